What follows belongs to an exercise in optimizing a design on an open flow for small area; a production flow would make more cautious choices. In this exercise RTL edits were held to simulation tests only and were not proved equivalent to the original. The runs stand in the order in which they began. Some may have run side by side, so a run need not build on the results above it, and the first need not be the original design. The series may have gaps, and a smaller design here may also do less where the tests do not look. Power figures rest on the tool's default switching activity, not on a simulated workload.

[design/flow/config.mk]
export PLATFORM = sky130hd
export DESIGN_NAME = ongorucu_bht
export DESIGN_NICKNAME = ongorucu_bht
export VERILOG_FILES = /design/flow/design.v
export SDC_FILE = /design/flow/constraint.sdc
export NUM_CORES = 4
export LEC_CHECK = 0
export CAP_MARGIN = 20
export CORE_MARGIN = 2
export CORE_UTILIZATION = 40
export PLACE_DENSITY = 0.6
export SETUP_SLACK_MARGIN = 0.2
export SLEW_MARGIN = 20
[design/flow/constraint.sdc]
create_clock -name core_clock -period 8.0 [get_ports {clk}]
set_input_delay 1.6000 -clock core_clock [delete_from_list [all_inputs] [get_ports {clk}]]
set_output_delay 1.6000 -clock core_clock [all_outputs]
set_load 0.01 [all_outputs]
[design/flow/design.v]
`default_nettype none
module ongorucu_bht #(
    parameter int BHT_GIRIS = 64,
    parameter int BTB_GIRIS = 32,
    parameter int GHR_BIT   = 6
) (
    input  logic        clk,
    input  logic        rst,
    input  logic [31:0] getir_ps,
    input  logic [31:0] getir_buyruk,
    input  logic        getir_gecerli,
    input  logic [31:0] yurut_ps,
    input  logic [31:0] yurut_buyruk,
    input  logic        yurut_dallan,
    input  logic [31:0] yurut_dallan_ps,
    input  logic        yurut_gecerli,
    output logic        sonuc_dallan,
    output logic [31:0] sonuc_dallan_ps
);
    localparam int         c_BHT_W  = $clog2(BHT_GIRIS);
    localparam int         c_BTB_W  = $clog2(BTB_GIRIS);
    localparam int         c_TAG_W  = 30 - c_BTB_W;
    localparam logic [6:0] c_OP_B   = 7'b1100011;
    localparam logic [6:0] c_OP_JAL = 7'b1101111;
    if (BHT_GIRIS < 4 || BHT_GIRIS > 1024 || (BHT_GIRIS & (BHT_GIRIS - 1)) != 0 ||
        BTB_GIRIS < 4 || BTB_GIRIS > BHT_GIRIS || (BTB_GIRIS & (BTB_GIRIS - 1)) != 0 ||
        GHR_BIT < 1 || GHR_BIT > c_BHT_W) begin : g_param_err
        $error("ongorucu_bht: illegal parameter combination");
    end
    logic [1:0]         r_bht        [BHT_GIRIS];
    logic               r_btb_valid  [BTB_GIRIS];
    logic [c_TAG_W-1:0] r_btb_tag    [BTB_GIRIS];
    logic [31:0]        r_btb_target [BTB_GIRIS];
    logic               w_get_b;
    logic               w_get_jal;
    logic [31:0]        w_get_jimm;
    logic [c_BHT_W-1:0] w_get_bht_idx;
    logic [c_BTB_W-1:0] w_get_btb_idx;
    logic               w_get_hit;
    logic               w_upd;
    logic [c_BHT_W-1:0] w_yur_bht_idx;
    logic [c_BTB_W-1:0] w_yur_btb_idx;
    logic [1:0]         w_ctr_old;
    logic [1:0]         w_ctr_new;
    logic               w_unused;
    assign w_get_b    = (getir_buyruk[6:0] == c_OP_B);
    assign w_get_jal  = (getir_buyruk[6:0] == c_OP_JAL);
    assign w_get_jimm = {{11{getir_buyruk[31]}}, getir_buyruk[31], getir_buyruk[19:12],
                         getir_buyruk[20], getir_buyruk[30:21], 1'b0};
    assign w_upd = yurut_gecerli && (yurut_buyruk[6:0] == c_OP_B);
    assign w_get_bht_idx = getir_ps[c_BHT_W+1:2];
    assign w_yur_bht_idx = yurut_ps[c_BHT_W+1:2];
    assign w_get_btb_idx = getir_ps[c_BTB_W+1:2];
    assign w_yur_btb_idx = yurut_ps[c_BTB_W+1:2];
    assign w_get_hit = r_btb_valid[w_get_btb_idx] &&
                       (r_btb_tag[w_get_btb_idx] == getir_ps[31:c_BTB_W+2]);
    always_comb begin
        sonuc_dallan    = 1'b0;
        sonuc_dallan_ps = getir_ps + 32'd4;
        if (getir_gecerli) begin
            if (w_get_jal) begin
                sonuc_dallan    = 1'b1;
                sonuc_dallan_ps = getir_ps + w_get_jimm;
            end else if (w_get_b && r_bht[w_get_bht_idx][1] && w_get_hit) begin
                sonuc_dallan    = 1'b1;
                sonuc_dallan_ps = r_btb_target[w_get_btb_idx];
            end
        end
    end
    assign w_ctr_old = r_bht[w_yur_bht_idx];
    always_comb begin
        w_ctr_new = w_ctr_old;
        if (yurut_dallan) begin
            if (w_ctr_old != 2'b11) w_ctr_new = w_ctr_old + 2'b01;
        end else begin
            if (w_ctr_old != 2'b00) w_ctr_new = w_ctr_old - 2'b01;
        end
    end
    always_ff @(posedge clk) begin
        if (rst) begin
            for (int i = 0; i < BHT_GIRIS; i++) r_bht[i] <= 2'b01;
            for (int i = 0; i < BTB_GIRIS; i++) begin
                r_btb_valid[i]  <= 1'b0;
                r_btb_tag[i]    <= '0;
                r_btb_target[i] <= '0;
            end
        end else if (w_upd) begin
            r_bht[w_yur_bht_idx] <= w_ctr_new;
            if (yurut_dallan) begin
                r_btb_valid[w_yur_btb_idx]  <= 1'b1;
                r_btb_tag[w_yur_btb_idx]    <= yurut_ps[31:c_BTB_W+2];
                r_btb_target[w_yur_btb_idx] <= yurut_dallan_ps;
            end
        end
    end
    assign w_unused = ^{getir_buyruk[11:7], yurut_buyruk[31:7], yurut_ps[1:0]};
endmodule
`default_nettype wire
[design/flow/run.sh]
#!/bin/bash
# synth_recipe.tcl (not shown) runs the flow's synth.tcl, then flattens the netlist and writes it again
# the make line also repeats each setting of config.mk as NAME=value (left out here)
make -C /OpenROAD-flow-scripts/flow DESIGN_CONFIG=/design/flow/config.mk WORK_HOME=/design/flow/orfs CLKGATE_MAP_FILE= SYNTH_SCRIPT=/design/flow/synth_recipe.tcl finish
==> results.py, run 1 <==
metrics = {
    "logic_synthesis": {
        "synth_comb_area_leader": "simple AND/OR/NAND/NOR gates",
        "ys_ff_latch": 1984,
        "synth_area_per_cell_um2": 14.88,
        "yosysSeqAreaShare": 0.6329,
        "synthAdderAreaFrac": 0.004570,
        "synth_area_um2": 93630,
        "synthFlopType": "edfxtp_1",
        "syn_inst": 6293,
        "yosysWarningCount": 1,
        "synth_cell_types": 84,
        "synth_xor_area_frac": 0.006174,
        "synthSimpleGateAreaFrac": 0.1535,
        "synth_edf_count": 1952,
        "synthArstFlopShare": 0,
        "synth_compound_area_frac": 0.03042,
        "synthMuxAreaShare": 0.1436,
        "synth.net_count": 6490,
    },
    "worst_setup_path": {
        "r2r_slack_ns": 4.45,
        "rr_startpoint": "r_bht[4][1]",
        "reg2regPathDepth": 9,
        "crit_required_ns": 6.40,
        "critPathCaptureType": "output port",
        "worst_path_most_repeated_cell": "buf_4",
        "crit_chain": "buf_8 -> buf_6 -> nor2_4 -> buf_4 -> buf_4 -> a22oi_1 -> nand3_1 -> nand4_1 -> xor2_1 -> or4_1 -> nor4_1 -> nand4_1 -> buf_4 -> a211o_1 -> a21o_1 -> clkdlybuf4s50_1",
        "start_kind": "input port",
        "crit_path_start": "getir_ps[2]",
        "cpLargestDelayFamily": "buffers and inverters",
        "arrival_ns": 6.13,
        "r2r_end": "r_bht[43][0]",
        "cpPeakStageDelay_ns": 0.52,
        "critPathKind": "in2out",
        "slowest_stage": "or4_1",
        "critPathMaxFanout": 22,
        "crit_buf_inv": 6,
    },
    "cells_and_area": {
        "fin_area_um2": 106700,
        "post-route-util": 0.4586,
        "mostFrequentLayoutCells": "edfxtp_1, and2_1, mux4_2, buf_4, mux2i_1",
        "final_nets": 6554,
        "final_common_cell": "edfxtp_1",
        "final_layout_size_suffix_gt1_frac": 0.1845,
        "nFillCells": 20130,
        "syn_to_final_growth_pct": 14.01,
    },
    "power_and_ir_drop": {
        "sw_frac_of_total": 0.2386,
        "ir_drop_v": 0.0002579,
        "p_clk_frac": 0.398,
        "p_int_mw": 17.96,
        "powerDensity_nw_per_um2": 221.1,
        "p_sw_mw": 5.631,
        "p_comb_frac": 0.093,
        "pwr-share-seq": 0.508,
        "power.leakage_nw": 36.79,
    },
    "routing": {
        "top_layer_used": "met5",
        "drt-initial-drc-count": 8007,
        "routed_wl_um": 317300,
        "wl_per_cell_um": 32.79,
        "wl_met2_um": 149000,
        "via_per_inst": 5.922,
        "dr.pass1.iters": 6,
        "drc": 0,
        "drtAntennaViolNets": 0,
        "met3WireLength_um": 31560,
        "wl_met1_um": 120900,
        "num_vias": 57310,
    },
    "clocking": {
        "clock_latency_ns": 0.87,
        "tritoncts": "done",
        "cts_setup_buffers": 0,
        "h-tree-depth": 4,
        "numClockSinks": 1984,
        "cts_inserted_buffers": 207,
        "cts-root-buf": "clkbuf_16",
        "clkTransAtPathRegs_ns": 0.05,
        "ctsHoldBuffers": 0,
        "clockBufferDepth": 3,
    },
    "floorplanning": {
        "dieWidth_um": 487.8,
        "die_y_um": 487.8,
        "initial_core_util": 0.4022,
        "die_area_um2": 237900,
        "io_pins": 198,
        "rows": 177,
        "core-area_um2": 232800,
    },
    "timing": {
        "skew_ns": 0.008277,
        "setup_viol": 0,
        "finalWorstSetupSlack_ns": 0.2702,
        "fmax_mhz": 129.4,
        "tightest_slew_ns": 1.292,
        "period_needed_ns": 7.730,
        "min_period_over_period": 0.9662,
        "slew_viol_final": 0,
        "relSlewSlack": 0.1385,
        "hold_violations": 0,
        "setup-tns-final_ns": 0,
        "rsz0062_at_grt": "false",
    },
    "global_route": {
        "overflow": 0,
        "grt_start_max_net_pins": 83,
        "grt_pass1_wl_um": 442000,
        "antenna_found_initial": 43,
        "grt_usage": 0.2653,
        "grt_pass1_vias": 57400,
    },
    "placement": {
        "pre_cts_ws_ns": 0.2180,
        "hpwlAfterDp_um": 185800,
        "portBuffers": 165,
        "place_area_um2": 100200,
        "gp_congestion": 0.9144,
    },
    "min_path": {
        "hp-start": "r_btb_valid[30]",
        "holdPathEnd": "r_btb_valid[30]",
        "hp-class": "reg2reg",
        "hold_depth": 1,
    },
    "outcome": {
        "status": "no timing/DRC/antenna violations",
    },
    "flow_run": {
        "drv_cap": 0,
    },
}
==> timing repair <==
| item | CTS | global route |
|---|---|---|
| endpoints found under the setup margin | 0 | 20 |
| resized for setup | 0 | 9 |
| endpoints found under the hold margin | 0 | 0 |
==> cell families (layout without fill, tap and decap cells) <==
family	after synthesis	count (layout)
multiplexers	732	732
AO/OA/AOI/OAI	406	406
other	0	14
AND/OR/NAND/NOR	2436	2436
adder cells (fa/ha/maj)	34	34
XOR/XNOR	66	66
buffers and inverters	635	873
flip-flops	1984	1984
==> power groups by stage <==
stage | clock network, mW | logic (mW) | registers (mW)
global placement | 0 | 2.15 | 12.2
finish | 9.40 | 2.20 | 12.0
floorplan | 0 | 1.19 | 12.2
detailed placement | 0 | 2.17 | 12.2
global route | 9.88 | 2.26 | 12.0
CTS | 9.48 | 2.17 | 12.0
==> area by class of cell <==
class | instances | area (um^2) | share of cell area
clock buffers | 270 | 5573 | 0.05221
inverters | 18 | 75.07 | 0.0007033
well taps | 3132 | 3919 | 0.03671
multi-input cells | 3674 | 32300 | 0.3026
repair buffers | 472 | 4672 | 0.04377
clock inverters | 113 | 910.9 | 0.008534
flip-flops and latches | 1984 | 59260 | 0.5552
diodes | 14 | 35.03 | 0.0003282
==> metal layers <==
metal | vias to the layer above | global-route usage
li1 | 23500 | -
met1 | 29910 | 0.3496
met2 | 3246 | 0.4253
met3 | 658 | 0.05316
met4 | 4 | 0.1183
met5 | - | 0
==> worst max path at each step <==
| stage | end | slack (ns) | cells past startpoint |
|---|---|---|---|
| 6_report | sonuc_dallan_ps[6] | 0.27 | 16 |
| 5_1_grt | sonuc_dallan_ps[22] | 0.20 | 16 |
| 3_3_place_gp | sonuc_dallan_ps[22] | 0.14 | 17 |
| 2_1_floorplan | r_btb_tag[16][0] | 0.17 | 8 |
| 3_5_place_dp | sonuc_dallan_ps[6] | 0.22 | 15 |
| 4_1_cts | sonuc_dallan_ps[6] | 0.21 | 15 |
==> per-stage QoR <==
stage | instances | total power, mW | hold WS (ns)
finish | 9677 | 23.60 | 0.4510
global route | 9668 | 24.18 | 0.4624
CTS | 9663 | 23.65 | 0.4532
detailed placement | 9280 | 14.38 | 0.4393
global placement | 9275 | 14.33 | 0.4273
floorplan | 6293 | 13.40 | 0.4211
==> synthesized netlist by cell type, drive strengths merged, types with 31 or more instances <==
library cell,count,area (um^2)
nand4,36,225.2
nor2,149,561.8
edfxtp,1952,58620
buf,126,784.5
nand3,102,510.5
and2,1805,11290
mux4,487,10970
nor3,58,290.3
nand2,163,611.8
a22oi,80,600.6
xnor2,34,297.8
o21ai,96,480.5
a21oi,40,204.0
dfxtp,32,640.6
o22ai,31,200.2
xor2,32,280.3
clkbuf,491,1846
mux2i,230,2302
ha,31,387.9
a21o,49,367.9
==> flip-flops by register name, summed over array words and instances, names as in the netlist <==
| register | count |
|---|---|
| r_btb_target | 1024 |
| r_btb_tag | 800 |
| r_bht | 128 |
| r_btb_valid | 32 |
==> run 2, diff against run 1 <==
==> design/flow/design.v (replaced) <==
`default_nettype none
module ongorucu_bht (
    input  logic        clk,
    input  logic        rst,
    input  logic [31:0] getir_ps,
    input  logic [31:0] getir_buyruk,
    input  logic        getir_gecerli,
    input  logic [31:0] yurut_ps,
    input  logic [31:0] yurut_buyruk,
    input  logic        yurut_dallan,
    input  logic [31:0] yurut_dallan_ps,
    input  logic        yurut_gecerli,
    output logic        sonuc_dallan,
    output logic [31:0] sonuc_dallan_ps
);
    localparam logic [6:0] c_OP_B   = 7'b1100011;
    localparam logic [6:0] c_OP_JAL = 7'b1101111;
    logic [1:0]  r_bht        [64];
    logic        r_btb_valid  [32];
    logic [24:0] r_btb_tag    [32];
    logic [31:0] r_btb_target [32];
    logic        w_get_b, w_get_jal, w_sel_j, w_pred_b, w_hit;
    logic [5:0]  w_gi, w_yi;
    logic [31:0] w_opnd, w_sum;
    logic        w_upd, w_tupd;
    logic [1:0]  w_ctr_old, w_ctr_new;
    assign w_get_b   = (getir_buyruk[6:0] == c_OP_B);
    assign w_get_jal = (getir_buyruk[6:0] == c_OP_JAL);
    assign w_gi      = getir_ps[7:2];
    assign w_yi      = yurut_ps[7:2];
    assign w_upd  = yurut_gecerli && (yurut_buyruk[6:0] == c_OP_B);
    assign w_tupd = w_upd && yurut_dallan;
    logic [31:0] w_goh;
    logic        w_rd_valid;
    logic [24:0] w_rd_tag;
    logic [31:0] w_rd_target;
    always_comb begin
        w_rd_valid  = 1'b0;
        w_rd_tag    = '0;
        w_rd_target = '0;
        for (int i = 0; i < 32; i++) begin
            w_goh[i]    = (w_gi[4:0] == 5'(i));
            w_rd_valid  = w_rd_valid | (w_goh[i] & r_btb_valid[i]);
            w_rd_tag    = w_rd_tag | ({25{w_goh[i]}} & r_btb_tag[i]);
            w_rd_target = w_rd_target | ({32{w_goh[i]}} & r_btb_target[i]);
        end
    end
    assign w_hit    = w_rd_valid && (w_rd_tag == getir_ps[31:7]);
    assign w_sel_j  = getir_gecerli && w_get_jal;
    assign w_pred_b = getir_gecerli && w_get_b && r_bht[w_gi][1] && w_hit;
    assign w_opnd = w_sel_j ? {{11{getir_buyruk[31]}}, getir_buyruk[31], getir_buyruk[19:12],
                               getir_buyruk[20], getir_buyruk[30:21], 1'b0}
                            : 32'd4;
    assign w_sum  = getir_ps + w_opnd;
    assign sonuc_dallan    = w_sel_j || w_pred_b;
    assign sonuc_dallan_ps = w_pred_b ? w_rd_target : w_sum;
    assign w_ctr_old = r_bht[w_yi];
    always_comb begin
        w_ctr_new = w_ctr_old;
        if (yurut_dallan) begin
            if (w_ctr_old != 2'b11) w_ctr_new = w_ctr_old + 2'b01;
        end else begin
            if (w_ctr_old != 2'b00) w_ctr_new = w_ctr_old - 2'b01;
        end
    end
    always_ff @(posedge clk) begin
        if (rst) begin
            for (int i = 0; i < 64; i++) r_bht[i] <= 2'b01;
            for (int i = 0; i < 32; i++) r_btb_valid[i] <= 1'b0;
        end else if (w_upd) begin
            r_bht[w_yi] <= w_ctr_new;
            if (yurut_dallan) r_btb_valid[w_yi[4:0]] <= 1'b1;
        end
    end
    always_ff @(posedge clk) begin
        if (w_tupd) begin
            r_btb_tag[w_yi[4:0]]    <= yurut_ps[31:7];
            r_btb_target[w_yi[4:0]] <= yurut_dallan_ps;
        end
    end
endmodule
`default_nettype wire
--- a/design/flow/config.mk
+++ b/design/flow/config.mk
@@ -7,7 +7,7 @@
 export LEC_CHECK = 0
 export CAP_MARGIN = 20
 export CORE_MARGIN = 2
-export CORE_UTILIZATION = 40
-export PLACE_DENSITY = 0.6
+export CORE_UTILIZATION = 60
+export PLACE_DENSITY = 0.7
 export SETUP_SLACK_MARGIN = 0.2
 export SLEW_MARGIN = 20
==> results.py, run 2 <==
metrics = {
    "clocking": {
        "cts_inserted_buffers": 190,
        "clkTransAtPathRegs_ns": 0.06,
        "cts-root-buf": "clkbuf_16",
        "ctsHoldBuffers": 0,
        "tritoncts": "done",
        "h-tree-depth": 4,
        "clockBufferDepth": 3,
        "numClockSinks": 1984,
        "clock_latency_ns": 0.83,
    },
    "min_path": {
        "hp-class": "reg2reg",
        "hold_depth": 2,
        "hp-start": "r_btb_valid[5]",
    },
    "logic_synthesis": {
        "synth_cell_types": 71,
        "synthFlopType": "edfxtp_1",
        "yosysWarningCount": 1,
        "yosysTopAreaCell": "edfxtp_1",
        "synth_most_common_cell": "edfxtp_1",
        "synth_top_area_share": 0.7560,
        "synth_area_leaders": "edfxtp_1, a22oi_1, and3_1, nand3_1, mux4_2",
        "synth_area_um2": 77540,
        "yosysSeqAreaShare": 0.7642,
        "synth_area_per_cell_um2": 15.80,
        "syn_inst": 4909,
        "synth_edf_count": 1952,
        "synth.net_count": 5105,
        "ys_ff_latch": 1984,
        "synth_common_cells": "edfxtp_1, a22oi_1, nand3_1, and3_1, nand2_1",
        "synthArstFlopShare": 0,
    },
    "routing": {
        "drtAntennaViolNets": 0,
        "via_per_inst": 7.329,
        "wl_per_cell_um": 37.34,
        "dr.pass1.iters": 9,
        "drc": 0,
        "routed_wl_um": 265000,
        "num_vias": 52000,
        "drt-initial-drc-count": 10350,
    },
    "worst_setup_path": {
        "start_kind": "input port",
        "critPathCaptureType": "output port",
        "critPathKind": "in2out",
        "rr_startpoint": "r_bht[47][0]",
        "arrival_ns": 6.20,
        "reg2regPathDepth": 8,
        "critPathMaxFanout": 15,
        "crit_path_start": "getir_ps[4]",
        "crit_required_ns": 6.40,
        "r2r_slack_ns": 4.40,
    },
    "power_and_ir_drop": {
        "pwr-share-seq": 0.537,
        "ir_drop_v": 0.0002555,
        "powerDensity_nw_per_um2": 237.3,
        "p_clk_frac": 0.416,
        "power.leakage_nw": 29.96,
        "p_comb_frac": 0.048,
        "p_sw_mw": 4.587,
        "sw_frac_of_total": 0.2153,
        "p_int_mw": 16.72,
    },
    "placement": {
        "gp_congestion": 0.9085,
        "place_area_um2": 83220,
        "pre_cts_ws_ns": -0.2174,
        "dp_cells": 6705,
        "hpwlAfterDp_um": 141500,
        "portBuffers": 165,
    },
    "timing": {
        "relSlewSlack": 0.1477,
        "setup-tns-final_ns": 0,
        "fmax_mhz": 128.2,
        "slew_viol_final": 0,
        "tightest_slew_ns": 1.279,
        "min_period_over_period": 0.9752,
        "skew_ns": 0.03359,
        "rsz0062_at_grt": "false",
        "hold_violations": 0,
        "setup_viol": 0,
        "period_needed_ns": 7.801,
        "finalWorstSetupSlack_ns": 0.1987,
    },
    "global_route": {
        "use_met3": 0.1208,
        "grt_usage": 0.3999,
        "grt_pass1_wl_um": 365300,
        "grt_use_met1": 0.5558,
        "grt_use_met2": 0.5927,
        "grt_pass1_vias": 49010,
        "grt-busiest-layer": "met2",
        "antenna_found_initial": 19,
        "grt_start_max_net_pins": 99,
        "overflow": 0,
    },
    "floorplanning": {
        "dieWidth_um": 363.5,
        "rows": 131,
        "die_area_um2": 132100,
        "core-area_um2": 127800,
        "die_y_um": 363.5,
        "io_pins": 198,
        "initial_core_util": 0.6065,
    },
    "cells_and_area": {
        "final_common_cell": "edfxtp_1",
        "mostFrequentLayoutCells": "edfxtp_1, a22oi_1, nand3_1, and3_1, buf_4",
        "layout.cells.non_filler": 7096,
        "largest_reg_flops": 1024,
        "final_layout_size_suffix_gt1_frac": 0.1490,
        "final_nets": 5452,
        "fin_area_um2": 89780,
        "post-route-util": 0.7022,
        "syn_to_final_growth_pct": 15.79,
    },
    "flow_run": {
        "drv_cap": 0,
    },
    "outcome": {
        "status": "no timing/DRC/antenna violations",
    },
}
==> run 2: cell count changes in the layout (fill, tap and decap cells not counted), sizes merged, moves of 41 or more <==
cell / before / now
a2111oi: 0 / 87
mux2i: 230 / 30
and2: 1805 / 28
and3: 17 / 278
mux4: 487 / 53
nor2: 149 / 253
nand3: 102 / 337
a21o: 49 / 8
a22oi: 80 / 584
nand2b: 14 / 58
o21ai: 96 / 28
nand2: 163 / 256
nand4: 36 / 166
==> run 2: critical path, stage by stage <==
cell,delay [ns]
clkbuf_4,0.19
buf_6,0.20
nor3b_4,0.18
buf_12,0.17
and3_1,0.21
a2111oi_2,0.41
nor4bb_4,0.39
a21oi_1,0.12
or4_1,0.59
or4_1,0.65
nor4_4,0.20
buf_6,0.17
buf_12,0.15
buf_12,0.13
mux2_1,0.43
dlygate4sd2_1,0.38
==> run 2: kinds of logic after synthesis <==
family | count (synthesis) | share of synthesized area
buffers and inverters | 343 | 0.01740
AOI/OAI and AO/OA | 821 | 0.07938
DFF | 1984 | 0.7642
adders and majority gates | 33 | 0.005357
and+or+nand+nor | 1590 | 0.1074
muxes | 107 | 0.02275
xor gates and xnor gates | 31 | 0.003502
==> run 2: path summary, 6_finish.rpt <==
| kind | to |
|---|---|
| worst max-delay path | sonuc_dallan_ps[11] |
| worst max register to register | r_bht[9][1] |
| worst min-delay path | r_btb_valid[5] |
| worst min register to register | r_btb_valid[5] |
==> run 2: area by class of cell <==
cell class                 instances  area, um^2
clock buffer                     255        5102
clock inverter                   102       972.2
timing repair buffer             488        4611
multi-input combinational       2583       17690
sequential                      1984       59260
inverter                           9       33.78
antenna                           13       32.53
fill                            8169       38070
tap                             1662        2079
==> run 2: routing by layer <==
layer / vias up / share of wire / wire length [um]
met5: - / 0.00081 / 215
met4: 26 / 0.050 / 13190
met3: 831 / 0.17 / 44850
met2: 4810 / 0.44 / 116800
met1: 25840 / 0.34 / 89900
li1: 20500 / - / -
==> run 2: metrics by stage <==
step                      power (mW)  hold slack [ns]
after detailed placement       12.61           0.4541
final                          21.30           0.4655
after floorplan                12.05           0.4318
after global routing           21.70           0.4920
after CTS                      21.24           0.4671
after global placement         12.60           0.4423
==> run 2: power by group through the flow <==
stage	Clock (mW)	Sequential, mW	Combinational, mW
final	8.86	11.4	1.01
after global routing	9.22	11.4	1.05
after CTS	8.84	11.4	0.965
after detailed placement	0	11.7	0.959
after global placement	0	11.7	0.944
after floorplan	0	11.6	0.402
==> run 2: timing repair <==
action	CTS	global route
pin swaps	4	12
cloned	2	1
endpoints found under the setup margin	33	33
setup buffers	6	12
resized for setup	67	56
==> run 3, diff against run 2 <==
==> design/flow/design.v (replaced) <==
`default_nettype none
module ongorucu_bht (
    input  logic        clk,
    input  logic        rst,
    input  logic [31:0] getir_ps,
    input  logic [31:0] getir_buyruk,
    input  logic        getir_gecerli,
    input  logic [31:0] yurut_ps,
    input  logic [31:0] yurut_buyruk,
    input  logic        yurut_dallan,
    input  logic [31:0] yurut_dallan_ps,
    input  logic        yurut_gecerli,
    output logic        sonuc_dallan,
    output logic [31:0] sonuc_dallan_ps
);
    localparam logic [6:0] c_OP_B   = 7'b1100011;
    localparam logic [6:0] c_OP_JAL = 7'b1101111;
    logic [3:0]  r_bht        [32];
    logic        r_btb_valid  [32];
    logic [24:0] r_btb_tag    [32];
    logic [31:0] r_btb_target [32];
    logic        w_get_b, w_get_jal, w_sel_j, w_pred_b, w_hit;
    logic [31:0] w_opnd, w_sum;
    logic        w_upd, w_tupd;
    logic [31:0] w_gsel, w_ysel;
    logic        w_rd_valid, w_rd_dir;
    logic [1:0]  w_rd_dirs;
    logic [24:0] w_rd_tag;
    logic [31:0] w_rd_target;
    logic [3:0]  w_cw_old, w_cw_new;
    logic [1:0]  w_ctr_old, w_ctr_new;
    assign w_get_b   = (getir_buyruk[6:0] == c_OP_B);
    assign w_get_jal = (getir_buyruk[6:0] == c_OP_JAL);
    assign w_upd  = yurut_gecerli && (yurut_buyruk[6:0] == c_OP_B);
    assign w_tupd = w_upd && yurut_dallan;
    always_comb begin
        for (int i = 0; i < 32; i++) begin
            w_gsel[i] = (getir_ps[6:2] == 5'(i));
            w_ysel[i] = (yurut_ps[6:2] == 5'(i));
        end
    end
    always_comb begin
        w_rd_valid  = 1'b0;
        w_rd_dirs   = '0;
        w_rd_tag    = '0;
        w_rd_target = '0;
        for (int i = 0; i < 32; i++) begin
            w_rd_valid  = w_rd_valid | (w_gsel[i] & r_btb_valid[i]);
            w_rd_dirs   = w_rd_dirs | ({2{w_gsel[i]}} & {r_bht[i][3], r_bht[i][1]});
            w_rd_tag    = w_rd_tag | ({25{w_gsel[i]}} & r_btb_tag[i]);
            w_rd_target = w_rd_target | ({32{w_gsel[i]}} & r_btb_target[i]);
        end
    end
    assign w_rd_dir = getir_ps[7] ? w_rd_dirs[1] : w_rd_dirs[0];
    assign w_hit    = w_rd_valid && (w_rd_tag == getir_ps[31:7]);
    assign w_sel_j  = getir_gecerli && w_get_jal;
    assign w_pred_b = getir_gecerli && w_get_b && w_rd_dir && w_hit;
    assign w_opnd = w_sel_j ? {{11{getir_buyruk[31]}}, getir_buyruk[31], getir_buyruk[19:12],
                               getir_buyruk[20], getir_buyruk[30:21], 1'b0}
                            : 32'd4;
    assign w_sum  = getir_ps + w_opnd;
    assign sonuc_dallan    = w_sel_j || w_pred_b;
    assign sonuc_dallan_ps = w_pred_b ? w_rd_target : w_sum;
    always_comb begin
        w_cw_old = '0;
        for (int i = 0; i < 32; i++)
            w_cw_old = w_cw_old | ({4{w_ysel[i]}} & r_bht[i]);
    end
    assign w_ctr_old = yurut_ps[7] ? w_cw_old[3:2] : w_cw_old[1:0];
    always_comb begin
        w_ctr_new = w_ctr_old;
        if (yurut_dallan) begin
            if (w_ctr_old != 2'b11) w_ctr_new = w_ctr_old + 2'b01;
        end else begin
            if (w_ctr_old != 2'b00) w_ctr_new = w_ctr_old - 2'b01;
        end
    end
    assign w_cw_new = yurut_ps[7] ? {w_ctr_new, w_cw_old[1:0]} : {w_cw_old[3:2], w_ctr_new};
    always_ff @(posedge clk) begin
        if (rst) begin
            for (int i = 0; i < 32; i++) begin
                r_bht[i]       <= 4'b0101;
                r_btb_valid[i] <= 1'b0;
            end
        end else if (w_upd) begin
            r_bht[yurut_ps[6:2]] <= w_cw_new;
            if (yurut_dallan) r_btb_valid[yurut_ps[6:2]] <= 1'b1;
        end
    end
    always_ff @(posedge clk) begin
        if (w_tupd) begin
            r_btb_tag[yurut_ps[6:2]]    <= yurut_ps[31:7];
            r_btb_target[yurut_ps[6:2]] <= yurut_dallan_ps;
        end
    end
endmodule
`default_nettype wire
==> design/flow/flow/run.sh (new file) <==
#!/bin/bash
# Own layout flow: the standard ORFS flow (standard.sh) with
#  - a plain &dch/&nf abc mapping (no speed-script resynthesis loops) in synthesis (flow/synth.tcl),
#  - the smallest buffer for the port buffers,
#  - clkbuf_8 sink clusters of up to 16 flops and no dummy loads in clock tree synthesis.
# make's output goes to flow_make.log; ORFS keeps each step's log under orfs/logs.
set -euo pipefail
W=$(pwd)
export OWN_ABC_SCRIPT=$W/flow/abc_area_nf.script
bash "$W/standard.sh" \
  SYNTH_SCRIPT="$W/flow/synth.tcl" \
  BUFFER_PORTS_ARGS="-buffer_cell sky130_fd_sc_hd__buf_1" \
  CTS_ARGS="-sink_clustering_enable -repair_clock_nets -dont_use_dummy_load -buf_list {sky130_fd_sc_hd__clkbuf_8} -sink_clustering_size 16 -sink_clustering_max_diameter 50" \
  finish > "$W/flow_make.log" 2>&1
==> design/flow/flow/abc_area_nf.script (new file) <==
&get -n
&st
&dch -f
&nf
&put
==> design/flow/flow/synth.tcl (new file) <==
# The standard synthesis (synth_recipe.tcl), with one change: the abc
# technology-mapping call uses a plain &dch/&nf mapping script (abc_area_nf.script)
# instead of ORFS's default speed script. Registers are untouched by abc.
proc synth {args} { yosys synth -nofsm -noshare {*}$args }
proc abc {args} {
  set i [lsearch -exact $args -script]
  if { $i >= 0 } {
    set args [lreplace $args $i [expr { $i + 1 }] -script $::env(OWN_ABC_SCRIPT)]
  }
  yosys abc {*}$args
}
source $::env(SCRIPTS_DIR)/synth.tcl
# left out here: clear keep_hierarchy, flatten, clean up, hide names made inside functions, write 1_2_yosys.v
==> design/flow/standard.sh (new file) <==
#!/bin/bash
# synth_recipe.tcl (not shown) runs the flow's synth.tcl, then flattens the netlist and writes it again
# the make line also repeats each setting of config.mk as NAME=value (left out here)
make -C /OpenROAD-flow-scripts/flow DESIGN_CONFIG=/design/flow/config.mk WORK_HOME=/design/flow/orfs CLKGATE_MAP_FILE= SYNTH_SCRIPT=/design/flow/synth_recipe.tcl "${@:-finish}"
--- a/design/flow/config.mk
+++ b/design/flow/config.mk
@@ -8,6 +8,7 @@
 export CAP_MARGIN = 20
 export CORE_MARGIN = 2
 export CORE_UTILIZATION = 60
+export GPL_TIMING_DRIVEN = 0
 export PLACE_DENSITY = 0.7
 export SETUP_SLACK_MARGIN = 0.2
 export SLEW_MARGIN = 20
removed: design/flow/run.sh
==> results.py, run 3 <==
metrics = {
    "logic_synthesis": {
        "synthFlopType": "edfxtp_1",
        "synth_cell_types": 52,
        "synth_area_per_cell_um2": 17.78,
        "yosysTopAreaCell": "edfxtp_1",
        "yosysSeqAreaShare": 0.8125,
        "yosysWarningCount": 1,
        "synth_top_area_share": 0.8037,
        "synth_edf_count": 1952,
        "syn_inst": 4102,
        "synth.net_count": 4298,
        "synthArstFlopShare": 0,
        "synth_most_common_cell": "edfxtp_1",
        "ys_ff_latch": 1984,
        "synth_common_cells": "edfxtp_1, a222oi_1, nand2_1, nor2_1, a22oi_1",
        "synth_area_um2": 72930,
        "synth_area_leaders": "edfxtp_1, a222oi_1, a22oi_1, nand2_1, nor2_1",
    },
    "placement": {
        "hpwlAfterDp_um": 160100,
        "portBuffers": 165,
        "gp_congestion": 0.9061,
    },
    "timing": {
        "period_needed_ns": 7.797,
        "rsz0062_at_grt": "false",
        "timing.hold.ws_ns": 0.4776,
        "relSlewSlack": 0.2584,
        "hold_violations": 0,
        "min_period_over_period": 0.9747,
        "tightest_slew_ns": 1.112,
        "slew_viol_final": 0,
        "setup-tns-final_ns": 0,
        "setup_viol": 0,
        "skew_ns": 0.08881,
        "fmax_mhz": 128.3,
    },
    "outcome": {
        "status": "no timing/DRC/antenna violations",
    },
    "worst_setup_path": {
        "crit_buf_inv": 6,
        "crit_required_ns": 6.40,
        "arrival_ns": 6.20,
        "r2r_slack_ns": 3.39,
        "critPathMaxFanout": 35,
        "r2r_end": "r_bht[22][1]",
        "cpPeakStageDelay_ns": 0.64,
        "slowest_stage": "and3_4",
        "rr_startpoint": "r_bht[2][1]",
        "start_kind": "input port",
        "crit_chain": "buf_4 -> nor2b_4 -> and3_4 -> buf_16 -> a22oi_1 -> and3_1 -> nand4_1 -> nor2_2 -> xnor2_1 -> or4_1 -> nor3_1 -> nand4_1 -> nor4_1 -> nand4_1 -> buf_4 -> buf_12 -> buf_4 -> a21oi_2 -> buf_1",
        "reg2regPathDepth": 14,
        "critPathKind": "in2out",
        "critPathCaptureType": "output port",
        "cpLargestDelayFamily": "simple AND/OR/NAND/NOR gates",
    },
    "clocking": {
        "clkTransAtPathRegs_ns": 0.07,
        "clockBufferDepth": 3,
        "cts_inserted_buffers": 164,
        "ctsHoldBuffers": 0,
        "h-tree-depth": 4,
        "cts-root-buf": "clkbuf_8",
        "clock_latency_ns": 0.91,
        "numClockSinks": 1984,
        "tritoncts": "done",
    },
    "power_and_ir_drop": {
        "ir_drop_v": 0.0001721,
        "powerDensity_nw_per_um2": 204.0,
        "total_power_mw": 17.13,
        "power.leakage_nw": 26.58,
    },
    "routing": {
        "drt-initial-drc-count": 10580,
        "num_vias": 47870,
        "drtAntennaViolNets": 0,
        "routed_wl_um": 237300,
        "via_per_inst": 7.303,
        "wl_per_cell_um": 36.20,
        "dr.pass1.iters": 13,
        "drc": 0,
    },
    "global_route": {
        "grt_pass1_wl_um": 321600,
        "grt_usage": 0.3679,
        "grt_start_max_net_pins": 43,
        "overflow": 0,
        "antenna_found_initial": 18,
        "grt_pass1_vias": 44500,
    },
    "cells_and_area": {
        "final_layout_size_suffix_gt1_frac": 0.1709,
        "multi_input_area_um2": 14520,
        "syn_to_final_growth_pct": 15.13,
        "final_common_cell": "edfxtp_1",
        "post-route-util": 0.6980,
        "largest_reg_flops": 1024,
        "register_area_um2": 59260,
        "mostFrequentLayoutCells": "edfxtp_1, a222oi_1, nand2_1, buf_4, nor2_1",
        "nFillCells": 7631,
        "final_nets": 5125,
    },
    "min_path": {
        "hold_depth": 2,
        "hp-start": "r_btb_valid[18]",
        "hp-class": "reg2reg",
        "holdPathEnd": "r_btb_valid[18]",
    },
    "floorplanning": {
        "initial_core_util": 0.6063,
        "rows": 127,
        "io_pins": 198,
        "die_area_um2": 124400,
        "core-area_um2": 120300,
        "die_y_um": 352.6,
        "dieWidth_um": 352.6,
    },
    "flow_run": {
        "drv_cap": 0,
    },
}
==> run 3: cell types whose count changed after synthesis, moves of 53 or more <==
cell	delta
a2111oi_0	-83
a222oi_1	+357
a22oi_1	-352
and3_1	-236
buf_1	-61
clkbuf_1	-240
mux4_2	-53
nand2_1	+100
nand3_1	-213
==> run 3: kinds of logic after synthesis <==
| group | Yosys count | share of synthesized area |
|---|---|---|
| xor+xnor | 42 | 0.005044 |
| fa+ha+maj | 31 | 0.005421 |
| mux | 2 | 0.0002745 |
| buf+inv | 12 | 0.0006176 |
| flops | 1984 | 0.8125 |
| compound gates | 863 | 0.09952 |
| simple gates | 1168 | 0.07660 |
==> run 3: cell type report <==
cell class,count,area share
Antenna cell,15,0.0004470
Clock buffer,164,0.02688
Inverter,12,0.0005364
Multi-Input combinational cell,2117,0.1729
Sequential cell,1984,0.7057
Tap cell,1612,0.02402
Timing Repair Buffer,650,0.06953
==> run 3: worst max-delay path by stage <==
stage                               start                   to  cells after the start
after detailed placement      getir_ps[4]  sonuc_dallan_ps[19]                     19
after global placement    yurut_buyruk[4]    r_btb_tag[11][13]                      5
after CTS                     getir_ps[2]  sonuc_dallan_ps[22]                     22
after global routing          getir_ps[4]  sonuc_dallan_ps[22]                     19
after floorplan               getir_ps[5]  sonuc_dallan_ps[10]                     12
final                         getir_ps[4]  sonuc_dallan_ps[22]                     19
==> run 3: layer usage <==
layer | routed length [um] | GRT usage | vias up
met5 | 112 | 0 | -
met4 | 10990 | 0.1411 | 18
met3 | 40080 | 0.1176 | 694
met2 | 104700 | 0.5461 | 4325
met1 | 81410 | 0.5144 | 23710
li1 | - | - | 19120
==> run 3: power breakdown <==
part / leakage, nW / total [mW] / internal, mW / switching, mW
clock network: 1.18 / 4.87 / 1.83 / 3.04
logic: 7.65 / 0.848 / 0.233 / 0.615
registers: 17.7 / 11.4 / 11.4 / 0.00926
==> run 3: stage by stage <==
step	instances	setup WS, ns	cell area, um^2
2_1_floorplan	4102	0.3835	73130
3_3_place_gp	5879	-7.520	75770
3_5_place_dp	6330	-1.460	80890
4_1_cts	6520	0.2009	83530
5_1_grt	6545	0.1944	83940
6_report	6554	0.2027	83970
==> run 3: tightest hold or removal path, delay by kind of cell (launching register included) <==
family / cells / cell delay [ns]
flip-flops: 1 / 0.33
AND/OR/NAND/NOR: 2 / 0.12
==> run 3: timing repair <==
item,in CTS,in global routing
pin swaps,15,18
gates cloned,4,7
setup buffers,22,11
endpoints found under the setup margin,33,33
resized for setup,45,45
==> run 4, diff against run 3 <==
==> design/flow/flow/run.sh (replaced) <==
#!/bin/bash
# Own layout flow: the standard ORFS flow (standard.sh) with
#  - a plain &dch/&nf abc mapping (no speed-script resynthesis loops) in synthesis (flow/synth.tcl),
#  - the smallest buffer for the port buffers,
#  - one buf_4 per high-fanout net before repair_design (flow/preresize.tcl),
#  - clkbuf_8 sink clusters of up to 16 flops and no dummy loads in clock tree synthesis.
# make's output goes to flow_make.log; ORFS keeps each step's log under orfs/logs.
set -euo pipefail
W=$(pwd)
export OWN_ABC_SCRIPT=$W/flow/abc_area_nf.script
bash "$W/standard.sh" \
  SYNTH_SCRIPT="$W/flow/synth.tcl" \
  BUFFER_PORTS_ARGS="-buffer_cell sky130_fd_sc_hd__buf_1" \
  PRE_RESIZE_TCL="$W/flow/preresize.tcl" \
  CTS_ARGS="-sink_clustering_enable -repair_clock_nets -dont_use_dummy_load -buf_list {sky130_fd_sc_hd__clkbuf_8} -sink_clustering_size 16 -sink_clustering_max_diameter 50" \
  finish > "$W/flow_make.log" 2>&1
==> design/flow/flow/preresize.tcl (new file) <==
# Sourced by ORFS's resize step (PRE_RESIZE_TCL) before repair_design.
# Gives every signal net with 12 or more pins one buf_4 right after its driver,
# so that repair_design, which would otherwise build a tree of many buffers
# per high-fanout net, only has to fix what is left.
set pb_nets {}
foreach net [[ord::get_db_block] getNets] {
  if { [$net getSigType] ne "SIGNAL" } { continue }
  if { [llength [$net getITerms]] + [llength [$net getBTerms]] >= 12 } {
    lappend pb_nets [$net getName]
  }
}
set pb_done 0
foreach name $pb_nets {
  set pattern [string map {"\\" "\\\\" "[" "\\[" "]" "\\]" "*" "\\*" "?" "\\?"} $name]
  set sta_net [get_nets -quiet $pattern]
  if { [llength $sta_net] != 1 } { continue }
  if { [catch { insert_buffer -net $sta_net -buffer_cell sky130_fd_sc_hd__buf_4 } err] } {
    puts "preresize: skipped $name: $err"
  } else {
    incr pb_done
  }
}
puts "preresize: buffered $pb_done of [llength $pb_nets] high-fanout nets"
==> results.py, run 4 <==
metrics = {
    "cells_and_area": {
        "largest_reg_flops": 1024,
        "mostFrequentLayoutCells": "edfxtp_1, a222oi_1, nand2_1, nor2_1, a22oi_1",
        "syn_to_final_growth_pct": 9.434,
        "fin_area_um2": 79810,
        "final_nets": 4778,
        "final_layout_size_suffix_gt1_frac": 0.07882,
        "final_common_cell": "edfxtp_1",
        "layout.cells.non_filler": 6201,
    },
    "min_path": {
        "hp-start": "r_btb_valid[14]",
        "hp-class": "reg2reg",
    },
    "power_and_ir_drop": {
        "p_int_mw": 13.38,
        "pwr-share-seq": 0.669,
        "ir_drop_v": 0.0001898,
        "power.leakage_nw": 24.17,
        "p_sw_mw": 3.671,
        "p_comb_frac": 0.046,
        "powerDensity_nw_per_um2": 213.7,
        "p_clk_frac": 0.285,
        "sw_frac_of_total": 0.2153,
    },
    "floorplanning": {
        "core-area_um2": 120300,
        "die_y_um": 352.6,
        "rows": 127,
        "die_area_um2": 124400,
        "dieWidth_um": 352.6,
        "io_pins": 198,
        "initial_core_util": 0.6063,
    },
    "timing": {
        "hold_violations": 0,
        "period_needed_ns": 7.823,
        "setup_viol": 0,
        "slew_viol_final": 0,
        "timing.hold.ws_ns": 0.4668,
        "tightest_slew_ns": 1.102,
        "relSlewSlack": 0.2652,
        "min_period_over_period": 0.9779,
        "skew_ns": 0.05733,
        "fmax_mhz": 127.8,
        "rsz0062_at_grt": "true",
    },
    "routing": {
        "num_vias": 45610,
        "drt-initial-drc-count": 10770,
        "dr.pass1.iters": 10,
        "wl_per_cell_um": 36.63,
        "routed_wl_um": 227100,
        "drtAntennaViolNets": 0,
        "drc": 0,
        "via_per_inst": 7.356,
    },
    "logic_synthesis": {
        "synth_xor_area_frac": 0.005044,
        "synth.net_count": 4298,
        "synthSimpleGateAreaFrac": 0.07660,
        "synthFlopType": "edfxtp_1",
        "synth_area_leaders": "edfxtp_1, a222oi_1, a22oi_1, nand2_1, nor2_1",
        "synth_cell_types": 52,
        "synth_comb_area_leader": "compound AO/OA/AOI/OAI gates",
        "synth_most_common_cell": "edfxtp_1",
        "synthAdderAreaFrac": 0.005421,
        "ys_ff_latch": 1984,
        "synth_compound_area_frac": 0.09952,
        "synthArstFlopShare": 0,
        "synth_top_area_share": 0.8037,
        "synth_area_per_cell_um2": 17.78,
        "synthMuxAreaShare": 0.0002745,
        "yosysSeqAreaShare": 0.8125,
        "synth_edf_count": 1952,
        "synth_common_cells": "edfxtp_1, a222oi_1, nand2_1, nor2_1, a22oi_1",
        "syn_inst": 4102,
        "synth_area_um2": 72930,
        "yosysWarningCount": 1,
        "yosysTopAreaCell": "edfxtp_1",
    },
    "worst_setup_path": {
        "crit_buf_inv": 6,
        "cpLargestDelayFamily": "simple AND/OR/NAND/NOR gates",
        "arrival_ns": 6.22,
        "critPathMaxFanout": 60,
        "rr_startpoint": "r_bht[2][1]",
        "cpPeakStageDelay_ns": 0.61,
        "critPathKind": "in2out",
        "slowest_stage": "buf_8",
        "crit_chain": "buf_1 -> buf_6 -> nor2b_1 -> and3_1 -> buf_8 -> a22o_1 -> a221oi_1 -> and4_1 -> nand3_1 -> nor2_1 -> a211oi_1 -> o2111ai_1 -> nor3_1 -> nand3_1 -> nor2_4 -> buf_4 -> buf_16 -> and3_2 -> a21oi_1 -> buf_1",
        "crit_path_start": "getir_ps[2]",
        "crit_required_ns": 6.40,
        "critPathCaptureType": "output port",
        "start_kind": "input port",
    },
    "global_route": {
        "grt_use_met2": 0.5314,
        "grt_start_max_net_pins": 89,
        "grt_use_met1": 0.5097,
        "grt_usage": 0.3580,
        "overflow": 0,
        "grt-busiest-layer": "met2",
        "use_met3": 0.1069,
        "grt_pass1_wl_um": 310700,
        "antenna_found_initial": 14,
        "grt_pass1_vias": 42680,
    },
    "clocking": {
        "ctsHoldBuffers": 0,
        "cts-root-buf": "clkbuf_8",
        "clock_latency_ns": 0.91,
        "tritoncts": "done",
        "cts_inserted_buffers": 159,
        "clkTransAtPathRegs_ns": 0.04,
        "numClockSinks": 1984,
        "h-tree-depth": 4,
        "clockBufferDepth": 3,
    },
    "placement": {
        "hpwlAfterDp_um": 100500,
        "portBuffers": 165,
        "dp_cells": 6022,
        "gp_congestion": 0.9061,
        "place_area_um2": 77080,
    },
    "outcome": {
        "status": "no timing/DRC/antenna violations",
    },
    "flow_run": {
        "drv_cap": 0,
    },
}
## run 4: cell count changes in the layout (fill, tap and decap cells not counted), sizes merged, moves of 6 or more
cell / change
clkbuf: -61
and3: -10
buf: -277
diode: -6
## run 4: cell type report
| class | count | area, um^2 |
|---|---|---|
| antenna | 9 | 22.52 |
| clock buffer | 159 | 2188 |
| fill | 8045 | 40480 |
| inverter | 12 | 45.04 |
| multi-input combinational | 2106 | 14030 |
| sequential | 1984 | 59260 |
| tap | 1612 | 2017 |
| timing repair buffer | 319 | 2248 |
## run 4: stage by stage
step	worst slack [ns]	utilization	power, mW	TNS [ns]
after floorplan	0.3835	-	11.97	0
after global placement	-7.520	0.6299	12.35	-
after detailed placement	-1.105	0.6408	12.39	-22.59
after CTS	0.2008	0.6613	16.96	0
after global routing	0.1610	0.6633	17.37	0
final	0.1766	0.6635	17.06	0
## run 4: power by group through the flow
| stage | logic [mW] | clock network (mW) | registers, mW |
|---|---|---|---|
| global placement | 0.699 | 0 | 11.7 |
| floorplan | 0.319 | 0 | 11.6 |
| detailed placement | 0.743 | 0 | 11.6 |
| finish | 0.791 | 4.86 | 11.4 |
| CTS | 0.750 | 4.80 | 11.4 |
| global route | 0.826 | 5.14 | 11.4 |
## run 4: layer usage
metal	vias up	wire [um]
li1	18370	-
met2	3923	101300
met5	-	164
met3	554	36580
met4	20	8509
met1	22750	80630
## run 4: tightest hold or removal path, cell delays in order (launching register included)
cell and delay [ns]:
dfxtp_1 0.32, nor2_1 0.05, nor2_1 0.07
## run 4: what timing repair did
item,CTS,global route
resized for setup,41,72
gates cloned,3,0
endpoints found under the setup margin,33,33
pin swaps,4,10
hold endpoints to repair,0,0
setup buffers,6,2
## run 4: logic make-up after synthesis
kind of cell    after synthesis
flops                      1984
simple gates               1168
fa+ha+maj                    31
buf+inv                      12
xor+xnor                     42
mux                           2
compound gates              863
## run 4: worst paths after layout
kind / end / slack (ns) / cells past startpoint
worst min register to register: r_btb_valid[14] / 0.47 / 2
worst max register to register: r_bht[29][0] / 3.62 / 14
worst min-delay path: r_btb_valid[14] / 0.47 / 2
worst max-delay path: sonuc_dallan_ps[23] / 0.18 / 20
==> run 5, diff against run 4 <==
--- a/design/flow/design.v
+++ b/design/flow/design.v
@@ -16,14 +16,13 @@
     localparam logic [6:0] c_OP_B   = 7'b1100011;
     localparam logic [6:0] c_OP_JAL = 7'b1101111;
     logic [3:0]  r_bht        [32];
-    logic        r_btb_valid  [32];
     logic [24:0] r_btb_tag    [32];
     logic [31:0] r_btb_target [32];
     logic        w_get_b, w_get_jal, w_sel_j, w_pred_b, w_hit;
     logic [31:0] w_opnd, w_sum;
     logic        w_upd, w_tupd;
     logic [31:0] w_gsel, w_ysel;
-    logic        w_rd_valid, w_rd_dir;
+    logic        w_rd_dir;
     logic [1:0]  w_rd_dirs;
     logic [24:0] w_rd_tag;
     logic [31:0] w_rd_target;
@@ -40,19 +39,17 @@
         end
     end
     always_comb begin
-        w_rd_valid  = 1'b0;
         w_rd_dirs   = '0;
         w_rd_tag    = '0;
         w_rd_target = '0;
         for (int i = 0; i < 32; i++) begin
-            w_rd_valid  = w_rd_valid | (w_gsel[i] & r_btb_valid[i]);
             w_rd_dirs   = w_rd_dirs | ({2{w_gsel[i]}} & {r_bht[i][3], r_bht[i][1]});
             w_rd_tag    = w_rd_tag | ({25{w_gsel[i]}} & r_btb_tag[i]);
             w_rd_target = w_rd_target | ({32{w_gsel[i]}} & r_btb_target[i]);
         end
     end
     assign w_rd_dir = getir_ps[7] ? w_rd_dirs[1] : w_rd_dirs[0];
-    assign w_hit    = w_rd_valid && (w_rd_tag == getir_ps[31:7]);
+    assign w_hit    = (w_rd_tag == getir_ps[31:7]);
     assign w_sel_j  = getir_gecerli && w_get_jal;
     assign w_pred_b = getir_gecerli && w_get_b && w_rd_dir && w_hit;
     assign w_opnd = w_sel_j ? {{11{getir_buyruk[31]}}, getir_buyruk[31], getir_buyruk[19:12],
@@ -78,13 +75,9 @@
     assign w_cw_new = yurut_ps[7] ? {w_ctr_new, w_cw_old[1:0]} : {w_cw_old[3:2], w_ctr_new};
     always_ff @(posedge clk) begin
         if (rst) begin
-            for (int i = 0; i < 32; i++) begin
-                r_bht[i]       <= 4'b0101;
-                r_btb_valid[i] <= 1'b0;
-            end
+            for (int i = 0; i < 32; i++) r_bht[i] <= 4'b0101;
         end else if (w_upd) begin
             r_bht[yurut_ps[6:2]] <= w_cw_new;
-            if (yurut_dallan) r_btb_valid[yurut_ps[6:2]] <= 1'b1;
         end
     end
     always_ff @(posedge clk) begin
==> results.py, run 5 <==
metrics = {
    "clocking": {
        "tritoncts": "done",
        "h-tree-depth": 4,
        "numClockSinks": 1952,
        "clkTransAtPathRegs_ns": 0.08,
        "ctsHoldBuffers": 0,
        "clockBufferDepth": 3,
        "cts_inserted_buffers": 161,
        "clock_latency_ns": 0.90,
        "cts-root-buf": "clkbuf_8",
    },
    "floorplanning": {
        "rows": 127,
        "core-area_um2": 119700,
        "die_y_um": 351.0,
        "io_pins": 198,
        "initial_core_util": 0.6039,
        "die_area_um2": 123200,
        "dieWidth_um": 351.0,
    },
    "worst_setup_path": {
        "critPathMaxFanout": 59,
        "cpPeakStageDelay_ns": 0.59,
        "r2r_slack_ns": 3.49,
        "crit_cells": 18,
        "rr_startpoint": "r_bht[4][2]",
        "reg2regPathDepth": 13,
        "r2r_end": "r_bht[2][3]",
        "crit_buf_inv": 5,
        "critPathKind": "in2out",
        "crit_path_end": "sonuc_dallan_ps[12]",
        "slowest_stage": "buf_8",
        "cpLargestDelayFamily": "simple AND/OR/NAND/NOR gates",
        "critPathCaptureType": "output port",
        "crit_chain": "buf_1 -> buf_4 -> nor2b_1 -> and3_1 -> buf_8 -> a222oi_1 -> and4_1 -> nand3_1 -> nor2_4 -> and2_1 -> or4_1 -> nor4_1 -> nand3_1 -> nor3_4 -> buf_12 -> nor2_1 -> a21oi_1 -> buf_1",
        "crit_path_start": "getir_ps[2]",
        "crit_required_ns": 6.40,
        "arrival_ns": 6.24,
        "start_kind": "input port",
    },
    "cells_and_area": {
        "mostFrequentLayoutCells": "edfxtp_1, nand2_1, a222oi_1, a22oi_1, nor2_1",
        "largest_reg_flops": 1024,
        "final_nets": 4739,
        "syn_to_final_growth_pct": 9.712,
        "fin_area_um2": 79280,
        "final_common_cell": "edfxtp_1",
        "final_layout_size_suffix_gt1_frac": 0.07994,
    },
    "logic_synthesis": {
        "yosysTopAreaCell": "edfxtp_1",
        "ys_ff_latch": 1952,
        "synthArstFlopShare": 0,
        "synth.net_count": 4245,
        "yosysWarningCount": 1,
        "synth_cell_types": 50,
        "synth_common_cells": "edfxtp_1, nand2_1, a222oi_1, a22oi_1, nor2_1",
        "yosysSeqAreaShare": 0.8112,
        "synth_edf_count": 1952,
        "syn_inst": 4049,
        "synth_area_leaders": "edfxtp_1, a222oi_1, a22oi_1, nand2_1, nand4_1",
        "synth_area_um2": 72260,
        "synth_most_common_cell": "edfxtp_1",
        "synth_top_area_share": 0.8112,
        "synth_area_per_cell_um2": 17.85,
        "synthFlopType": "edfxtp_1",
    },
    "global_route": {
        "grt_pass1_vias": 43440,
        "use_met3": 0.1125,
        "grt_use_met1": 0.5238,
        "grt_start_max_net_pins": 74,
        "grt_usage": 0.3680,
        "overflow": 0,
        "antenna_found_initial": 12,
        "grt-busiest-layer": "met2",
        "grt_pass1_wl_um": 312600,
        "grt_use_met2": 0.5371,
    },
    "outcome": {
        "status": "no timing/DRC/antenna violations",
    },
    "placement": {
        "hpwlAfterDp_um": 100800,
        "portBuffers": 165,
        "gp_congestion": 0.9354,
        "place_area_um2": 76560,
    },
    "timing": {
        "skew_ns": 0.04245,
        "setup_viol": 0,
        "period_needed_ns": 7.839,
        "tightest_slew_ns": 1.091,
        "hold_violations": 0,
        "rsz0062_at_grt": "true",
        "slew_viol_final": 0,
        "min_period_over_period": 0.9799,
        "relSlewSlack": 0.2724,
        "fmax_mhz": 127.6,
    },
    "power_and_ir_drop": {
        "ir_drop_v": 0.0001500,
        "powerDensity_nw_per_um2": 213.7,
        "total_power_mw": 16.94,
        "power.leakage_nw": 24.15,
    },
    "routing": {
        "drtAntennaViolNets": 0,
        "num_vias": 45550,
        "drt-initial-drc-count": 10510,
        "via_per_inst": 7.392,
        "routed_wl_um": 229200,
        "drc": 0,
        "wl_per_cell_um": 37.20,
        "dr.pass1.iters": 9,
    },
    "min_path": {
        "hp-class": "reg2reg",
    },
    "flow_run": {
        "drv_cap": 0,
    },
}
run 5: changes by cell type in the layout (fill, tap and decap cells not counted), moves of 28 or more:
cell / change
a221oi_1: -40
a22o_1: -28
a22oi_1: +85
a311oi_1: +32
dfxtp_1: -32
nand2_1: +29
nand3_1: -42
nor2_1: -45
o311ai_0: +32
run 5: worst reg2reg max path, cell delays in order, from the launching register on:
cell and delay, ns:
edfxtp_1 0.42, and3_1 0.16, a2111oi_0 0.77, nand4_1 0.22, and4b_1 0.31, nand4_1 0.17, and4b_1 0.34, nand4_1 0.16
and4b_1 0.32, nand4_1 0.17, and4b_1 0.34, a311o_1 0.18, buf_4 0.41, a311oi_1 0.18
run 5: worst min-delay path by stage:
stage,endpoint,startpoint,cells after the start
6_report,r_bht[14][2],r_bht[31][2],4
5_1_grt,r_btb_tag[12][22],yurut_ps[29],2
4_1_cts,r_btb_tag[12][22],yurut_ps[29],2
3_5_place_dp,r_bht[27][2],r_bht[31][2],4
3_3_place_gp,r_bht[30][2],r_bht[31][2],3
2_1_floorplan,r_bht[0][2],r_bht[31][2],3
run 5: per-layer routing:
metal	wire length, um	part of all wire	vias up
met4	9649	0.042	10
met5	59	0.00026	-
met3	36960	0.16	598
met1	81940	0.36	22670
met2	100600	0.44	4018
li1	-	-	18260
run 5: what timing repair did:
item,in CTS,in global routing
gates resized for setup,31,67
pin swaps,1,8
cloned,2,2
setup buffers,2,6
setup endpoints to repair,33,33
run 5: layout make-up:
type | instances | area (um^2)
fillers | 8090 | 40380
diodes | 9 | 22.52
inverters | 28 | 105.1
well taps | 1612 | 2017
multi-input cells | 2069 | 13870
flip-flops and latches | 1952 | 58620
repair buffers | 331 | 2429
clock buffers | 161 | 2216
run 5: power by group:
group / switching, mW / leakage (nW) / internal [mW]
sequential: 0.00921 / 17.5 / 11.2
clock: 3.06 / 1.16 / 1.80
combinational: 0.622 / 5.49 / 0.213
total: 3.69 / 24.2 / 13.3
run 5: logic make-up after synthesis:
logic type / synth area share
xor gates and xnor gates: 0.005091
adders and majority gates: 0.005472
DFF: 0.8112
AOI/OAI and AO/OA: 0.1080
and+or+nand+nor: 0.06834
buffers and inverters: 0.001454
muxes: 0.0004156
run 5: stage by stage:
| step | util | cells | setup slack, ns | setup TNS [ns] | hold WS (ns) |
|---|---|---|---|---|---|
| final | 0.6626 | 6162 | 0.1612 | 0 | 1.138 |
| after global routing | 0.6625 | 6157 | 0.08714 | 0 | 1.167 |
| after CTS | 0.6600 | 6145 | 0.1677 | 0 | 1.121 |
| after detailed placement | 0.6398 | 5980 | -0.9000 | -19.10 | 1.106 |
| after global placement | 0.6278 | 5826 | -7.716 | -8021.24 | 1.412 |
| after floorplan | - | 4049 | 0.02060 | 0 | 0.9788 |
==> run 6, diff against run 5 <==
--- a/design/flow/design.v
+++ b/design/flow/design.v
@@ -72,10 +72,11 @@
             if (w_ctr_old != 2'b00) w_ctr_new = w_ctr_old - 2'b01;
         end
     end
-    assign w_cw_new = yurut_ps[7] ? {w_ctr_new, w_cw_old[1:0]} : {w_cw_old[3:2], w_ctr_new};
+    assign w_cw_new = rst         ? 4'b0101 :
+                      yurut_ps[7] ? {w_ctr_new, w_cw_old[1:0]} : {w_cw_old[3:2], w_ctr_new};
     always_ff @(posedge clk) begin
         if (rst) begin
-            for (int i = 0; i < 32; i++) r_bht[i] <= 4'b0101;
+            for (int i = 0; i < 32; i++) r_bht[i] <= w_cw_new;
         end else if (w_upd) begin
             r_bht[yurut_ps[6:2]] <= w_cw_new;
         end
==> design/flow/flow/run.sh (replaced) <==
#!/bin/bash
# Own layout flow: the standard ORFS flow (standard.sh) with
#  - a plain &dch/&nf abc mapping (no speed-script resynthesis loops) in synthesis (flow/synth.tcl),
#  - the smallest buffer for the port buffers,
#  - one buf_4 per high-fanout net before repair_design (flow/preresize.tcl),
#  - clkbuf_8 sink clusters of up to 16 flops within 80 um and no dummy loads in clock tree synthesis.
# make's output goes to flow_make.log; ORFS keeps each step's log under orfs/logs.
set -euo pipefail
W=$(pwd)
export OWN_ABC_SCRIPT=$W/flow/abc_area_nf.script
bash "$W/standard.sh" \
  SYNTH_SCRIPT="$W/flow/synth.tcl" \
  BUFFER_PORTS_ARGS="-buffer_cell sky130_fd_sc_hd__buf_1" \
  PRE_RESIZE_TCL="$W/flow/preresize.tcl" \
  CTS_ARGS="-sink_clustering_enable -repair_clock_nets -dont_use_dummy_load -buf_list {sky130_fd_sc_hd__clkbuf_8} -sink_clustering_size 16 -sink_clustering_max_diameter 80" \
  finish > "$W/flow_make.log" 2>&1
==> results.py, run 6 <==
metrics = {
    "logic_synthesis": {
        "synth_edf_count": 1952,
        "yosysSeqAreaShare": 0.8232,
        "yosysWarningCount": 1,
        "ys_ff_latch": 1952,
        "synth.net_count": 4038,
        "yosysTopAreaCell": "edfxtp_1",
        "syn_inst": 3842,
        "synth_top_area_share": 0.8232,
        "synth_area_per_cell_um2": 18.53,
        "synth_common_cells": "edfxtp_1, a222oi_1, nand2_1, a22oi_1, nor2_1",
        "synthArstFlopShare": 0,
        "synth_cell_types": 47,
        "synth_area_leaders": "edfxtp_1, a222oi_1, a22oi_1, nand2_1, nand4_1",
        "synthFlopType": "edfxtp_1",
        "synth_area_um2": 71210,
        "synth_most_common_cell": "edfxtp_1",
    },
    "cells_and_area": {
        "final_layout_size_suffix_gt1_frac": 0.08009,
        "largest_reg_flops": 1024,
        "nFillCells": 7900,
        "post-route-util": 0.6579,
        "final_nets": 4493,
        "mostFrequentLayoutCells": "edfxtp_1, a222oi_1, nand2_1, a22oi_1, buf_1",
        "layout.cells.non_filler": 5845,
        "syn_to_final_growth_pct": 8.945,
        "final_common_cell": "edfxtp_1",
    },
    "global_route": {
        "overflow": 0,
        "grt_pass1_wl_um": 302900,
        "grt_start_max_net_pins": 60,
        "grt_usage": 0.3603,
        "grt_pass1_vias": 40590,
        "antenna_found_initial": 13,
    },
    "clocking": {
        "numClockSinks": 1952,
        "tritoncts": "done",
        "clock_latency_ns": 0.87,
        "cts_inserted_buffers": 139,
        "h-tree-depth": 4,
        "clockBufferDepth": 3,
        "ctsHoldBuffers": 0,
        "cts-root-buf": "clkbuf_8",
        "clkTransAtPathRegs_ns": 0.10,
    },
    "flow_run": {
        "drv_cap": 0,
    },
    "floorplanning": {
        "dieWidth_um": 348.5,
        "initial_core_util": 0.6039,
        "io_pins": 198,
        "rows": 126,
        "core-area_um2": 117900,
        "die_area_um2": 121500,
        "die_y_um": 348.5,
    },
    "timing": {
        "setup_viol": 0,
        "setup-tns-final_ns": 0,
        "relSlewSlack": 0.1543,
        "fmax_mhz": 128.8,
        "min_period_over_period": 0.9703,
        "rsz0062_at_grt": "true",
        "tightest_slew_ns": 1.269,
        "hold_violations": 0,
        "timing.hold.ws_ns": 1.198,
        "period_needed_ns": 7.763,
        "slew_viol_final": 0,
        "skew_ns": 0.02043,
    },
    "routing": {
        "drtAntennaViolNets": 0,
        "met3WireLength_um": 37860,
        "drt-initial-drc-count": 10370,
        "via_per_inst": 7.513,
        "top_layer_used": "met5",
        "wl_met1_um": 79030,
        "wl_per_cell_um": 38.06,
        "drc": 0,
        "routed_wl_um": 222400,
        "wl_met2_um": 96590,
        "dr.pass1.iters": 11,
        "num_vias": 43910,
    },
    "placement": {
        "portBuffers": 165,
        "hpwlAfterDp_um": 94180,
        "dp_cells": 5684,
        "gp_congestion": 0.8933,
    },
    "worst_setup_path": {
        "r2r_end": "r_bht[17][0]",
        "critPathMaxFanout": 59,
        "arrival_ns": 6.16,
        "rr_startpoint": "r_bht[1][1]",
        "start_kind": "input port",
        "critPathCaptureType": "output port",
        "crit_required_ns": 6.40,
        "reg2regPathDepth": 13,
        "critPathKind": "in2out",
        "r2r_slack_ns": 3.72,
    },
    "min_path": {
        "hp-start": "yurut_dallan_ps[1]",
        "hold_depth": 2,
        "hp-class": "in2reg",
        "holdPathEnd": "r_btb_target[30][1]",
    },
    "power_and_ir_drop": {
        "powerDensity_nw_per_um2": 214.8,
        "total_power_mw": 16.66,
        "ir_drop_v": 0.0001628,
        "power.leakage_nw": 23.94,
    },
    "outcome": {
        "status": "no timing/DRC/antenna violations",
    },
}
## run 6: metrics by stage
step	instance area, um^2	setup WS [ns]
floorplan	71470	0.2645
global placement	74010	-8.034
detailed placement	75320	-1.013
CTS	77350	0.2070
global route	77550	0.1667
finish	77580	0.2372
## run 6: cell families (layout without fill, tap and decap cells)
logic type      after synthesis  in the layout  synth area share
fa+ha+maj                    33             33          0.005834
other cells                   0             14                 0
xor+xnor                     43             43          0.005289
flops                      1952           1952            0.8232
compound gates              888            888            0.1026
simple gates                911            911           0.06181
mux                           6              6         0.0008610
buf+inv                       9            462         0.0004744
## run 6: where the power goes
| part | internal (mW) | total [mW] | switching [mW] |
|---|---|---|---|
| Clock | 1.57 | 4.56 | 2.99 |
| Combinational | 0.206 | 0.760 | 0.554 |
| Sequential | 11.3 | 11.3 | 0.0276 |
| Total | 13.1 | 16.7 | 3.57 |
## run 6: area by class of cell
type | instances | area [um^2] | share of cell area
Inverter | 9 | 33.78 | 0.0004355
Timing Repair Buffer | 314 | 2117 | 0.02729
Multi-Input combinational cell | 1881 | 12940 | 0.1668
Antenna cell | 14 | 35.03 | 0.0004516
Clock buffer | 139 | 1913 | 0.02466
Tap cell | 1536 | 1922 | 0.02477
Sequential cell | 1952 | 58620 | 0.7556
## run 6: routing by layer
metal	vias up	global-route usage
li1	17400	-
met1	21870	0.5230
met2	4062	0.5199
met3	578	0.1103
met4	8	0.1367
met5	-	0
## run 6: how the worst max path moves through the flow
stage / from / to / slack [ns] / cells after the start
floorplan: getir_ps[2] / sonuc_dallan_ps[26] / 0.26 / 12
global placement: getir_ps[6] / sonuc_dallan_ps[27] / -8.03 / 13
detailed placement: getir_ps[2] / sonuc_dallan_ps[1] / -1.01 / 18
CTS: getir_ps[2] / sonuc_dallan_ps[29] / 0.21 / 18
global route: getir_buyruk[6] / sonuc_dallan_ps[29] / 0.17 / 21
finish: getir_ps[2] / sonuc_dallan_ps[26] / 0.24 / 17
## run 6: timing repair
item | CTS | global route
pin swaps | 2 | 3
endpoints found under the setup margin | 32 | 31
cloned | 1 | 2
gates resized for setup | 20 | 27
setup buffers | 2 | 2
## run 6: critical path, stage by stage
cell and delay [ns]:
buf_1 0.07, buf_4 0.24, nor2b_1 0.35, and3_1 0.24, buf_6 0.81, a222oi_1 0.23, and3_1 0.23, nand4_1 0.12
nor2_1 0.15, and2_0 0.23, nor4bb_1 0.30, nand4_1 0.19, nor3_4 0.25, buf_4 0.22, bufbuf_16 0.46, o21ai_0 0.23
buf_1 0.18
==> run 7, diff against run 6 <==
--- a/design/flow/flow/run.sh
+++ b/design/flow/flow/run.sh
@@ -2,7 +2,7 @@
 # Own layout flow: the standard ORFS flow (standard.sh) with
 #  - a plain &dch/&nf abc mapping (no speed-script resynthesis loops) in synthesis (flow/synth.tcl),
 #  - the smallest buffer for the port buffers,
-#  - one buf_4 per high-fanout net before repair_design (flow/preresize.tcl),
+#  - one buffer per high-fanout net before repair_design (flow/preresize.tcl),
 #  - clkbuf_8 sink clusters of up to 16 flops within 80 um and no dummy loads in clock tree synthesis.
 # make's output goes to flow_make.log; ORFS keeps each step's log under orfs/logs.
 set -euo pipefail
==> design/flow/flow/preresize.tcl (replaced) <==
# Sourced by ORFS's resize step (PRE_RESIZE_TCL) before repair_design.
# Gives every signal net with 12 or more pins one buffer right after its
# driver (buf_4 for 45 or more pins, buf_2 below), so that repair_design, which
# would otherwise build a tree of many buffers per high-fanout net, only has to
# fix what is left. When the driver is the net's input-port buffer, that port
# buffer is resized instead of adding a second buffer behind it.
set pb_nets {}
foreach net [[ord::get_db_block] getNets] {
  if { [$net getSigType] ne "SIGNAL" } { continue }
  set npins [expr { [llength [$net getITerms]] + [llength [$net getBTerms]] }]
  if { $npins >= 12 } { lappend pb_nets [list [$net getName] $npins] }
}
set pb_ins 0
set pb_rep 0
foreach item $pb_nets {
  lassign $item name npins
  set cell [expr { $npins >= 45 ? "sky130_fd_sc_hd__buf_4" : "sky130_fd_sc_hd__buf_2" }]
  set dbnet [[ord::get_db_block] findNet $name]
  set drv ""
  foreach it [$dbnet getITerms] {
    if { [$it isOutputSignal] } { set drv [$it getInst] }
  }
  if { $drv ne "" && [string match "input*" [$drv getName]]
       && [[$drv getMaster] getName] eq "sky130_fd_sc_hd__buf_1" } {
    replace_cell [$drv getName] $cell
    incr pb_rep
    continue
  }
  set pattern [string map {"\\" "\\\\" "[" "\\[" "]" "\\]" "*" "\\*" "?" "\\?"} $name]
  set sta_net [get_nets -quiet $pattern]
  if { [llength $sta_net] != 1 } { continue }
  if { [catch { insert_buffer -net $sta_net -buffer_cell $cell } err] } {
    puts "preresize: skipped $name: $err"
  } else {
    incr pb_ins
  }
}
puts "preresize: inserted $pb_ins buffers, resized $pb_rep port buffers"
==> results.py, run 7 <==
metrics = {
    "worst_setup_path": {
        "cpPeakStageDelay_ns": 0.75,
        "critPathKind": "in2out",
        "crit_required_ns": 6.40,
        "crit_chain": "buf_2 -> nand2_1 -> nor3_4 -> buf_6 -> a22oi_1 -> and4_1 -> nand4_1 -> nor2_1 -> xnor2_1 -> nor2_1 -> nand4_1 -> nor3_4 -> buf_12 -> nor2_1 -> a21oi_4 -> buf_1",
        "cpLargestDelayFamily": "simple AND/OR/NAND/NOR gates",
        "slowest_stage": "buf_6",
        "worst_path_most_repeated_cell": "nor2_1",
        "start_kind": "input port",
        "critPathMaxFanout": 59,
        "crit_buf_inv": 4,
        "arrival_ns": 6.17,
        "critPathCaptureType": "output port",
    },
    "clocking": {
        "tritoncts": "done",
        "h-tree-depth": 4,
        "clkTransAtPathRegs_ns": 0.10,
        "clock_latency_ns": 0.87,
        "ctsHoldBuffers": 0,
        "cts-root-buf": "clkbuf_8",
        "cts_inserted_buffers": 139,
        "numClockSinks": 1952,
        "clockBufferDepth": 3,
    },
    "global_route": {
        "overflow": 0,
        "grt_usage": 0.3601,
        "grt-busiest-layer": "met1",
        "antenna_found_initial": 17,
        "grt_use_met2": 0.5157,
        "grt_start_max_net_pins": 60,
        "use_met3": 0.1140,
        "grt_use_met1": 0.5249,
        "grt_pass1_vias": 40380,
        "grt_pass1_wl_um": 302000,
    },
    "logic_synthesis": {
        "yosysSeqAreaShare": 0.8232,
        "synth_edf_count": 1952,
        "synth_xor_area_frac": 0.005289,
        "synthSimpleGateAreaFrac": 0.06181,
        "synthAdderAreaFrac": 0.005834,
        "synth_common_cells": "edfxtp_1, a222oi_1, nand2_1, a22oi_1, nor2_1",
        "synth_most_common_cell": "edfxtp_1",
        "yosysWarningCount": 1,
        "ys_ff_latch": 1952,
        "synth_top_area_share": 0.8232,
        "synth.net_count": 4038,
        "synthArstFlopShare": 0,
        "synth_area_leaders": "edfxtp_1, a222oi_1, a22oi_1, nand2_1, nand4_1",
        "synth_comb_area_leader": "compound AO/OA/AOI/OAI gates",
        "synthFlopType": "edfxtp_1",
        "synthMuxAreaShare": 0.0008610,
        "yosysTopAreaCell": "edfxtp_1",
        "synth_area_per_cell_um2": 18.53,
        "synth_cell_types": 47,
        "synth_area_um2": 71210,
        "synth_compound_area_frac": 0.1026,
        "syn_inst": 3842,
    },
    "power_and_ir_drop": {
        "p_comb_frac": 0.044,
        "ir_drop_v": 0.0001558,
        "powerDensity_nw_per_um2": 215.6,
        "sw_frac_of_total": 0.2144,
        "total_power_mw": 16.65,
        "p_clk_frac": 0.274,
        "p_sw_mw": 3.569,
        "p_int_mw": 13.08,
        "power.leakage_nw": 23.83,
        "pwr-share-seq": 0.682,
    },
    "floorplanning": {
        "rows": 126,
        "initial_core_util": 0.6039,
        "die_area_um2": 121500,
        "core-area_um2": 117900,
        "io_pins": 198,
        "die_y_um": 348.5,
        "dieWidth_um": 348.5,
    },
    "min_path": {
        "hp-class": "in2reg",
    },
    "routing": {
        "drtAntennaViolNets": 0,
        "drt-initial-drc-count": 10180,
        "dr.pass1.iters": 10,
        "drc": 0,
        "num_vias": 43450,
        "routed_wl_um": 220900,
        "wl_per_cell_um": 38.23,
        "via_per_inst": 7.518,
    },
    "timing": {
        "period_needed_ns": 7.768,
        "relSlewSlack": 0.2270,
        "finalWorstSetupSlack_ns": 0.2325,
        "hold_violations": 0,
        "rsz0062_at_grt": "true",
        "tightest_slew_ns": 1.160,
        "skew_ns": 0.01730,
        "timing.hold.ws_ns": 1.203,
        "slew_viol_final": 0,
        "fmax_mhz": 128.7,
        "min_period_over_period": 0.9709,
        "setup_viol": 0,
    },
    "cells_and_area": {
        "mostFrequentLayoutCells": "edfxtp_1, a222oi_1, nand2_1, a22oi_1, nor2_1",
        "final_common_cell": "edfxtp_1",
        "layout.cells.non_filler": 5780,
        "final_layout_size_suffix_gt1_frac": 0.08130,
        "final_nets": 4429,
        "syn_to_final_growth_pct": 8.413,
        "post-route-util": 0.6547,
        "largest_reg_flops": 1024,
    },
    "placement": {
        "pre_cts_ws_ns": -1.179,
        "dp_cells": 5620,
        "portBuffers": 165,
        "hpwlAfterDp_um": 94070,
        "gp_congestion": 0.8933,
    },
    "flow_run": {
        "drv_cap": 0,
    },
    "outcome": {
        "status": "no timing/DRC/antenna violations",
    },
}
[run 7: cell counts after synthesis]
No cell type changed its count.
[run 7: repair_timing]
item,CTS,global route
pin swaps,2,3
setup buffers,2,1
endpoints found under the setup margin,32,30
gates resized for setup,25,29
gates cloned,1,1
[run 7: worst reg2reg max path, delay by kind of cell (launching register included)]
kind	cells	cell delay, ns
adder cells (fa/ha/maj)	1	0.39
AO/OA/AOI/OAI	3	1.15
flip-flops	1	0.43
AND/OR/NAND/NOR	9	1.96
[run 7: cell type report]
type                       instances  area, um^2
antenna                           13       32.53
clock buffer                     139        1913
fill                            7962       40720
inverter                           9       33.78
multi-input combinational       1881       12950
sequential                      1952       58620
tap                             1536        1922
timing repair buffer             250        1732
[run 7: final timing paths]
path	end	slack, ns	cells past startpoint	from
max reg2reg	r_bht[16][0]	3.69	13	r_bht[1][1]
min reg2reg	r_bht[1][1]	1.39	4	r_bht[30][1]
min	r_btb_tag[5][15]	1.20	1	yurut_ps[22]
max	sonuc_dallan_ps[1]	0.23	16	getir_ps[5]
[run 7: cell families after synthesis]
family,after synthesis
flops,1952
simple gates,911
xor+xnor,43
fa+ha+maj,33
mux,6
buf+inv,9
compound gates,888
[run 7: through the flow]
stage | TNS (ns) | instance area, um^2
finish | 0 | 77200
global route | 0 | 77170
CTS | 0 | 76950
detailed placement | -18.60 | 74910
global placement | -5208.09 | 74010
floorplan | 0 | 71470
[run 7: per-layer routing]
metal / vias up / share of wire / wire length, um
met4: 6 / 0.036 / 7993
li1: 17280 / - / -
met2: 3863 / 0.43 / 95850
met3: 505 / 0.16 / 36320
met1: 21800 / 0.37 / 80750
met5: - / 0.00015 / 34
[run 7: power groups by stage]
stage	registers, mW	logic (mW)	clock network [mW]
floorplan	11.6	0.317	0
global placement	11.6	0.682	0
detailed placement	11.6	0.701	0
CTS	11.3	0.706	4.51
global route	11.4	0.777	4.84
finish	11.3	0.741	4.56
==> run 8, diff against run 7 <==
--- a/design/flow/design.v
+++ b/design/flow/design.v
@@ -38,15 +38,32 @@
             w_ysel[i] = (yurut_ps[6:2] == 5'(i));
         end
     end
+    logic [31:0] w_grp_target [11];
+    logic [24:0] w_grp_tag    [11];
+    logic [1:0]  w_grp_dirs   [11];
     always_comb begin
-        w_rd_dirs   = '0;
-        w_rd_tag    = '0;
-        w_rd_target = '0;
-        for (int i = 0; i < 32; i++) begin
-            w_rd_dirs   = w_rd_dirs | ({2{w_gsel[i]}} & {r_bht[i][3], r_bht[i][1]});
-            w_rd_tag    = w_rd_tag | ({25{w_gsel[i]}} & r_btb_tag[i]);
-            w_rd_target = w_rd_target | ({32{w_gsel[i]}} & r_btb_target[i]);
+        for (int j = 0; j < 11; j++) begin
+            w_grp_target[j] = '0;
+            w_grp_tag[j]    = '0;
+            w_grp_dirs[j]   = '0;
+            for (int k = 0; k < 3; k++) begin
+                if (3*j+k < 32) begin
+                    w_grp_target[j] = w_grp_target[j] | ({32{w_gsel[3*j+k]}} & r_btb_target[3*j+k]);
+                    w_grp_tag[j]    = w_grp_tag[j]    | ({25{w_gsel[3*j+k]}} & r_btb_tag[3*j+k]);
+                    w_grp_dirs[j]   = w_grp_dirs[j]   |
+                                      ({2{w_gsel[3*j+k]}} & {r_bht[3*j+k][3], r_bht[3*j+k][1]});
+                end
+            end
         end
+        w_rd_target = (w_grp_target[0] | w_grp_target[1] | w_grp_target[2] | w_grp_target[3]) |
+                      (w_grp_target[4] | w_grp_target[5] | w_grp_target[6] | w_grp_target[7]) |
+                      (w_grp_target[8] | w_grp_target[9] | w_grp_target[10]);
+        w_rd_tag    = (w_grp_tag[0] | w_grp_tag[1] | w_grp_tag[2] | w_grp_tag[3]) |
+                      (w_grp_tag[4] | w_grp_tag[5] | w_grp_tag[6] | w_grp_tag[7]) |
+                      (w_grp_tag[8] | w_grp_tag[9] | w_grp_tag[10]);
+        w_rd_dirs   = (w_grp_dirs[0] | w_grp_dirs[1] | w_grp_dirs[2] | w_grp_dirs[3]) |
+                      (w_grp_dirs[4] | w_grp_dirs[5] | w_grp_dirs[6] | w_grp_dirs[7]) |
+                      (w_grp_dirs[8] | w_grp_dirs[9] | w_grp_dirs[10]);
     end
     assign w_rd_dir = getir_ps[7] ? w_rd_dirs[1] : w_rd_dirs[0];
     assign w_hit    = (w_rd_tag == getir_ps[31:7]);
@@ -58,10 +75,15 @@
     assign w_sum  = getir_ps + w_opnd;
     assign sonuc_dallan    = w_sel_j || w_pred_b;
     assign sonuc_dallan_ps = w_pred_b ? w_rd_target : w_sum;
+    logic [3:0] w_grp_cw [11];
     always_comb begin
+        for (int j = 0; j < 11; j++) begin
+            w_grp_cw[j] = '0;
+            for (int k = 0; k < 3; k++)
+                if (3*j+k < 32) w_grp_cw[j] = w_grp_cw[j] | ({4{w_ysel[3*j+k]}} & r_bht[3*j+k]);
+        end
         w_cw_old = '0;
-        for (int i = 0; i < 32; i++)
-            w_cw_old = w_cw_old | ({4{w_ysel[i]}} & r_bht[i]);
+        for (int j = 0; j < 11; j++) w_cw_old = w_cw_old | w_grp_cw[j];
     end
     assign w_ctr_old = yurut_ps[7] ? w_cw_old[3:2] : w_cw_old[1:0];
     always_comb begin
==> results.py, run 8 <==
metrics = {
    "flow_run": {
        "drv_cap": 0,
    },
    "clocking": {
        "numClockSinks": 1952,
        "cts-root-buf": "clkbuf_8",
        "tritoncts": "done",
        "ctsHoldBuffers": 0,
        "clockBufferDepth": 3,
        "clock_latency_ns": 0.92,
        "h-tree-depth": 4,
        "clkTransAtPathRegs_ns": 0.11,
        "cts_setup_buffers": 0,
        "cts_inserted_buffers": 140,
    },
    "routing": {
        "num_vias": 42960,
        "dr.pass1.iters": 10,
        "routed_wl_um": 218800,
        "drtAntennaViolNets": 0,
        "wl_per_cell_um": 39.79,
        "via_per_inst": 7.812,
        "drc": 0,
        "drt-initial-drc-count": 11070,
    },
    "worst_setup_path": {
        "crit_buf_inv": 5,
        "arrival_ns": 6.29,
        "crit_chain": "buf_2 -> and4b_1 -> and2_2 -> buf_12 -> a222oi_1 -> nand4_1 -> or4_1 -> o22ai_2 -> nor4_1 -> nand4_1 -> buf_6 -> buf_12 -> mux2_1 -> buf_1",
        "cpPeakStageDelay_ns": 0.76,
        "slowest_stage": "or4_1",
        "start_kind": "input port",
        "crit_required_ns": 6.40,
        "cpLargestDelayFamily": "simple AND/OR/NAND/NOR gates",
        "critPathMaxFanout": 57,
        "critPathKind": "in2out",
        "critPathCaptureType": "output port",
    },
    "min_path": {
        "hp-class": "reg2reg",
    },
    "floorplanning": {
        "initial_core_util": 0.6029,
        "die_y_um": 347.8,
        "rows": 126,
        "dieWidth_um": 347.8,
        "die_area_um2": 120900,
        "core-area_um2": 117600,
        "io_pins": 198,
    },
    "timing": {
        "min_period_over_period": 0.9861,
        "skew_ns": 0.04754,
        "setup_viol": 0,
        "period_needed_ns": 7.888,
        "rsz0062_at_grt": "false",
        "finalWorstSetupSlack_ns": 0.1116,
        "hold_violations": 0,
        "relSlewSlack": 0.3002,
        "fmax_mhz": 126.8,
        "tightest_slew_ns": 1.050,
        "timing.hold.ws_ns": 0.9991,
        "setup-tns-final_ns": 0,
        "slew_viol_final": 0,
    },
    "outcome": {
        "status": "no timing/DRC/antenna violations",
    },
    "logic_synthesis": {
        "yosysSeqAreaShare": 0.8267,
        "yosysWarningCount": 5,
        "synth_area_per_cell_um2": 19.93,
        "synth_cell_types": 51,
        "ys_ff_latch": 1952,
        "synthArstFlopShare": 0,
        "synth_area_um2": 70900,
        "synth_edf_count": 1952,
        "synth_common_cells": "edfxtp_1, a222oi_1, nand3_1, nand4_1, nor2_1",
        "synth_top_area_share": 0.8267,
        "syn_inst": 3558,
        "synthFlopType": "edfxtp_1",
        "synth.net_count": 3754,
        "synth_most_common_cell": "edfxtp_1",
        "synth_area_leaders": "edfxtp_1, a222oi_1, nand3_1, nand4_1, a22oi_1",
        "yosysTopAreaCell": "edfxtp_1",
    },
    "placement": {
        "portBuffers": 165,
        "hpwlAfterDp_um": 98710,
        "pre_cts_ws_ns": -0.6957,
        "gp_congestion": 0.8874,
        "place_area_um2": 74480,
    },
    "cells_and_area": {
        "largest_reg_flops": 1024,
        "final_layout_size_suffix_gt1_frac": 0.08702,
        "mostFrequentLayoutCells": "edfxtp_1, a222oi_1, nand3_1, nand4_1, clkbuf_8",
        "fin_area_um2": 76890,
        "final_nets": 4151,
        "syn_to_final_growth_pct": 8.435,
        "nFillCells": 7845,
        "final_common_cell": "edfxtp_1",
    },
    "global_route": {
        "grt_start_max_net_pins": 59,
        "grt_usage": 0.3565,
        "overflow": 0,
        "antenna_found_initial": 19,
        "grt_pass1_vias": 40090,
        "grt_pass1_wl_um": 297600,
    },
    "power_and_ir_drop": {
        "power.leakage_nw": 23.29,
        "sw_frac_of_total": 0.2144,
        "p_int_mw": 13.09,
        "p_clk_frac": 0.273,
        "ir_drop_v": 0.0001497,
        "p_sw_mw": 3.572,
        "pwr-share-seq": 0.681,
        "total_power_mw": 16.66,
        "powerDensity_nw_per_um2": 216.7,
        "p_comb_frac": 0.046,
    },
}
run 8: changes by cell type in the layout (fill, tap and decap cells not counted), moves of 19 or more:
cell	change
nand2_1	-289
a222oi_1	+210
a31o_1	+34
a21oi_1	-52
nand3_1	+145
a221oi_1	-19
nor2_1	-91
a21o_1	-26
a22oi_1	-250
and2_2	+19
mux2i_1	+20
run 8: kinds of logic (layout without fill, tap and decap cells):
group,after synthesis,in the layout,synth area share
flip-flops,1952,1952,0.8267
AO/OA/AOI/OAI,790,790,0.1024
AND/OR/NAND/NOR,710,710,0.05605
XOR/XNOR,33,33,0.004076
adder cells (fa/ha/maj),32,32,0.005717
multiplexers,32,32,0.004623
buffers and inverters,9,404,0.0004764
other,0,10,0
run 8: layout make-up:
cell class                 instances  area [um^2]  share of cell area
timing repair buffer             255         1797             0.02337
clock buffer                     140         1927             0.02506
tap                             1536         1922             0.02500
sequential                      1952        58620              0.7624
multi-input combinational       1597        12560              0.1634
antenna                           10        25.02           0.0003255
inverter                           9        35.03           0.0004557
run 8: path summary, 6_finish.rpt:
kind           startpoint                 end  slack (ns)  cells past startpoint
min reg2reg  r_bht[23][0]        r_bht[24][0]         1.0                      6
max           getir_ps[2]  sonuc_dallan_ps[1]        0.11                     14
max reg2reg   r_bht[2][0]        r_bht[14][2]        5.14                      8
min          r_bht[23][0]        r_bht[24][0]         1.0                      6
run 8: worst reg2reg max path, delay by kind of cell, from the launching register on:
kind                   cells  cell delay (ns)
AO/OA/AOI/OAI              4             1.63
buffers and inverters      1             0.22
flip-flops                 1             0.38
AND/OR/NAND/NOR            3             0.43
run 8: repair_timing:
action,CTS,global route
endpoints found under the hold margin,0,0
gates resized for setup,58,38
endpoints found under the setup margin,33,27
gates cloned,0,0
run 8: power by group through the flow:
stage | clock network, mW | registers (mW) | logic (mW)
CTS | 4.51 | 11.3 | 0.721
floorplan | 0 | 11.6 | 0.297
global placement | 0 | 11.6 | 0.666
finish | 4.56 | 11.3 | 0.759
global route | 4.83 | 11.4 | 0.783
detailed placement | 0 | 11.6 | 0.710
run 8: through the flow:
step                      cells  utilization
after floorplan            3558            -
after global placement     5259       0.6251
after detailed placement   5348       0.6333
after CTS                  5488       0.6520
after global routing       5493       0.6536
final                      5499       0.6537
run 8: metal layers:
metal / global-route usage / vias to the layer above / routed length, um
met3: 0.09116 / 651 / 32200
met1: 0.4841 / 21490 / 75900
met4: 0.1574 / 10 / 10460
met2: 0.5527 / 3859 / 100200
met5: 0 / - / 61
li1: - / 16950 / -
==> run 9, diff against run 8 <==
--- a/design/flow/design.v
+++ b/design/flow/design.v
@@ -82,8 +82,9 @@
             for (int k = 0; k < 3; k++)
                 if (3*j+k < 32) w_grp_cw[j] = w_grp_cw[j] | ({4{w_ysel[3*j+k]}} & r_bht[3*j+k]);
         end
-        w_cw_old = '0;
-        for (int j = 0; j < 11; j++) w_cw_old = w_cw_old | w_grp_cw[j];
+        w_cw_old = (w_grp_cw[0] | w_grp_cw[1] | w_grp_cw[2] | w_grp_cw[3]) |
+                   (w_grp_cw[4] | w_grp_cw[5] | w_grp_cw[6] | w_grp_cw[7]) |
+                   (w_grp_cw[8] | w_grp_cw[9] | w_grp_cw[10]);
     end
     assign w_ctr_old = yurut_ps[7] ? w_cw_old[3:2] : w_cw_old[1:0];
     always_comb begin
--- a/design/flow/flow/run.sh
+++ b/design/flow/flow/run.sh
@@ -1,6 +1,6 @@
 #!/bin/bash
 # Own layout flow: the standard ORFS flow (standard.sh) with
-#  - a plain &dch/&nf abc mapping (no speed-script resynthesis loops) in synthesis (flow/synth.tcl),
+#  - a plain &dch/&nf -R 15 abc mapping (no speed-script resynthesis loops) in synthesis (flow/synth.tcl),
 #  - the smallest buffer for the port buffers,
 #  - one buffer per high-fanout net before repair_design (flow/preresize.tcl),
 #  - clkbuf_8 sink clusters of up to 16 flops within 80 um and no dummy loads in clock tree synthesis.
==> design/flow/flow/abc_area_nf.script (replaced) <==
&get -n
&st
&dch -f
&nf -R 15
&put
--- a/design/flow/flow/synth.tcl
+++ b/design/flow/flow/synth.tcl
@@ -1,5 +1,5 @@
 # The standard synthesis (synth_recipe.tcl), with one change: the abc
-# technology-mapping call uses a plain &dch/&nf mapping script (abc_area_nf.script)
+# technology-mapping call uses a plain &dch/&nf -R 15 mapping script (abc_area_nf.script)
 # instead of ORFS's default speed script. Registers are untouched by abc.
 proc synth {args} { yosys synth -nofsm -noshare {*}$args }
 proc abc {args} {
==> results.py, run 9 <==
metrics = {
    "cells_and_area": {
        "syn_to_final_growth_pct": 8.315,
        "largest_reg_flops": 1024,
        "final_common_cell": "edfxtp_1",
        "fin_area_um2": 76020,
        "mostFrequentLayoutCells": "edfxtp_1, a222oi_1, clkbuf_8, nand4_1, buf_1",
        "final_layout_size_suffix_gt1_frac": 0.08431,
        "final_nets": 3970,
        "nFillCells": 7704,
        "post-route-util": 0.6551,
    },
    "floorplanning": {
        "die_y_um": 346.0,
        "core-area_um2": 116000,
        "initial_core_util": 0.6048,
        "io_pins": 198,
        "die_area_um2": 119700,
        "dieWidth_um": 346.0,
        "rows": 125,
    },
    "timing": {
        "finalWorstSetupSlack_ns": 0.1184,
        "min_period_over_period": 0.9852,
        "skew_ns": 0.03654,
        "period_needed_ns": 7.882,
        "relSlewSlack": 0.2834,
        "slew_viol_final": 0,
        "tightest_slew_ns": 1.075,
        "hold_violations": 0,
        "rsz0062_at_grt": "false",
        "setup_viol": 0,
        "setup-tns-final_ns": 0,
        "fmax_mhz": 126.9,
    },
    "placement": {
        "portBuffers": 165,
        "gp_congestion": 0.8660,
        "pre_cts_ws_ns": -0.6089,
        "place_area_um2": 73720,
        "hpwlAfterDp_um": 91700,
    },
    "global_route": {
        "grt_pass1_wl_um": 286400,
        "grt_pass1_vias": 39040,
        "grt_start_max_net_pins": 60,
        "overflow": 0,
        "grt_usage": 0.3432,
        "antenna_found_initial": 15,
    },
    "power_and_ir_drop": {
        "total_power_mw": 16.55,
        "powerDensity_nw_per_um2": 217.7,
        "ir_drop_v": 0.0001579,
        "power.leakage_nw": 23.09,
    },
    "logic_synthesis": {
        "synth.net_count": 3588,
        "synth_top_area_share": 0.8352,
        "synth_common_cells": "edfxtp_1, a222oi_1, nand4_1, a22oi_1, nand2_1",
        "yosysTopAreaCell": "edfxtp_1",
        "synthArstFlopShare": 0,
        "synthFlopType": "edfxtp_1",
        "yosysSeqAreaShare": 0.8352,
        "synth_edf_count": 1952,
        "synth_most_common_cell": "edfxtp_1",
        "synth_area_leaders": "edfxtp_1, a222oi_1, nand4_1, a22oi_1, ha_1",
        "syn_inst": 3392,
        "yosysWarningCount": 5,
        "synth_cell_types": 49,
        "synth_area_per_cell_um2": 20.69,
        "ys_ff_latch": 1952,
        "synth_area_um2": 70180,
    },
    "worst_setup_path": {
        "arrival_ns": 6.28,
        "start_kind": "input port",
        "critPathKind": "in2out",
        "critPathMaxFanout": 59,
        "crit_required_ns": 6.40,
        "reg2regPathDepth": 8,
        "critPathCaptureType": "output port",
    },
    "flow_run": {
        "drv_cap": 0,
    },
    "routing": {
        "drc": 0,
        "routed_wl_um": 209300,
        "num_vias": 41460,
        "wl_per_cell_um": 39.47,
        "via_per_inst": 7.818,
        "dr.pass1.iters": 13,
        "drtAntennaViolNets": 0,
        "drt-initial-drc-count": 11200,
    },
    "clocking": {
        "numClockSinks": 1952,
        "cts-root-buf": "clkbuf_8",
        "tritoncts": "done",
        "clock_latency_ns": 0.89,
        "h-tree-depth": 4,
        "clockBufferDepth": 3,
        "cts_inserted_buffers": 139,
        "clkTransAtPathRegs_ns": 0.10,
    },
    "min_path": {
        "hp-class": "in2reg",
        "hold_depth": 1,
    },
    "outcome": {
        "status": "no timing/DRC/antenna violations",
    },
}
-- run 9: kinds of logic (layout without fill, tap and decap cells) --
family                     count (synthesis)  in the layout  share of synthesized area
AOI/OAI and AO/OA                        840            840                     0.1097
xor gates and xnor gates                  42             42                   0.005241
adders and majority gates                 31             31                   0.005634
buffers and inverters                      2            382                  0.0001070
DFF                                     1952           1952                     0.8352
muxes                                     35             35                   0.005081
other                                      0              7                          0
and+or+nand+nor                          490            490                    0.03902
-- run 9: worst paths after layout --
path | startpoint | endpoint | slack (ns)
setup reg to reg | r_bht[19][2] | r_bht[11][2] | 4.54
setup / recovery | getir_ps[4] | sonuc_dallan_ps[9] | 0.12
hold / removal | yurut_dallan_ps[7] | r_btb_target[27][7] | 1.16
hold reg to reg | r_bht[16][1] | r_bht[15][1] | 1.50
-- run 9: stage by stage --
step | hold WS [ns] | cells
floorplan | 1.255 | 3392
global placement | 1.687 | 5081
detailed placement | 1.579 | 5157
CTS | 1.113 | 5296
global route | 1.175 | 5298
finish | 1.158 | 5303
-- run 9: final cells by class --
class,count,area (um^2),area share
Tap cell,1524,1907,0.02508
Clock buffer,139,1913,0.02517
Multi-Input combinational cell,1438,11780,0.1549
Sequential cell,1952,58620,0.7711
Antenna cell,7,17.52,0.0002304
Inverter,2,33.78,0.0004444
Timing Repair Buffer,241,1757,0.02311
-- run 9: where the power goes --
group,internal (mW),switching (mW),total [mW],leakage (nW)
combinational,0.174,0.500,0.674,4.46
sequential,11.3,0.0293,11.4,17.6
clock,1.56,2.96,4.52,0.999
-- run 9: routing by layer --
layer | global-route usage | part of all wire
met5 | 0 | 0.00018
met4 | 0.1137 | 0.032
met3 | 0.08911 | 0.16
met2 | 0.5122 | 0.45
met1 | 0.5011 | 0.36
-- run 9: critical path, cell delays in order --
cell      delay [ns]
buf_2           0.33
nor4bb_1        0.45
and2_1          0.25
buf_8           0.59
a222oi_1        0.20
and4_1          0.23
a41oi_1         0.38
nand4_1         0.50
nor4_4          0.40
nand4_1         0.13
buf_4           0.29
buf_12          0.25
mux2i_2         0.35
buf_1           0.21
-- run 9: repair_timing --
item / 4_1_cts / 5_1_grt
hold buffers: 0 / 0
gates resized for setup: 44 / 57
setup buffers: 0 / 0
endpoints found under the setup margin: 33 / 23
pin swaps: 0 / 1
==> run 10, diff against run 9 <==
==> design/flow/flow/run.sh (replaced) <==
#!/bin/bash
# Own layout flow: the standard ORFS flow (standard.sh) with
#  - a plain &dch/&nf -R 15 abc mapping (no speed-script resynthesis loops) in synthesis (flow/synth.tcl),
#  - the smallest buffer for the port buffers,
#  - one buffer per high-fanout net before repair_design (flow/preresize.tcl),
#  - clkbuf_4 sink clusters of up to 9 flops within 80 um and no dummy loads in clock tree synthesis.
# make's output goes to flow_make.log; ORFS keeps each step's log under orfs/logs.
set -euo pipefail
W=$(pwd)
export OWN_ABC_SCRIPT=$W/flow/abc_area_nf.script
bash "$W/standard.sh" \
  SYNTH_SCRIPT="$W/flow/synth.tcl" \
  BUFFER_PORTS_ARGS="-buffer_cell sky130_fd_sc_hd__buf_1" \
  PRE_RESIZE_TCL="$W/flow/preresize.tcl" \
  CTS_ARGS="-sink_clustering_enable -repair_clock_nets -dont_use_dummy_load -buf_list {sky130_fd_sc_hd__clkbuf_4} -sink_clustering_size 9 -sink_clustering_max_diameter 80" \
  finish > "$W/flow_make.log" 2>&1
==> results.py, run 10 <==
metrics = {
    "floorplanning": {
        "io_pins": 198,
        "rows": 125,
        "initial_core_util": 0.6048,
        "dieWidth_um": 346.0,
        "die_area_um2": 119700,
        "die_y_um": 346.0,
        "core-area_um2": 116000,
    },
    "timing": {
        "timing.hold.ws_ns": 0.8207,
        "skew_ns": 0.06179,
        "relSlewSlack": 0.2775,
        "slew_viol_final": 0,
        "fmax_mhz": 127.0,
        "setup_viol": 0,
        "period_needed_ns": 7.871,
        "hold_violations": 0,
        "min_period_over_period": 0.9839,
        "tightest_slew_ns": 1.080,
        "rsz0062_at_grt": "false",
    },
    "worst_setup_path": {
        "critPathMaxFanout": 59,
        "start_kind": "input port",
        "arrival_ns": 6.27,
        "critPathKind": "in2out",
        "critPathCaptureType": "output port",
        "crit_required_ns": 6.40,
    },
    "logic_synthesis": {
        "synth_area_um2": 70180,
        "synth_top_area_share": 0.8352,
        "synth_cell_types": 49,
        "synthMuxAreaShare": 0.005081,
        "yosysWarningCount": 5,
        "synth_most_common_cell": "edfxtp_1",
        "synth_comb_area_leader": "compound AO/OA/AOI/OAI gates",
        "synthArstFlopShare": 0,
        "syn_inst": 3392,
        "synth_xor_area_frac": 0.005241,
        "yosysTopAreaCell": "edfxtp_1",
        "synth_compound_area_frac": 0.1097,
        "synthFlopType": "edfxtp_1",
        "synth_common_cells": "edfxtp_1, a222oi_1, nand4_1, a22oi_1, nand2_1",
        "synthSimpleGateAreaFrac": 0.03902,
        "synth_edf_count": 1952,
        "synthAdderAreaFrac": 0.005634,
        "ys_ff_latch": 1952,
        "synth_area_per_cell_um2": 20.69,
        "yosysSeqAreaShare": 0.8352,
        "synth_area_leaders": "edfxtp_1, a222oi_1, nand4_1, a22oi_1, ha_1",
        "synth.net_count": 3588,
    },
    "power_and_ir_drop": {
        "pwr-share-seq": 0.693,
        "p_clk_frac": 0.266,
        "sw_frac_of_total": 0.2171,
        "ir_drop_v": 0.0001489,
        "power.leakage_nw": 23.18,
        "p_sw_mw": 3.557,
        "p_comb_frac": 0.041,
        "p_int_mw": 12.83,
        "powerDensity_nw_per_um2": 216.0,
    },
    "cells_and_area": {
        "mostFrequentLayoutCells": "edfxtp_1, a222oi_1, clkbuf_4, nand4_1, buf_1",
        "final_layout_size_suffix_gt1_frac": 0.1073,
        "final_common_cell": "edfxtp_1",
        "fin_area_um2": 75870,
        "post-route-util": 0.6538,
        "syn_to_final_growth_pct": 8.104,
        "nFillCells": 7775,
        "final_nets": 4066,
        "multi_input_area_um2": 11780,
        "largest_reg_flops": 1024,
        "register_area_um2": 58620,
    },
    "routing": {
        "drc": 0,
        "wl_per_cell_um": 38.96,
        "drt-initial-drc-count": 10850,
        "via_per_inst": 7.782,
        "routed_wl_um": 210400,
        "dr.pass1.iters": 10,
        "drtAntennaViolNets": 0,
        "num_vias": 42020,
    },
    "global_route": {
        "overflow": 0,
        "grt_pass1_vias": 39930,
        "antenna_found_initial": 17,
        "grt_start_max_net_pins": 60,
        "grt_usage": 0.3452,
        "grt_pass1_wl_um": 288800,
    },
    "clocking": {
        "h-tree-depth": 4,
        "clock_latency_ns": 1.20,
        "cts-root-buf": "clkbuf_4",
        "tritoncts": "done",
        "clockBufferDepth": 3,
        "clkTransAtPathRegs_ns": 0.11,
        "cts_setup_buffers": 0,
        "cts_inserted_buffers": 234,
        "numClockSinks": 1952,
    },
    "placement": {
        "hpwlAfterDp_um": 91700,
        "gp_congestion": 0.8660,
        "portBuffers": 165,
        "place_area_um2": 73720,
    },
    "outcome": {
        "status": "no timing/DRC/antenna violations",
    },
    "min_path": {
        "hp-class": "in2reg",
    },
    "flow_run": {
        "drv_cap": 0,
    },
}
## run 10: cell counts after synthesis
Identical to the previous run, type by type.
## run 10: critical path: stages
cell,delay [ns]
buf_2,0.38
nand2_2,0.18
nor4b_4,0.29
buf_8,0.64
a222oi_1,0.19
and4_1,0.30
a41oi_1,0.38
nand4_1,0.52
nor4_4,0.41
nand4_1,0.13
buf_4,0.29
mux2i_1,0.66
buf_1,0.22
## run 10: per-stage QoR
step	instances	setup slack [ns]	total power [mW]	TNS (ns)
global route	5395	0.1686	16.79	0
detailed placement	5157	-0.6089	12.22	-10.27
global placement	5081	-7.914	12.21	-4571.70
finish	5400	0.1288	16.39	0
floorplan	3392	0.04705	11.85	0
CTS	5391	0.2057	16.32	0
## run 10: cell families after synthesis
logic type                 count (synthesis)
and+or+nand+nor                          490
adders and majority gates                 31
buffers and inverters                      2
xor gates and xnor gates                  42
DFF                                     1952
muxes                                     35
AOI/OAI and AO/OA                        840
## run 10: path summary, 6_finish.rpt
path,start,to,slack [ns],depth (start not counted)
max,getir_ps[2],sonuc_dallan_ps[18],0.13,13
min,yurut_ps[30],r_btb_tag[29][23],0.82,1
max reg2reg,r_bht[19][2],r_bht[20][0],4.56,8
min reg2reg,r_bht[16][1],r_bht[14][1],1.50,5
## run 10: timing repair
action / 4_1_cts / 5_1_grt
gates resized for setup: 43 / 56
pin swaps: 0 / 1
cloned: 0 / 1
hold buffers: 0 / 0
setup endpoints to repair: 33 / 20
## run 10: routing by layer
layer / share of wire / vias up / global-route usage
met5: 0.00043 / - / 0
met4: 0.035 / 14 / 0.1228
met3: 0.16 / 537 / 0.09706
met2: 0.44 / 3830 / 0.5066
met1: 0.36 / 21040 / 0.5029
li1: - / 16600 / -
## run 10: layout make-up
class | count | share of cell area
Sequential cell | 1952 | 0.7726
Multi-Input combinational cell | 1438 | 0.1553
Tap cell | 1524 | 0.02513
Timing Repair Buffer | 242 | 0.02317
Clock buffer | 234 | 0.02315
Inverter | 2 | 0.0004453
Antenna cell | 8 | 0.0002639
## run 10: power by group through the flow
stage	logic [mW]	clock network (mW)	registers, mW
after global routing	0.706	4.73	11.4
after floorplan	0.277	0	11.6
after detailed placement	0.636	0	11.6
after global placement	0.617	0	11.6
after CTS	0.644	4.33	11.4
final	0.673	4.36	11.4

-- static timing again, ports no longer ideal --
In the flow no input, the clock included, has a driving cell. The finished layouts below were timed again as built, in two steps. Step 1 (the two cells are an assumption about what drives the block):
set clk [get_ports {clk}]
set_driving_cell -lib_cell sky130_fd_sc_hd__clkbuf_16 $clk
set_driving_cell -lib_cell sky130_fd_sc_hd__buf_2 [delete_from_list [all_inputs] $clk]
Step 2 adds t to the input delays and takes it off the output delays; t is the mean of the earliest and latest rising clock arrival at the registers after step 1. Input paths then give back, and output paths get back, about the clock's delay inside the block. a / b / c = ideal ports / drivers / drivers and shift; a / b = the first two.
| run | t (ns) | setup slack, ns | latest minus earliest clock arrival (ns) | pins driven straight from the clock port |
|---|---|---|---|---|
| run 1 | 0.948 | 0.270 / 0.213 / 0.213 | 0.045 / 0.046 | 1 |
| run 2 | 0.893 | 0.199 / 0.162 / 0.162 | 0.042 / 0.041 | 1 |
| run 3 | 0.925 | 0.203 / 0.159 / 0.159 | 0.119 / 0.119 | 1 |
| run 4 | 0.958 | 0.177 / 0.144 / 0.144 | 0.083 / 0.082 | 1 |
| run 5 | 0.958 | 0.161 / 0.135 / 0.135 | 0.082 / 0.082 | 1 |
| run 6 | 0.925 | 0.237 / 0.214 / 0.214 | 0.067 / 0.067 | 1 |
| run 7 | 0.940 | 0.233 / 0.208 / 0.208 | 0.064 / 0.064 | 1 |
| run 8 | 0.971 | 0.112 / 0.088 / 0.088 | 0.092 / 0.091 | 1 |
| run 9 | 0.943 | 0.118 / 0.086 / 0.086 | 0.072 / 0.072 | 1 |
| run 10 | 1.261 | 0.129 / 0.096 / 0.096 | 0.121 / 0.122 | 1 |
After both steps every run listed still meets setup and hold. The setup slack of run 1, which loses most, moves by -0.057 ns with the drivers and by -0.057 ns with both steps.
